This is an optimization exercise on Yosys and OpenROAD, whose aim is small area, a short achievable clock period and few clock cycles, not a production implementation.
Where RTL was checked, it was by simulation tests only, not by an equivalence proof against the original.
The runs stand in the order in which they began. Some may have run side by side, so a run need not build on the results above it, and the first need not be the original design.
Not every run is shown, and edits may drop behaviour that the tests do not exercise.
No functional check of the RTL was part of runs 2 to 5.
Power and IR drop assume default switching activity.

--- flow/design.v ---
`timescale 1ns/1ps
module cpu16 (
	input  logic clk,
	input  logic arstN,
	output logic iCyc,
	output logic iStb,
	output logic [15:0] iAdr,
	input  logic iAck,
	input  logic [15:0] iDatR,
	output logic dCyc,
	output logic dStb,
	output logic dWe,
	output logic [15:0] dAdr,
	output logic [15:0] dDatW,
	input  logic dAck,
	input  logic [15:0] dDatR,
	output logic halted,
	output logic err
);
	logic [15:0] pc;
	logic [15:0] rf [8];
	logic [7:0] rfValid;    
	logic stopped;
	logic errR;
	logic wEn;              
	logic wLoad;            
	logic [2:0] wDest;
	logic mReq;             
	logic mWe;
	logic [15:0] res;       
	logic [15:0] sDat;      
	logic stall;
	logic [15:0] wVal;
	logic wCommit;
	assign stall = mReq && !dAck;
	assign wVal = wLoad ? dDatR : res;
	assign wCommit = wEn && !stall;
	always_ff @(posedge clk) begin
		if (wCommit) rf[wDest] <= wVal;
	end
	always_ff @(posedge clk or negedge arstN) begin
		if (!arstN) rfValid <= '0;
		else if (wCommit) rfValid[wDest] <= 1'b1;
	end
	logic [15:0] ins;
	logic [4:0] op;
	logic [2:0] rs, rt;
	logic [15:0] rsRf, rtRf, a, b;
	logic [15:0] imm5, imm8;
	logic isAddi, isSubi, isBeqz, isBnez, isSt, isLd, isAlu, isHalt, isNop, isIll;
	logic exec;
	logic sub, useImm, logicOp, regWe, memOp, taken, stop;
	logic [15:0] opB, sum, result, pcNext;
	assign ins = iDatR;
	assign op = ins[15:11];
	assign rs = ins[10:8];
	assign rt = ins[7:5];
	assign imm5 = {{11{ins[4]}}, ins[4:0]};
	assign imm8 = {{8{ins[7]}}, ins[7:0]};
	assign isHalt = op == 5'b00000;
	assign isNop  = op == 5'b00001;
	assign isAddi = op == 5'b01000;
	assign isSubi = op == 5'b01001;
	assign isBeqz = op == 5'b01100;
	assign isBnez = op == 5'b01101;
	assign isSt   = op == 5'b10000;
	assign isLd   = op == 5'b10001;
	assign isAlu  = op == 5'b11011;
	assign isIll  = !(isHalt || isNop || isAddi || isSubi || isBeqz || isBnez ||
		isSt || isLd || isAlu);
	assign stop = isHalt || isIll;
	assign exec = iAck && !stall && !stopped;
	assign rsRf = rfValid[rs] ? rf[rs] : 16'h0000;
	assign rtRf = rfValid[rt] ? rf[rt] : 16'h0000;
	assign a = (wEn && wDest == rs) ? wVal : rsRf;
	assign b = (wEn && wDest == rt) ? wVal : rtRf;
	assign useImm = isAddi || isSubi || isSt || isLd;
	assign sub = isSubi || (isAlu && ins[1:0] == 2'b01);
	assign logicOp = isAlu && ins[1];
	assign opB = useImm ? imm5 : b;
	assign sum = opB + (sub ? ~a : a) + {15'b0, sub};
	assign result = logicOp ? (ins[0] ? (a & ~b) : (a ^ b)) : sum;
	assign regWe = isAddi || isSubi || isLd || isAlu;
	assign memOp = isLd || isSt;
	assign taken = (isBeqz && a == 16'h0000) || (isBnez && a != 16'h0000);
	assign pcNext = taken ? pc + 16'd2 + imm8 : pc + 16'd2;
	always_ff @(posedge clk or negedge arstN) begin
		if (!arstN) begin
			pc <= '0;
			stopped <= 1'b0;
			errR <= 1'b0;
			wEn <= 1'b0;
			mReq <= 1'b0;
		end else begin
			if (exec) begin
				pc <= pcNext;
				if (stop) begin
					stopped <= 1'b1;
					errR <= isIll;
				end
			end
			if (!stall) begin
				wEn <= exec && regWe;
				mReq <= exec && memOp;
			end
		end
	end
	always_ff @(posedge clk) begin
		if (exec) begin
			wLoad <= isLd;
			wDest <= isAlu ? ins[4:2] : ins[7:5];
			mWe <= isSt;
			res <= result;
			sDat <= b;
		end
	end
	assign iCyc = !stopped;
	assign iStb = !stopped;
	assign iAdr = pc;
	assign dCyc = mReq;
	assign dStb = mReq;
	assign dWe = mWe;
	assign dAdr = res;
	assign dDatW = sDat;
	assign halted = stopped;
	assign err = errR;
endmodule
--- flow/run.sh ---
#!/bin/bash
# synth_recipe.tcl (not shown) runs the flow's synth.tcl, then flattens the netlist and writes it again
# the make line also repeats each setting of config.mk as NAME=value (left out here)
make -C /OpenROAD-flow-scripts/flow DESIGN_CONFIG=/design/flow/config.mk WORK_HOME=/design/flow/orfs CLKGATE_MAP_FILE= SYNTH_SCRIPT=/design/flow/synth_recipe.tcl finish
--- flow/config.mk ---
export PLATFORM = sky130hd
export DESIGN_NAME = cpu16
export DESIGN_NICKNAME = cpu16
export VERILOG_FILES = /design/flow/design.v
export SDC_FILE = /design/flow/constraint.sdc
export NUM_CORES = 4
export LEC_CHECK = 0
export CAP_MARGIN = 20
export CORE_MARGIN = 2
export CORE_UTILIZATION = 40
export SLEW_MARGIN = 20
--- flow/constraint.sdc ---
create_clock -name core_clock -period 6.0 [get_ports {clk}]
set_input_delay 1.2000 -clock core_clock [delete_from_list [all_inputs] [get_ports {clk}]]
set_output_delay 1.2000 -clock core_clock [all_outputs]
set_load 0.01 [all_outputs]
==> results of run 1 <==
cell families after synthesis:
| group | after synthesis | share of synthesized area (%) |
|---|---|---|
| AOI/OAI and AO/OA | 199 | 10.79 |
| and+or+nand+nor | 179 | 7.681 |
| muxes | 132 | 18.70 |
| DFF | 193 | 48.56 |
| xor gates and xnor gates | 59 | 4.437 |
| buffers and inverters | 116 | 4.232 |
| adders and majority gates | 51 | 5.608 |
critical path, cell delays in order:
cell,delay [ns]
clkdlybuf4s50_1,0.70
mux4_2,0.36
mux2i_1,0.23
nor3_1,0.10
o22ai_1,0.32
nand2_1,0.15
fa_1,0.42
a21o_1,0.19
a21oi_1,0.25
o21bai_1,0.10
a21oi_1,0.23
o21ai_0,0.21
a211oi_1,0.37
o21ai_0,0.17
and3_1,0.19
o31ai_1,0.21
layout make-up:
type / instances / area (um^2) / area share, %
well taps: 384 / 480.5 / 3.513
repair buffers: 125 / 1151 / 8.416
inverters: 58 / 217.7 / 1.592
clock buffers: 17 / 425.4 / 3.110
flip-flops and latches: 193 / 5655 / 41.35
clock inverters: 15 / 235.2 / 1.720
multi-input cells: 620 / 5513 / 40.30
registers in the layout (all words and copies together), names as in the netlist:
name     flops
errR         1
mReq         1
mWe          1
pc          16
res         16
rf         128
rfValid      8
sDat        16
stopped      1
wDest        3
wEn          1
wLoad        1
worst max path at each step:
stage | start | to | slack [ns]
5_1_grt | iDatR[10] | res[12]$_DFFE_PP_ | 0.59
4_1_cts | iDatR[10] | res[12]$_DFFE_PP_ | 0.91
3_5_place_dp | iDatR[10] | res[12]$_DFFE_PP_ | 0.45
6_report | iDatR[10] | res[12]$_DFFE_PP_ | 0.87
2_1_floorplan | iDatR[5] | res[12]$_DFFE_PP_ | 0.86
3_3_place_gp | iDatR[10] | res[12]$_DFFE_PP_ | 0.50
per-layer routing:
metal	vias to the layer above	track usage, %	share of wire [%]	wire length, um
met5	-	0	0	0
met4	0	7.674	2.7	805
met3	38	2.698	4.9	1482
met2	235	33.42	49	14710
met1	3997	27.16	44	13140
li1	3744	-	-	-
cell usage in the layout, fill, tap and decap left out, types with 8 or more instances in the layout:
master,Yosys,final
a211oi_1,13,13
a21o_1,14,14
a21oi_1,52,51
and3_1,15,15
buf_4,2,34
clkbuf_16,0,17
clkdlybuf4s50_1,0,85
dfrtp_1,28,28
edfxtp_1,165,165
ha_1,49,49
inv_1,58,57
mux2i_1,59,59
mux4_2,68,68
nand2_1,39,39
nand3_1,15,15
nand4_1,12,12
nor2_1,48,48
nor3_1,16,14
o21ai_0,37,37
o22a_1,12,12
o22ai_1,22,22
or3_1,8,8
xnor2_1,38,38
xor2_1,21,21
stage by stage:
stage / instance area, um^2 / std cells / power [mW] / hold WS [ns]
3_5_place_dp: 13020 / 1380 / 2.666 / 0.4722
6_report: 13680 / 1412 / 3.895 / 0.4853
3_3_place_gp: 13020 / 1380 / 2.658 / 0.4666
4_1_cts: 13680 / 1412 / 3.921 / 0.4870
5_1_grt: 13680 / 1412 / 4.095 / 0.4985
2_1_floorplan: 11650 / 929 / 2.330 / 0.4390
power by group:
part | internal [mW] | total, mW | switching, mW
logic | 0.480 | 1.02 | 0.544
clock network | 0.607 | 1.26 | 0.651
registers | 1.54 | 1.61 | 0.0755
==> results.json, run 1 <==
{
  "outcome": "complete, no violations",
  "crit_fanout": 6,
  "num_rows": 62,
  "cts_setup_buffers": 0,
  "cts_hold_buf": 0,
  "postSynthCellCount": 929,
  "max_slew_margin_pct": 43.10,
  "cts_made_buffers": 17,
  "boundaryPins": 91,
  "io_buffers": 90,
  "synthTopCellsByCount": "165 x edfxtp_1, 68 x mux4_2, 59 x mux2i_1",
  "rr_worst_depth": 14,
  "syn-num-nets": 1016,
  "maxSlewViolCount": 0,
  "die_w_um": 174.6,
  "startpoint_type": "input port",
  "hold_viol": 0,
  "wl_per_cell_um": 21.34,
  "fillers": 2547,
  "min_to": "pc[15]$_DFFE_PN0P_",
  "preCtsSetupSlack_ns": 0.4515,
  "grt_pass1_wl_um": 46180,
  "synth_top_area_share_pct": 42.54,
  "arrival_ns": 5.41,
  "path_class": "input port to flip-flop",
  "ys_ff_latch": 193,
  "dieHeight_um": 174.6,
  "clock-root-buffer": "clkbuf_16",
  "synthTopCellsByArea": "edfxtp_1 43%, mux4_2 13%, dfrtp_1 6.0%",
  "final_core_util_pct": 47.65,
  "rrSetupSlack_ns": 1.30,
  "grt_max_degree": 32,
  "async_reset_ff_share_pct": 14.51,
  "critical_path_required_ns": 6.28,
  "drive_gt1_share_pct": 15.56,
  "r2r_end": "res[12]$_DFFE_PP_",
  "clkTransAtPathRegs_ns": 0.09,
  "cts_tree": "built",
  "area_delta_synth_final_pct": 17.43,
  "wirelength_um": 30140,
  "first_pass_iters": 5,
  "ys.flop_type": "edfxtp_1",
  "grt_pass1_vias": 7921,
  "core_area_um2": 28700,
  "routabilityCongestion": 0.8887,
  "synth_edf_count": 165,
  "seq_area_frac_synth_pct": 48.56,
  "antenna_found_initial": 0,
  "r2r_start": "wLoad$_DFFE_PP_",
  "clock_skew_ns": 0.01723,
  "htreeDepth": 4,
  "cts.sinks": 193,
  "initial_core_util_pct": 40.58,
  "drv_cap": 0,
  "powerDensity_nw_per_um2": 284.8,
  "cts_resized": 0,
  "hold_path_class": "flip-flop to flip-flop",
  "drc": 0,
  "n_antenna_cell": 0,
  "ant_nets": 0,
  "avgSynthCellArea_um2": 12.54,
  "max_freq_ghz": 0.1950,
  "yosys.area.top_type": "edfxtp_1",
  "nets": 1102,
  "dp_hpwl_um": 22360,
  "whs_path_depth": 1,
  "grt-ovfl-total": 0,
  "setup_violations": 0,
  "die_area_um2": 30500,
  "vias_per_cell": 5.676,
  "mappedNetlistArea_um2": 11650,
  "worst_pin_slew_ns": 0.8297,
  "p_leak_nw": 5.201,
  "synth_cell_type_count": 61,
  "drtIter0Drc": 611,
  "holdCritStartpoint": "pc[15]$_DFFE_PN0P_",
  "grt_use_total_pct": 20.18,
  "crit_path_end_kind": "flip-flop",
  "clk_latency_ns": 0.45,
  "yosysWarningCount": 1,
  "yosysMostFrequentCell": "edfxtp_1",
  "rsz0062_at_grt": "false",
  "setup_slack_ns": 0.8710,
  "fin_setup_tns_ns": 0,
  "dr_total_vias": 8014,
  "cts_buffer_depth": 2,
  "ir_drop_v": 0.0002003,
  "min_period_ns": 5.129,
  "finalCritPeriodShare_pct": 85.48
}
Testbench counts, summed over its fixed seeds: cycles 70,213.
==> inputs of run 2 (changes only) <==
--- a/flow/design.v
+++ b/flow/design.v
@@ -17,7 +17,9 @@
 	output logic halted,
 	output logic err
 );
-	logic [15:0] pc;
+	logic [15:0] pc;        
+	logic [15:0] ir;
+	logic irValid;
 	logic [15:0] rf [8];
 	logic [7:0] rfValid;    
 	logic stopped;
@@ -42,21 +44,19 @@
 		if (!arstN) rfValid <= '0;
 		else if (wCommit) rfValid[wDest] <= 1'b1;
 	end
-	logic [15:0] ins;
 	logic [4:0] op;
 	logic [2:0] rs, rt;
-	logic [15:0] rsRf, rtRf, a, b;
+	logic [15:0] a, b;
 	logic [15:0] imm5, imm8;
 	logic isAddi, isSubi, isBeqz, isBnez, isSt, isLd, isAlu, isHalt, isNop, isIll;
-	logic exec;
+	logic exec, ctl;
 	logic sub, useImm, logicOp, regWe, memOp, taken, stop;
-	logic [15:0] opB, sum, result, pcNext;
-	assign ins = iDatR;
-	assign op = ins[15:11];
-	assign rs = ins[10:8];
-	assign rt = ins[7:5];
-	assign imm5 = {{11{ins[4]}}, ins[4:0]};
-	assign imm8 = {{8{ins[7]}}, ins[7:0]};
+	logic [15:0] opB, sum, result;
+	assign op = ir[15:11];
+	assign rs = ir[10:8];
+	assign rt = ir[7:5];
+	assign imm5 = {{11{ir[4]}}, ir[4:0]};
+	assign imm8 = {{8{ir[7]}}, ir[7:0]};
 	assign isHalt = op == 5'b00000;
 	assign isNop  = op == 5'b00001;
 	assign isAddi = op == 5'b01000;
@@ -69,35 +69,50 @@
 	assign isIll  = !(isHalt || isNop || isAddi || isSubi || isBeqz || isBnez ||
 		isSt || isLd || isAlu);
 	assign stop = isHalt || isIll;
-	assign exec = iAck && !stall && !stopped;
-	assign rsRf = rfValid[rs] ? rf[rs] : 16'h0000;
-	assign rtRf = rfValid[rt] ? rf[rt] : 16'h0000;
-	assign a = (wEn && wDest == rs) ? wVal : rsRf;
-	assign b = (wEn && wDest == rt) ? wVal : rtRf;
+	assign ctl = isBeqz || isBnez || stop;
+	assign exec = irValid && !stall && !stopped && (iAck || !ctl);
+	logic fwdA, fwdB;
+	logic [7:0] hotA, hotB;
+	assign fwdA = wEn && wDest == rs;
+	assign fwdB = wEn && wDest == rt;
+	always_comb begin
+		a = {16{fwdA}} & wVal;
+		b = {16{fwdB}} & wVal;
+		for (int i = 0; i < 8; i++) begin
+			hotA[i] = rs == 3'(i) && rfValid[i] && !fwdA;
+			hotB[i] = rt == 3'(i) && rfValid[i] && !fwdB;
+			a = a | ({16{hotA[i]}} & rf[i]);
+			b = b | ({16{hotB[i]}} & rf[i]);
+		end
+	end
 	assign useImm = isAddi || isSubi || isSt || isLd;
-	assign sub = isSubi || (isAlu && ins[1:0] == 2'b01);
-	assign logicOp = isAlu && ins[1];
+	assign sub = isSubi || (isAlu && ir[1:0] == 2'b01);
+	assign logicOp = isAlu && ir[1];
 	assign opB = useImm ? imm5 : b;
 	assign sum = opB + (sub ? ~a : a) + {15'b0, sub};
-	assign result = logicOp ? (ins[0] ? (a & ~b) : (a ^ b)) : sum;
+	assign result = logicOp ? (ir[0] ? (a & ~b) : (a ^ b)) : sum;
 	assign regWe = isAddi || isSubi || isLd || isAlu;
 	assign memOp = isLd || isSt;
 	assign taken = (isBeqz && a == 16'h0000) || (isBnez && a != 16'h0000);
-	assign pcNext = taken ? pc + 16'd2 + imm8 : pc + 16'd2;
+	logic redirect, accept;
+	assign redirect = exec && taken;
+	assign accept = iAck && !stopped && (!irValid || exec) && !redirect && !(exec && stop);
 	always_ff @(posedge clk or negedge arstN) begin
 		if (!arstN) begin
 			pc <= '0;
+			irValid <= 1'b0;
 			stopped <= 1'b0;
 			errR <= 1'b0;
 			wEn <= 1'b0;
 			mReq <= 1'b0;
 		end else begin
-			if (exec) begin
-				pc <= pcNext;
-				if (stop) begin
-					stopped <= 1'b1;
-					errR <= isIll;
-				end
+			if (redirect) pc <= pc + imm8;
+			else if (accept) pc <= pc + 16'd2;
+			if (accept) irValid <= 1'b1;
+			else if (exec || redirect) irValid <= 1'b0;
+			if (exec && stop) begin
+				stopped <= 1'b1;
+				errR <= isIll;
 			end
 			if (!stall) begin
 				wEn <= exec && regWe;
@@ -106,9 +121,10 @@
 		end
 	end
 	always_ff @(posedge clk) begin
+		if (accept) ir <= iDatR;
 		if (exec) begin
 			wLoad <= isLd;
-			wDest <= isAlu ? ins[4:2] : ins[7:5];
+			wDest <= isAlu ? ir[4:2] : ir[7:5];
 			mWe <= isSt;
 			res <= result;
 			sDat <= b;
==> results.json, run 2 <==
{
  "crit_end": "res[14]$_DFFE_PP_",
  "layout_common_cells": "181 x edfxtp_1, 90 x clkdlybuf4s50_1, 78 x a21oi_1",
  "io_buffers": 90,
  "htreeDepth": 1,
  "grt_pass1_wl_um": 53260,
  "n_antenna_cell": 0,
  "max_freq_ghz": 0.1847,
  "initial_core_util_pct": 40.33,
  "yosysWarningCount": 1,
  "boundaryPins": 91,
  "maxSlewViolCount": 0,
  "core_area_um2": 28550,
  "fin_cells": 1524,
  "ant_nets": 0,
  "crit_fanout": 15,
  "r2r_end": "res[14]$_DFFE_PP_",
  "yosysMostFrequentCell": "edfxtp_1",
  "final_common_cell": "edfxtp_1",
  "largest_register": "rf",
  "hold_viol": 0,
  "r2r_start": "wDest[1]$_DFFE_PP_",
  "hold_path_class": "flip-flop to flip-flop",
  "num_rows": 62,
  "yosys.area_share.adder_pct": 5.781,
  "wirelength_um": 35000,
  "min_period_ns": 5.414,
  "clock-root-buffer": "clkbuf_16",
  "dieHeight_um": 173.7,
  "antenna_found_initial": 0,
  "ys.flop_type": "edfxtp_1",
  "critical_path_required_ns": 6.26,
  "synth_compound_gate_area_share_pct": 20.23,
  "path_class": "flip-flop to flip-flop",
  "max_slew_margin_pct": 28.17,
  "fin_setup_tns_ns": 0,
  "synth_comb_area_leader": "compound AO/OA/AOI/OAI gates",
  "postSynthCellCount": 1018,
  "die_area_um2": 30160,
  "clock_skew_ns": 0.03673,
  "vias_per_cell": 6.065,
  "cts_hold_buf": 0,
  "cts_buffer_depth": 3,
  "cts_setup_buffers": 0,
  "area_delta_synth_final_pct": 19.82,
  "setup_violations": 0,
  "finalCritPeriodShare_pct": 90.23,
  "nets": 1210,
  "outcome": "complete, no violations",
  "rsz0062_at_grt": "false",
  "clk_latency_ns": 0.54,
  "synth_cell_type_count": 73,
  "dr_total_vias": 9243,
  "dp_hpwl_um": 23940,
  "die_w_um": 173.7,
  "cts_tree": "built",
  "clkTransAtPathRegs_ns": 0.06,
  "crit_start": "wDest[1]$_DFFE_PP_",
  "cts_made_buffers": 24,
  "synthTopCellsByArea": "edfxtp_1 47%, dfrtp_1 6.3%, ha_1 5.4%",
  "drv_cap": 0,
  "rr_worst_depth": 19,
  "async_reset_ff_share_pct": 13.81,
  "wl_per_cell_um": 22.97,
  "first_pass_iters": 7,
  "seq_area_frac_synth_pct": 53.51,
  "rrSetupSlack_ns": 0.59,
  "synth.area.mux_share_pct": 1.923,
  "holdWs_ns": 0.4729,
  "crit_path_end_kind": "flip-flop",
  "syn-num-nets": 1106,
  "drtIter0Drc": 1338,
  "routabilityCongestion": 0.9121,
  "synth_edf_count": 181,
  "cts_resized": 0,
  "avgSynthCellArea_um2": 11.31,
  "placed_cells": 1480,
  "ys_ff_latch": 210,
  "grt_use_total_pct": 22.77,
  "mappedNetlistArea_um2": 11510,
  "drive_gt1_share_pct": 10.35,
  "grt_max_degree": 36,
  "arrival_ns": 5.68,
  "drc": 0,
  "synthXorXnorAreaFrac_pct": 3.804,
  "largest_register_ffs": 128,
  "cts.sinks": 210,
  "synthTopCellsByCount": "181 x edfxtp_1, 78 x a21oi_1, 70 x inv_1",
  "synth_top_area_share_pct": 47.21,
  "worst_pin_slew_ns": 1.072,
  "grt-ovfl-total": 0,
  "yosys.area.top_type": "edfxtp_1",
  "startpoint_type": "flip-flop",
  "grt_pass1_vias": 8927,
  "synth-simple-area-share_pct": 9.780
}
## run 2: cell count changes after synthesis, sizes merged, moves of 13 or more
cell	delta
mux2i	-44
edfxtp	+16
a221oi	+25
o22ai	-15
clkbuf	+15
a222oi	+29
inv	+13
mux4	-68
a22oi	+57
a31oi	+16
a21oi	+27
nand3	+17
## run 2: worst max-delay path, cell delays in order (launching register included)
cell	delay (ns)
edfxtp_1	0.61
xnor2_1	0.34
and4_1	0.58
nor3_1	0.10
buf_4	0.24
a222oi_1	0.35
nand3_1	0.11
a221oi_1	0.38
a21oi_1	0.15
ha_1	0.37
a21o_1	0.20
a21oi_1	0.23
o21bai_1	0.10
a21oi_1	0.21
o21ai_0	0.21
a211oi_1	0.37
o21ai_0	0.15
a31oi_1	0.20
xor2_1	0.15
o21ai_0	0.10
## run 2: area by class of cell
| type | count | area [um^2] |
|---|---|---|
| Clock buffer | 29 | 619.3 |
| Clock inverter | 15 | 142.6 |
| Fill cell | 2572 | 14750 |
| Inverter | 71 | 266.5 |
| Multi-Input combinational cell | 674 | 4842 |
| Sequential cell | 210 | 6161 |
| Tap cell | 384 | 480.5 |
| Timing Repair Buffer | 141 | 1284 |
## run 2: cell families after synthesis
logic type / Yosys count
AO/OA/AOI/OAI: 334
XOR/XNOR: 50
adder cells (fa/ha/maj): 52
buffers and inverters: 134
flip-flops: 210
multiplexers: 21
AND/OR/NAND/NOR: 217
## run 2: through the flow
step	cell area, um^2	setup WS [ns]	util, %
2_1_floorplan	11510	1.420	-
3_3_place_gp	13030	0.7571	45.65
3_5_place_dp	13030	0.6874	45.66
4_1_cts	13800	0.6886	48.33
5_1_grt	13800	0.2744	48.33
6_report	13800	0.5864	48.33
## run 2: worst min-delay path by stage
stage | from | end | slack [ns] | cells after the start
2_1_floorplan | rfValid[3]$_DFFE_PN0P_ | rfValid[3]$_DFFE_PN0P_ | 0.44 | 1
3_3_place_gp | errR$_DFFE_PN0P_ | errR$_DFFE_PN0P_ | 0.46 | 2
3_5_place_dp | errR$_DFFE_PN0P_ | errR$_DFFE_PN0P_ | 0.46 | 2
4_1_cts | errR$_DFFE_PN0P_ | errR$_DFFE_PN0P_ | 0.48 | 2
5_1_grt | errR$_DFFE_PN0P_ | errR$_DFFE_PN0P_ | 0.51 | 2
6_report | errR$_DFFE_PN0P_ | errR$_DFFE_PN0P_ | 0.47 | 2
## run 2: per-layer routing
| layer | share of wire [%] | global-route usage, % | up-vias |
|---|---|---|---|
| met3 | 9.9 | 5.570 | 77 |
| met2 | 44 | 34.93 | 515 |
| met4 | 2.6 | 7.563 | 0 |
| met5 | 0 | 0 | - |
| met1 | 43 | 31.75 | 4471 |
| li1 | - | - | 4180 |
Power of run 2 is not shown: the default activity estimate is doubtful for this run.
==> inputs of run 3 (changes only) <==
--- a/flow/config.mk
+++ b/flow/config.mk
@@ -8,4 +8,5 @@
 export CAP_MARGIN = 20
 export CORE_MARGIN = 2
 export CORE_UTILIZATION = 40
+export SETUP_SLACK_MARGIN = 2.0
 export SLEW_MARGIN = 20
==> results.json, run 3 <==
{
  "rrSetupSlack_ns": 1.65,
  "cpPeakStageDelay_ns": 0.44,
  "drv_cap": 0,
  "drive_gt1_share_pct": 21.85,
  "grt_use_total_pct": 23.42,
  "r2r_start": "wDest[1]$_DFFE_PP_",
  "wl_per_cell_um": 23.12,
  "synth_edf_count": 181,
  "syn-num-nets": 1106,
  "clkTransAtPathRegs_ns": 0.06,
  "die_area_um2": 30160,
  "largest_register_ffs": 128,
  "path_cells": "buf_4 > buf_4 > xor2_1 > nor4_4 > buf_4 > buf_6 > buf_4 > buf_4 > a221oi_2 > xnor2_1 > ha_1 > a21oi_2 > o21bai_1 > a21o_1 > a21o_1 > a21oi_1 > o21bai_1 > a21oi_1 > o31ai_1 > xnor2_1 > a21oi_1",
  "grt_max_degree": 37,
  "boundaryPins": 91,
  "postSynthCellCount": 1018,
  "seq_area_frac_synth_pct": 53.51,
  "min_period_ns": 4.349,
  "setup_violations": 0,
  "crit_path_end_kind": "flip-flop",
  "startpoint_type": "flip-flop",
  "cts_tree": "built",
  "synth_top_area_share_pct": 47.21,
  "maxSlewViolCount": 0,
  "crit_start": "wDest[1]$_DFFE_PP_",
  "cts.sinks": 210,
  "outcome": "complete, no violations",
  "io_buffers": 90,
  "critical_path_required_ns": 6.24,
  "num_rows": 62,
  "crit_end": "res[13]$_DFFE_PP_",
  "dr_total_vias": 9662,
  "worst_pin_slew_ns": 0.8536,
  "core_area_um2": 28550,
  "drtIter0Drc": 1327,
  "r2r_end": "res[13]$_DFFE_PP_",
  "holdWs_ns": 0.4785,
  "max_freq_ghz": 0.2300,
  "rr_worst_depth": 21,
  "layout_common_cells": "181 x edfxtp_1, 112 x buf_4, 90 x clkdlybuf4s50_1",
  "max_slew_margin_pct": 42.95,
  "dp_hpwl_um": 22630,
  "clock-root-buffer": "clkbuf_16",
  "hold_path_class": "flip-flop to flip-flop",
  "avgSynthCellArea_um2": 11.31,
  "crit_path_top_delay_cell": "edfxtp_1",
  "synthTopCellsByCount": "181 x edfxtp_1, 78 x a21oi_1, 70 x inv_1",
  "crit_fanout": 10,
  "ant_nets": 0,
  "final_common_cell": "edfxtp_1",
  "mappedNetlistArea_um2": 11510,
  "grt_pass1_wl_um": 54170,
  "ys.flop_type": "edfxtp_1",
  "arrival_ns": 4.59,
  "final_core_util_pct": 52.75,
  "vias_per_cell": 6.016,
  "dieHeight_um": 173.7,
  "ys_ff_latch": 210,
  "nets": 1292,
  "first_pass_iters": 9,
  "fin_setup_tns_ns": 0,
  "grt_pass1_vias": 9116,
  "path_class": "flip-flop to flip-flop",
  "holdCritStartpoint": "pc[15]$_DFFE_PN0P_",
  "rsz0062_at_grt": "true",
  "die_w_um": 173.7,
  "clk_latency_ns": 0.53,
  "n_antenna_cell": 0,
  "htreeDepth": 1,
  "area_delta_synth_final_pct": 30.79,
  "yosys.area.top_type": "edfxtp_1",
  "finalCritPeriodShare_pct": 72.48,
  "wirelength_um": 37140,
  "async_reset_ff_share_pct": 13.81,
  "cts_buffer_depth": 3,
  "clock_skew_ns": 0.01619,
  "cts_hold_buf": 0,
  "synthTopCellsByArea": "edfxtp_1 47%, dfrtp_1 6.3%, ha_1 5.4%",
  "yosysMostFrequentCell": "edfxtp_1",
  "antenna_found_initial": 0,
  "initial_core_util_pct": 40.33,
  "synth_cell_type_count": 73,
  "hold_viol": 0,
  "routabilityCongestion": 0.8700,
  "largest_register": "rf",
  "yosysWarningCount": 1,
  "grt-ovfl-total": 0,
  "cts_made_buffers": 24,
  "drc": 0,
  "cpMostUsedCell": "buf_4"
}
run 3: cell count changes in the layout (fill, tap and decap cells not counted), sizes merged:
cell      before  now
or3b           2    3
inv           71   72
clkinv        11    8
clkinvlp       2    3
clkbuf        29   32
buf           51  130
run 3: repair_timing:
| item | in CTS | in global routing |
|---|---|---|
| pin swaps | 31 | 50 |
| gates resized for setup | 57 | 53 |
| endpoints found under the setup margin | 44 | 43 |
| setup buffers | 50 | 38 |
| gates cloned | 1 | 3 |
run 3: how the worst min path moves through the flow:
stage / end / slack [ns] / cells past startpoint
4_1_cts: pc[15]$_DFFE_PN0P_ / 0.49 / 1
5_1_grt: pc[15]$_DFFE_PN0P_ / 0.52 / 1
3_3_place_gp: pc[15]$_DFFE_PN0P_ / 0.46 / 1
6_report: pc[15]$_DFFE_PN0P_ / 0.48 / 1
3_5_place_dp: pc[15]$_DFFE_PN0P_ / 0.48 / 1
2_1_floorplan: rfValid[3]$_DFFE_PN0P_ / 0.44 / 1
run 3: stage by stage:
stage | setup slack [ns] | instances | cell area (um^2)
final | 1.651 | 1606 | 15060
after global routing | 1.481 | 1606 | 15060
after CTS | 1.784 | 1565 | 14440
after detailed placement | 1.021 | 1470 | 13020
after global placement | 1.020 | 1470 | 13020
after floorplan | 1.948 | 1018 | 11630
run 3: per-layer routing:
| metal | up-vias | share of wire (%) | GRT usage, % |
|---|---|---|---|
| li1 | 4345 | - | - |
| met1 | 4697 | 42 | 32.30 |
| met2 | 536 | 46 | 36.32 |
| met3 | 84 | 9.5 | 5.482 |
| met4 | 0 | 2.8 | 8.228 |
| met5 | - | 0 | 0 |
run 3: cell families (layout without fill, tap and decap cells):
group	after synthesis	in the layout	share of synthesized area, %
buffers and inverters	134	337	4.966
muxes	21	21	1.923
and+or+nand+nor	217	218	9.781
adders and majority gates	52	52	5.781
DFF	210	210	53.51
xor gates and xnor gates	50	50	3.804
AOI/OAI and AO/OA	334	334	20.23
run 3: worst max-delay path: cells and delay by family, from the launching register on:
family / cells / cell delay (ns)
and+or+nand+nor: 1 / 0.08
buffers and inverters: 6 / 0.89
xor gates and xnor gates: 3 / 0.61
adders and majority gates: 1 / 0.37
AOI/OAI and AO/OA: 10 / 1.65
DFF: 1 / 0.44
run 3: cell type report:
| cell class | instances | area, um^2 |
|---|---|---|
| clock inverter | 14 | 140.1 |
| multi-input combinational | 675 | 5333 |
| fill | 2509 | 13490 |
| timing repair buffer | 222 | 2054 |
| sequential | 210 | 6161 |
| tap | 384 | 480.5 |
| inverter | 71 | 266.5 |
| clock buffer | 30 | 623.1 |
Power of run 3 is not shown: the default activity estimate is doubtful for this run.
==> inputs of run 4 (changes only) <==
--- a/flow/design.v
+++ b/flow/design.v
@@ -17,9 +17,7 @@
 	output logic halted,
 	output logic err
 );
-	logic [15:0] pc;        
-	logic [15:0] ir;
-	logic irValid;
+	logic [15:0] pc;
 	logic [15:0] rf [8];
 	logic [7:0] rfValid;    
 	logic stopped;
@@ -44,19 +42,21 @@
 		if (!arstN) rfValid <= '0;
 		else if (wCommit) rfValid[wDest] <= 1'b1;
 	end
+	logic [15:0] ins;
 	logic [4:0] op;
 	logic [2:0] rs, rt;
 	logic [15:0] a, b;
 	logic [15:0] imm5, imm8;
 	logic isAddi, isSubi, isBeqz, isBnez, isSt, isLd, isAlu, isHalt, isNop, isIll;
-	logic exec, ctl;
+	logic exec;
 	logic sub, useImm, logicOp, regWe, memOp, taken, stop;
-	logic [15:0] opB, sum, result;
-	assign op = ir[15:11];
-	assign rs = ir[10:8];
-	assign rt = ir[7:5];
-	assign imm5 = {{11{ir[4]}}, ir[4:0]};
-	assign imm8 = {{8{ir[7]}}, ir[7:0]};
+	logic [15:0] opB, sum, result, pcNext;
+	assign ins = iDatR;
+	assign op = ins[15:11];
+	assign rs = ins[10:8];
+	assign rt = ins[7:5];
+	assign imm5 = {{11{ins[4]}}, ins[4:0]};
+	assign imm8 = {{8{ins[7]}}, ins[7:0]};
 	assign isHalt = op == 5'b00000;
 	assign isNop  = op == 5'b00001;
 	assign isAddi = op == 5'b01000;
@@ -69,8 +69,7 @@
 	assign isIll  = !(isHalt || isNop || isAddi || isSubi || isBeqz || isBnez ||
 		isSt || isLd || isAlu);
 	assign stop = isHalt || isIll;
-	assign ctl = isBeqz || isBnez || stop;
-	assign exec = irValid && !stall && !stopped && (iAck || !ctl);
+	assign exec = iAck && !stall && !stopped;
 	logic fwdA, fwdB;
 	logic [7:0] hotA, hotB;
 	assign fwdA = wEn && wDest == rs;
@@ -86,33 +85,29 @@
 		end
 	end
 	assign useImm = isAddi || isSubi || isSt || isLd;
-	assign sub = isSubi || (isAlu && ir[1:0] == 2'b01);
-	assign logicOp = isAlu && ir[1];
+	assign sub = isSubi || (isAlu && ins[1:0] == 2'b01);
+	assign logicOp = isAlu && ins[1];
 	assign opB = useImm ? imm5 : b;
 	assign sum = opB + (sub ? ~a : a) + {15'b0, sub};
-	assign result = logicOp ? (ir[0] ? (a & ~b) : (a ^ b)) : sum;
+	assign result = logicOp ? (ins[0] ? (a & ~b) : (a ^ b)) : sum;
 	assign regWe = isAddi || isSubi || isLd || isAlu;
 	assign memOp = isLd || isSt;
 	assign taken = (isBeqz && a == 16'h0000) || (isBnez && a != 16'h0000);
-	logic redirect, accept;
-	assign redirect = exec && taken;
-	assign accept = iAck && !stopped && (!irValid || exec) && !redirect && !(exec && stop);
+	assign pcNext = taken ? pc + 16'd2 + imm8 : pc + 16'd2;
 	always_ff @(posedge clk or negedge arstN) begin
 		if (!arstN) begin
 			pc <= '0;
-			irValid <= 1'b0;
 			stopped <= 1'b0;
 			errR <= 1'b0;
 			wEn <= 1'b0;
 			mReq <= 1'b0;
 		end else begin
-			if (redirect) pc <= pc + imm8;
-			else if (accept) pc <= pc + 16'd2;
-			if (accept) irValid <= 1'b1;
-			else if (exec || redirect) irValid <= 1'b0;
-			if (exec && stop) begin
-				stopped <= 1'b1;
-				errR <= isIll;
+			if (exec) begin
+				pc <= pcNext;
+				if (stop) begin
+					stopped <= 1'b1;
+					errR <= isIll;
+				end
 			end
 			if (!stall) begin
 				wEn <= exec && regWe;
@@ -121,10 +116,9 @@
 		end
 	end
 	always_ff @(posedge clk) begin
-		if (accept) ir <= iDatR;
 		if (exec) begin
 			wLoad <= isLd;
-			wDest <= isAlu ? ir[4:2] : ir[7:5];
+			wDest <= isAlu ? ins[4:2] : ins[7:5];
 			mWe <= isSt;
 			res <= result;
 			sDat <= b;
--- a/flow/config.mk
+++ b/flow/config.mk
@@ -8,5 +8,5 @@
 export CAP_MARGIN = 20
 export CORE_MARGIN = 2
 export CORE_UTILIZATION = 40
-export SETUP_SLACK_MARGIN = 2.0
+export SETUP_SLACK_MARGIN = 1.5
 export SLEW_MARGIN = 20
==> results.json, run 4 <==
{
  "grt_max_degree": 36,
  "cts.sinks": 193,
  "outcome": "complete, no violations",
  "largest_register_ffs": 128,
  "avgSynthCellArea_um2": 11.11,
  "dieHeight_um": 172.6,
  "hold_path_class": "flip-flop to flip-flop",
  "yosysMostFrequentCell": "edfxtp_1",
  "hold_viol": 0,
  "synthTopCellsByArea": "edfxtp_1 44%, dfrtp_1 6.2%, ha_1 5.5%",
  "antenna_found_initial": 0,
  "synth_cell_type_count": 73,
  "wl_per_cell_um": 21.30,
  "layout_common_cells": "165 x edfxtp_1, 96 x buf_4, 83 x clkdlybuf4s50_1",
  "maxSlewViolCount": 0,
  "initial_core_util_pct": 40.84,
  "clock_skew_ns": 0.01191,
  "core_area_um2": 27860,
  "setup_violations": 0,
  "final_common_cell": "edfxtp_1",
  "critical_path_required_ns": 6.31,
  "grt_pass1_vias": 8577,
  "cts_made_buffers": 17,
  "io_buffers": 90,
  "path_class": "input port to flip-flop",
  "grt-ovfl-total": 0,
  "synth_edf_count": 165,
  "drc": 0,
  "die_area_um2": 29800,
  "first_pass_iters": 9,
  "startpoint_type": "input port",
  "largest_register": "rf",
  "yosysWarningCount": 1,
  "seq_area_frac_synth_pct": 49.71,
  "syn-num-nets": 1112,
  "ant_nets": 0,
  "wirelength_um": 33220,
  "synth_top_area_share_pct": 43.55,
  "min_period_ns": 4.547,
  "nets": 1257,
  "area_delta_synth_final_pct": 24.94,
  "holdWs_ns": 0.5088,
  "worst_pin_slew_ns": 0.6826,
  "powerDensity_nw_per_um2": 267.7,
  "rsz0062_at_grt": "true",
  "clk_latency_ns": 0.45,
  "num_rows": 61,
  "grt_use_total_pct": 21.88,
  "dr_total_vias": 9147,
  "drv_cap": 0,
  "cts_buffer_depth": 2,
  "finalCritPeriodShare_pct": 75.78,
  "drtIter0Drc": 1166,
  "n_antenna_cell": 0,
  "cts_tree": "built",
  "max_slew_margin_pct": 54.33,
  "arrival_ns": 4.86,
  "ir_drop_v": 0.0002406,
  "routabilityCongestion": 0.9234,
  "yosys.area.top_type": "edfxtp_1",
  "fin_setup_tns_ns": 0,
  "clkTransAtPathRegs_ns": 0.08,
  "p_leak_nw": 5.510,
  "dp_hpwl_um": 24400,
  "vias_per_cell": 5.863,
  "postSynthCellCount": 1024,
  "drive_gt1_share_pct": 18.87,
  "ys_ff_latch": 193,
  "htreeDepth": 4,
  "crit_fanout": 15,
  "boundaryPins": 91,
  "async_reset_ff_share_pct": 14.51,
  "synthTopCellsByCount": "165 x edfxtp_1, 58 x inv_1, 52 x nor2_1",
  "mappedNetlistArea_um2": 11380,
  "crit_path_end_kind": "flip-flop",
  "clock-root-buffer": "clkbuf_16",
  "max_freq_ghz": 0.2199,
  "ys.flop_type": "edfxtp_1",
  "grt_pass1_wl_um": 50760,
  "die_w_um": 172.6
}
==> run 4: cell count changes after synthesis, moves of 16 or more <==
| cell | previous run | this run |
|---|---|---|
| a22oi_1 | 61 | 37 |
| edfxtp_1 | 181 | 165 |
| and3_1 | 8 | 25 |
| mux2i_1 | 14 | 40 |
| a22o_1 | 3 | 35 |
| nand3_1 | 32 | 51 |
| a21oi_1 | 78 | 46 |
==> run 4: report_power, final <==
part	internal, mW	switching [mW]	total (mW)
clock network	0.604	0.569	1.17
logic	0.490	0.532	1.02
registers	1.53	0.0756	1.61
==> run 4: routing by layer <==
metal / track usage (%) / routed length [um] / vias to the layer above
li1: - / - / 4247
met1: 31.92 / 15520 / 4468
met2: 33.38 / 14820 / 393
met3: 3.936 / 2287 / 39
met4: 6.125 / 598 / 0
met5: 0 / 0 / -
==> run 4: worst max-delay path, cell delays in order <==
cell,delay [ns]
buf_12,0.11
xnor2_4,0.20
buf_4,0.15
buf_4,0.10
and4_4,0.22
nor3b_2,0.05
buf_6,0.16
a22o_1,0.23
a221oi_1,0.25
and3_2,0.32
a21oi_1,0.09
ha_1,0.35
a21oi_2,0.14
o21bai_1,0.09
a21o_1,0.17
a21oi_2,0.13
nor2_1,0.06
a211oi_2,0.21
o31ai_4,0.13
or4_1,0.41
nand3_1,0.08
==> run 4: cell families after synthesis <==
kind of cell / share of synthesized area, %
multiplexers: 4.542
AND/OR/NAND/NOR: 12.68
XOR/XNOR: 4.949
AO/OA/AOI/OAI: 17.52
buffers and inverters: 4.740
adder cells (fa/ha/maj): 5.851
flip-flops: 49.71
==> run 4: final cells by class <==
cell class | count | area, um^2
clock buffer | 18 | 429.2
timing repair buffer | 194 | 1710
tap | 378 | 473.0
multi-input combinational | 704 | 5535
sequential | 193 | 5655
fill | 2418 | 13640
clock inverter | 14 | 186.4
inverter | 59 | 224.0
==> run 4: worst paths after layout <==
kind	startpoint	end	depth (start not counted)	slack (ns)
min in group asynchronous	arstN	pc[6]$_DFFE_PN0P_	2	1.14
setup reg to reg	wDest[2]$_DFFE_PP_	res[15]$_DFFE_PP_	20	1.55
hold reg to reg	stopped$_DFFE_PN0P_	stopped$_DFFE_PN0P_	1	0.51
max in group asynchronous	arstN	wEn$_DFFE_PN0N_	2	4.57
setup / recovery	iDatR[7]	res[15]$_DFFE_PP_	21	1.45
hold / removal	stopped$_DFFE_PN0P_	stopped$_DFFE_PN0P_	1	0.51
==> run 4: per-stage QoR <==
stage	area, um^2	utilization (%)	total power [mW]	instances	worst slack, ns
after detailed placement	12890	46.29	2.605	1473	0.3166
after global routing	14210	51.02	4.001	1560	1.250
final	14210	51.02	3.805	1560	1.453
after CTS	13910	49.94	3.802	1542	1.502
after floorplan	11500	-	2.292	1024	1.134
after global placement	12890	46.29	2.599	1473	0.3614
==> run 4: timing repair <==
item | 4_1_cts | 5_1_grt
hold buffers | 0 | 0
gates cloned | 0 | 0
gates resized for setup | 69 | 37
endpoints found under the setup margin | 27 | 19
pin swaps | 42 | 41
setup buffers | 37 | 18
==> inputs of run 5 (changes only) <==
==> flow/design.v (replaced) <==
`timescale 1ns/1ps
module cpu16 (
	input  logic clk,
	input  logic arstN,
	output logic iCyc,
	output logic iStb,
	output logic [15:0] iAdr,
	input  logic iAck,
	input  logic [15:0] iDatR,
	output logic dCyc,
	output logic dStb,
	output logic dWe,
	output logic [15:0] dAdr,
	output logic [15:0] dDatW,
	input  logic dAck,
	input  logic [15:0] dDatR,
	output logic halted,
	output logic err
);
	logic [15:0] pc;        
	logic [15:0] ir;
	logic irValid;
	logic [15:0] rf [8];
	logic [7:0] rfValid;    
	logic stopped;
	logic errR;
	logic wEn;              
	logic wLoad;            
	logic [2:0] wDest;
	logic mReq;             
	logic mWe;
	logic [15:0] res;       
	logic [15:0] sDat;      
	logic stall;
	logic [15:0] wVal;
	logic wCommit;
	assign stall = mReq && !dAck;
	assign wVal = wLoad ? dDatR : res;
	assign wCommit = wEn && !stall;
	always_ff @(posedge clk) begin
		if (wCommit) rf[wDest] <= wVal;
	end
	always_ff @(posedge clk or negedge arstN) begin
		if (!arstN) rfValid <= '0;
		else if (wCommit) rfValid[wDest] <= 1'b1;
	end
	logic [4:0] op;
	logic [2:0] rs, rt;
	logic [15:0] a, b;
	logic [15:0] imm5, imm8;
	logic isAddi, isSubi, isBeqz, isBnez, isSt, isLd, isAlu, isHalt, isNop, isIll;
	logic exec, ctl, usesRs, usesRt, loadUse;
	logic sub, useImm, logicOp, regWe, memOp, taken, stop;
	logic [15:0] opB, sum, result;
	assign op = ir[15:11];
	assign rs = ir[10:8];
	assign rt = ir[7:5];
	assign imm5 = {{11{ir[4]}}, ir[4:0]};
	assign imm8 = {{8{ir[7]}}, ir[7:0]};
	assign isHalt = op == 5'b00000;
	assign isNop  = op == 5'b00001;
	assign isAddi = op == 5'b01000;
	assign isSubi = op == 5'b01001;
	assign isBeqz = op == 5'b01100;
	assign isBnez = op == 5'b01101;
	assign isSt   = op == 5'b10000;
	assign isLd   = op == 5'b10001;
	assign isAlu  = op == 5'b11011;
	assign isIll  = !(isHalt || isNop || isAddi || isSubi || isBeqz || isBnez ||
		isSt || isLd || isAlu);
	assign stop = isHalt || isIll;
	assign ctl = isBeqz || isBnez || stop;
	assign usesRs = !(isHalt || isNop || isIll);
	assign usesRt = isSt || isAlu;
	assign loadUse = wEn && wLoad && ((usesRs && fwdA) || (usesRt && fwdB));
	assign exec = irValid && !stall && !loadUse && !stopped && (iAck || !ctl);
	logic fwdA, fwdB;
	logic [7:0] hotA, hotB;
	logic [15:0] rdA, rdB;
	always_comb begin
		rdA = '0;
		rdB = '0;
		for (int i = 0; i < 8; i++) begin
			hotA[i] = rs == 3'(i) && rfValid[i];
			hotB[i] = rt == 3'(i) && rfValid[i];
			rdA = rdA | ({16{hotA[i]}} & rf[i]);
			rdB = rdB | ({16{hotB[i]}} & rf[i]);
		end
	end
	assign a = fwdA ? res : rdA;
	assign b = fwdB ? res : rdB;
	assign useImm = isAddi || isSubi || isSt || isLd;
	assign sub = isSubi || (isAlu && ir[1:0] == 2'b01);
	assign logicOp = isAlu && ir[1];
	assign opB = useImm ? imm5 : b;
	function automatic logic [15:0] addFast(input logic [15:0] x, input logic [15:0] y,
		input logic inv);
		logic [15:0] p, gg, pp;
		p = x ^ y ^ {16{inv}};
		gg = y & (x ^ {16{inv}});
		gg[0] = gg[0] | (p[0] & inv);
		pp = p;
		for (int d = 1; d < 16; d = d * 2) begin
			for (int i = 15; i >= d; i--) begin
				gg[i] = gg[i] | (pp[i] & gg[i - d]);
				pp[i] = pp[i] & pp[i - d];
			end
		end
		addFast = p ^ {gg[14:0], inv};
	endfunction
	assign sum = addFast(a, opB, sub);
	assign result = logicOp ? (ir[0] ? (a & ~b) : (a ^ b)) : sum;
	assign regWe = isAddi || isSubi || isLd || isAlu;
	assign memOp = isLd || isSt;
	assign taken = (isBeqz && a == 16'h0000) || (isBnez && a != 16'h0000);
	logic redirect, accept;
	assign redirect = exec && taken;
	assign accept = iAck && !stopped && (!irValid || exec) && !redirect && !(exec && stop);
	always_ff @(posedge clk or negedge arstN) begin
		if (!arstN) begin
			pc <= '0;
			irValid <= 1'b0;
			stopped <= 1'b0;
			errR <= 1'b0;
			wEn <= 1'b0;
			mReq <= 1'b0;
		end else begin
			if (redirect) pc <= pc + imm8;
			else if (accept) pc <= pc + 16'd2;
			if (accept) irValid <= 1'b1;
			else if (exec || redirect) irValid <= 1'b0;
			if (exec && stop) begin
				stopped <= 1'b1;
				errR <= isIll;
			end
			if (!stall) begin
				wEn <= exec && regWe;
				mReq <= exec && memOp;
			end
		end
	end
	logic [2:0] eDest, wDestN, rsN, rtN;
	logic wEnN;
	assign eDest = isAlu ? ir[4:2] : ir[7:5];
	assign wEnN = stall ? wEn : (exec && regWe);
	assign wDestN = exec ? eDest : wDest;
	assign rsN = accept ? iDatR[10:8] : ir[10:8];
	assign rtN = accept ? iDatR[7:5] : ir[7:5];
	always_ff @(posedge clk) begin
		fwdA <= wEnN && wDestN == rsN;
		fwdB <= wEnN && wDestN == rtN;
	end
	always_ff @(posedge clk) begin
		if (accept) ir <= iDatR;
		if (exec) begin
			wLoad <= isLd;
			wDest <= eDest;
			mWe <= isSt;
			res <= result;
			sDat <= b;
		end
	end
	assign iCyc = !stopped;
	assign iStb = !stopped;
	assign iAdr = pc;
	assign dCyc = mReq;
	assign dStb = mReq;
	assign dWe = mWe;
	assign dAdr = res;
	assign dDatW = sDat;
	assign halted = stopped;
	assign err = errR;
endmodule
--- a/flow/config.mk
+++ b/flow/config.mk
@@ -8,5 +8,5 @@
 export CAP_MARGIN = 20
 export CORE_MARGIN = 2
 export CORE_UTILIZATION = 40
-export SETUP_SLACK_MARGIN = 1.5
+export SETUP_SLACK_MARGIN = 2.5
 export SLEW_MARGIN = 20
==> results.json, run 5 <==
{
  "outcome": "complete, no violations",
  "drv_cap": 0,
  "worst_pin_slew_ns": 0.9320,
  "ant_nets": 0,
  "htreeDepth": 1,
  "vias_per_cell": 6.124,
  "setup_violations": 0,
  "fin_cells": 1668,
  "yosysWarningCount": 1,
  "avgSynthCellArea_um2": 11.11,
  "final_common_cell": "edfxtp_1",
  "synth_top_area_share_pct": 43.85,
  "initial_core_util_pct": 40.91,
  "ys_ff_latch": 212,
  "postSynthCellCount": 1097,
  "powerDensity_nw_per_um2": 318.9,
  "clk_latency_ns": 0.53,
  "die_w_um": 178.6,
  "drtIter0Drc": 1708,
  "wirelength_um": 40080,
  "max_freq_ghz": 0.2539,
  "nets": 1334,
  "ir_drop_v": 0.0002304,
  "drc": 0,
  "layout_common_cells": "178 x edfxtp_1, 94 x buf_4, 90 x clkdlybuf4s50_1",
  "dieHeight_um": 178.6,
  "dp_hpwl_um": 25060,
  "final_core_util_pct": 52.37,
  "area_delta_synth_final_pct": 28.00,
  "cts_tree": "built",
  "finalCritPeriodShare_pct": 65.64,
  "seq_area_frac_synth_pct": 50.62,
  "hold_path_class": "flip-flop to flip-flop",
  "fillers": 2598,
  "p_leak_nw": 5.741,
  "yosysMostFrequentCell": "edfxtp_1",
  "synthTopCellsByCount": "178 x edfxtp_1, 81 x a22oi_1, 74 x inv_1",
  "io_buffers": 90,
  "async_reset_ff_share_pct": 13.68,
  "ys.flop_type": "edfxtp_1",
  "synth_cell_type_count": 87,
  "synthTopCellsByArea": "edfxtp_1 44%, dfrtp_1 6.0%, a22oi_1 5.0%",
  "crit_fanout": 7,
  "grt_use_met3_pct": 3.026,
  "placed_cells": 1535,
  "drive_gt1_share_pct": 21.21,
  "grt_max_degree": 42,
  "hold_viol": 0,
  "yosys.area.top_type": "edfxtp_1",
  "cts_hold_buf": 0,
  "routabilityCongestion": 0.8784,
  "rsz0062_at_grt": "true",
  "top_usage_layer": "met2",
  "grt-ovfl-total": 0,
  "fin_setup_tns_ns": 0,
  "syn-num-nets": 1171,
  "maxSlewViolCount": 0,
  "boundaryPins": 91,
  "grt_pass1_wl_um": 59620,
  "holdWs_ns": 0.5149,
  "cts.sinks": 212,
  "startpoint_type": "flip-flop",
  "cts_buffer_depth": 3,
  "arrival_ns": 4.33,
  "first_pass_iters": 7,
  "max_slew_margin_pct": 37.21,
  "num_rows": 63,
  "clock-root-buffer": "clkbuf_16",
  "antenna_found_initial": 1,
  "dr_total_vias": 10220,
  "grt_use_total_pct": 24.92,
  "clock_skew_ns": 0.01066,
  "largest_register": "rf",
  "min_period_ns": 3.938,
  "mappedNetlistArea_um2": 12190,
  "met2_usage_pct": 38.85,
  "wl_per_cell_um": 24.03,
  "n_antenna_cell": 0,
  "grt_pass1_vias": 9781,
  "path_class": "flip-flop to flip-flop",
  "clkTransAtPathRegs_ns": 0.07,
  "critical_path_required_ns": 6.40,
  "cts_made_buffers": 24,
  "die_area_um2": 31890,
  "synth_edf_count": 178,
  "crit_path_end_kind": "flip-flop",
  "use_met1_pct": 35.53,
  "core_area_um2": 29800,
  "largest_register_ffs": 128
}
-- run 5: metrics by stage --
step / instance area [um^2] / power, mW / setup WS (ns)
floorplan: 12280 / 2.743 / 2.437
global placement: 13610 / 3.180 / 1.158
detailed placement: 13610 / 3.189 / 1.101
CTS: 15250 / 4.917 / 2.097
global route: 15600 / 5.189 / 1.822
finish: 15600 / 4.977 / 2.062
-- run 5: layout make-up --
class / instances / area (um^2) / share of cell area (%)
timing repair buffer: 202 / 1842 / 11.80
inverter: 75 / 290.3 / 1.860
clock buffer: 27 / 633.1 / 4.057
clock inverter: 17 / 212.7 / 1.363
multi-input combinational: 744 / 5961 / 38.20
sequential: 212 / 6172 / 39.56
tap: 390 / 488.0 / 3.127
timing repair inverter: 1 / 5.005 / 0.03207
-- run 5: per-layer routing --
layer	part of all wire (%)	vias to the layer above
met5	0.040	-
met4	3.6	2
met3	8.6	88
met2	45	583
met1	43	4970
li1	-	4572
-- run 5: cells by family after synthesis --
| group | Yosys count | synth area share, % |
|---|---|---|
| AND/OR/NAND/NOR | 269 | 11.62 |
| adder cells (fa/ha/maj) | 40 | 4.136 |
| buffers and inverters | 143 | 5.204 |
| multiplexers | 46 | 4.259 |
| flip-flops | 212 | 50.62 |
| AO/OA/AOI/OAI | 324 | 19.63 |
| XOR/XNOR | 63 | 4.526 |
-- run 5: what timing repair did --
item / CTS / global route
setup endpoints to repair: 50 / 47
cloned: 3 / 0
setup buffers: 65 / 21
gates resized for setup: 62 / 40
endpoints found under the hold margin: 0 / 0
pin swaps: 23 / 26
-- run 5: path summary, 6_finish.rpt --
kind	depth (start not counted)	slack, ns	from	end
setup / recovery	15	2.06	ir[6]$_DFFE_PN_	res[13]$_DFFE_PN_
hold / removal	1	0.51	pc[15]$_DFFE_PN0P_	pc[15]$_DFFE_PN0P_
setup reg to reg	15	2.06	ir[6]$_DFFE_PN_	res[13]$_DFFE_PN_
hold reg to reg	1	0.51	pc[15]$_DFFE_PN0P_	pc[15]$_DFFE_PN0P_
max in group asynchronous	2	4.61	arstN	rfValid[3]$_DFFE_PN0P_
min in group asynchronous	2	1.07	arstN	pc[11]$_DFFE_PN0P_
-- run 5: critical path: stages, from the launching register on --
cell and delay, ns:
edfxtp_1 0.51, buf_6 0.15, nor4b_4 0.03, buf_4 0.15, buf_6 0.14, a222oi_1 0.33, and4_4 0.32, a21oi_4 0.05
mux2_4 0.29, maj3_2 0.33, o32ai_4 0.34, o41ai_4 0.14, o31ai_4 0.37, a21boi_2 0.12, a2111o_1 0.44, nand3_2 0.06
-- run 5: power breakdown --
part / total (mW) / internal (mW) / switching, mW / leakage (nW)
registers: 1.91 / 1.74 / 0.169 / 2.02
clock network: 1.60 / 0.973 / 0.625 / 0.411
logic: 1.47 / 0.661 / 0.806 / 3.31
total: 4.98 / 3.38 / 1.60 / 5.74
==> inputs of run 6 (changes only) <==
==> flow/design.v (replaced) <==
`timescale 1ns/1ps
module cpu16 (
	input  logic clk,
	input  logic arstN,
	output logic iCyc,
	output logic iStb,
	output logic [15:0] iAdr,
	input  logic iAck,
	input  logic [15:0] iDatR,
	output logic dCyc,
	output logic dStb,
	output logic dWe,
	output logic [15:0] dAdr,
	output logic [15:0] dDatW,
	input  logic dAck,
	input  logic [15:0] dDatR,
	output logic halted,
	output logic err
);
	logic [15:0] pc;
	logic [15:0] rf [8];
	logic [7:0] rfValid;    
	logic stopped;
	logic errR;
	logic wEn;              
	logic wLoad;            
	logic [2:0] wDest;
	logic mReq;             
	logic mWe;
	logic [15:0] res;       
	logic [15:0] sDat;      
	logic stall;
	logic [15:0] wVal;
	logic wCommit;
	assign stall = mReq && !dAck;
	assign wVal = wLoad ? dDatR : res;
	assign wCommit = wEn && !stall;
	always_ff @(posedge clk) begin
		if (wCommit) rf[wDest] <= wVal;
	end
	always_ff @(posedge clk or negedge arstN) begin
		if (!arstN) rfValid <= '0;
		else if (wCommit) rfValid[wDest] <= 1'b1;
	end
	logic [15:0] ins;
	logic [4:0] op;
	logic [2:0] rs, rt;
	logic [15:0] a, b;
	logic [15:0] imm5, imm8;
	logic isAddi, isSubi, isBeqz, isBnez, isSt, isLd, isAlu, isHalt, isNop, isIll;
	logic exec;
	logic sub, useImm, logicOp, regWe, memOp, taken, stop;
	logic [15:0] opB, sum, result, pcNext;
	assign ins = iDatR;
	assign op = ins[15:11];
	assign rs = ins[10:8];
	assign rt = ins[7:5];
	assign imm5 = {{11{ins[4]}}, ins[4:0]};
	assign imm8 = {{8{ins[7]}}, ins[7:0]};
	assign isHalt = op == 5'b00000;
	assign isNop  = op == 5'b00001;
	assign isAddi = op == 5'b01000;
	assign isSubi = op == 5'b01001;
	assign isBeqz = op == 5'b01100;
	assign isBnez = op == 5'b01101;
	assign isSt   = op == 5'b10000;
	assign isLd   = op == 5'b10001;
	assign isAlu  = op == 5'b11011;
	assign isIll  = !(isHalt || isNop || isAddi || isSubi || isBeqz || isBnez ||
		isSt || isLd || isAlu);
	assign stop = isHalt || isIll;
	assign exec = iAck && !stall && !stopped;
	logic fwdA, fwdB;
	logic [7:0] hotA, hotB;
	assign fwdA = wEn && wDest == rs;
	assign fwdB = wEn && wDest == rt;
	always_comb begin
		a = {16{fwdA}} & wVal;
		b = {16{fwdB}} & wVal;
		for (int i = 0; i < 8; i++) begin
			hotA[i] = rs == 3'(i) && rfValid[i] && !fwdA;
			hotB[i] = rt == 3'(i) && rfValid[i] && !fwdB;
			a = a | ({16{hotA[i]}} & rf[i]);
			b = b | ({16{hotB[i]}} & rf[i]);
		end
	end
	assign useImm = isAddi || isSubi || isSt || isLd;
	assign sub = isSubi || (isAlu && ins[1:0] == 2'b01);
	assign logicOp = isAlu && ins[1];
	assign opB = useImm ? imm5 : b;
	function automatic logic [15:0] addFast(input logic [15:0] x, input logic [15:0] y,
		input logic inv);
		logic [15:0] p, gg, pp;
		p = x ^ y ^ {16{inv}};
		gg = y & (x ^ {16{inv}});
		gg[0] = gg[0] | (p[0] & inv);
		pp = p;
		for (int d = 1; d < 16; d = d * 2) begin
			for (int i = 15; i >= d; i--) begin
				gg[i] = gg[i] | (pp[i] & gg[i - d]);
				pp[i] = pp[i] & pp[i - d];
			end
		end
		addFast = p ^ {gg[14:0], inv};
	endfunction
	assign sum = addFast(a, opB, sub);
	assign result = logicOp ? (ins[0] ? (a & ~b) : (a ^ b)) : sum;
	assign regWe = isAddi || isSubi || isLd || isAlu;
	assign memOp = isLd || isSt;
	assign taken = (isBeqz && a == 16'h0000) || (isBnez && a != 16'h0000);
	assign pcNext = taken ? pc + 16'd2 + imm8 : pc + 16'd2;
	always_ff @(posedge clk or negedge arstN) begin
		if (!arstN) begin
			pc <= '0;
			stopped <= 1'b0;
			errR <= 1'b0;
			wEn <= 1'b0;
			mReq <= 1'b0;
		end else begin
			if (exec) begin
				pc <= pcNext;
				if (stop) begin
					stopped <= 1'b1;
					errR <= isIll;
				end
			end
			if (!stall) begin
				wEn <= exec && regWe;
				mReq <= exec && memOp;
			end
		end
	end
	always_ff @(posedge clk) begin
		if (exec) begin
			wLoad <= isLd;
			wDest <= isAlu ? ins[4:2] : ins[7:5];
			mWe <= isSt;
			res <= result;
			sDat <= b;
		end
	end
	assign iCyc = !stopped;
	assign iStb = !stopped;
	assign iAdr = pc;
	assign dCyc = mReq;
	assign dStb = mReq;
	assign dWe = mWe;
	assign dAdr = res;
	assign dDatW = sDat;
	assign halted = stopped;
	assign err = errR;
endmodule
--- a/flow/config.mk
+++ b/flow/config.mk
@@ -8,5 +8,5 @@
 export CAP_MARGIN = 20
 export CORE_MARGIN = 2
 export CORE_UTILIZATION = 40
-export SETUP_SLACK_MARGIN = 2.5
+export SETUP_SLACK_MARGIN = 2.0
 export SLEW_MARGIN = 20
==> results.json, run 6 <==
{
  "cpMostUsedCell": "buf_12",
  "finalCritPeriodShare_pct": 69.76,
  "register_area_um2": 5655,
  "grt-ovfl-total": 0,
  "dp_hpwl_um": 25920,
  "setup_violations": 0,
  "synthTopCellsByArea": "edfxtp_1 42%, dfrtp_1 6.0%, a22oi_1 5.3%",
  "syn-num-nets": 1175,
  "yosysWarningCount": 1,
  "postSynthCellCount": 1101,
  "drive_gt1_share_pct": 29.83,
  "arrival_ns": 4.50,
  "rsz0062_at_grt": "true",
  "num_rows": 62,
  "fin_setup_tns_ns": 0,
  "wirelength_um": 39650,
  "use_met1_pct": 34.55,
  "max_slew_margin_pct": 37.26,
  "synth-simple-area-share_pct": 13.13,
  "met2_usage_pct": 39.34,
  "yosysMostFrequentCell": "edfxtp_1",
  "die_area_um2": 30560,
  "max_freq_ghz": 0.2389,
  "top_usage_layer": "met2",
  "synthXorXnorAreaFrac_pct": 6.003,
  "vias_per_cell": 6.092,
  "ant_nets": 0,
  "cpPeakStageDelay_ns": 0.36,
  "drc": 0,
  "dieHeight_um": 174.8,
  "cts_tree": "built",
  "min_period_ns": 4.186,
  "clock_skew_ns": 0.01672,
  "worst_pin_slew_ns": 0.9391,
  "drtIter0Drc": 1318,
  "path_cells": "buf_12 > buf_12 > xor2_4 > nor4_4 > buf_6 > buf_12 > nand2b_4 > o31ai_4 > xor2_2 > xnor2_2 > ha_2 > inv_2 > o221ai_2 > a31oi_2 > maj3_2 > o21bai_4 > nand2_2 > o41ai_4 > mux2_4 > o21ai_2",
  "core_area_um2": 28700,
  "synth_edf_count": 165,
  "fillers": 2280,
  "synth_cell_type_count": 87,
  "grt_max_degree": 32,
  "synth_comb_area_leader": "compound AO/OA/AOI/OAI gates",
  "clock-root-buffer": "clkbuf_16",
  "wl_per_cell_um": 23.12,
  "clk_latency_ns": 0.45,
  "crit_path_end_kind": "flip-flop",
  "rrSetupSlack_ns": 1.94,
  "final_core_util_pct": 56.15,
  "area_delta_synth_final_pct": 38.09,
  "routabilityCongestion": 0.9508,
  "crit_path_top_delay_cell": "maj3_2",
  "die_w_um": 174.8,
  "cts.sinks": 193,
  "nets": 1392,
  "hold_viol": 0,
  "first_pass_iters": 7,
  "layout_common_cells": "165 x edfxtp_1, 122 x buf_4, 81 x nand2_1",
  "io_buffers": 90,
  "powerDensity_nw_per_um2": 253.5,
  "n_antenna_cell": 0,
  "grt_use_total_pct": 25.02,
  "grt_pass1_wl_um": 58030,
  "grt_use_met3_pct": 4.678,
  "yosys.area.top_type": "edfxtp_1",
  "largest_register": "rf",
  "htreeDepth": 4,
  "avgSynthCellArea_um2": 10.60,
  "largest_register_ffs": 128,
  "ys_ff_latch": 193,
  "synthTopCellsByCount": "165 x edfxtp_1, 88 x nand2_1, 83 x a22oi_1",
  "clkTransAtPathRegs_ns": 0.08,
  "dr_total_vias": 10450,
  "grt_pass1_vias": 9646,
  "initial_core_util_pct": 40.66,
  "outcome": "complete, no violations",
  "synth.area.mux_share_pct": 3.967,
  "async_reset_ff_share_pct": 14.51,
  "synth_top_area_share_pct": 42.45,
  "boundaryPins": 91,
  "cts_made_buffers": 17,
  "critical_path_required_ns": 6.31,
  "seq_area_frac_synth_pct": 48.46,
  "yosys.area_share.adder_pct": 4.567,
  "ir_drop_v": 0.0001933,
  "startpoint_type": "input port",
  "path_class": "input port to flip-flop",
  "drv_cap": 0,
  "ys.flop_type": "edfxtp_1",
  "multi_input_area_um2": 6432,
  "synth_compound_gate_area_share_pct": 18.45,
  "crit_fanout": 6,
  "final_common_cell": "edfxtp_1",
  "antenna_found_initial": 0,
  "hold_path_class": "flip-flop to flip-flop",
  "mappedNetlistArea_um2": 11670,
  "preCtsSetupSlack_ns": 0.4672,
  "setup_slack_ns": 1.814,
  "maxSlewViolCount": 0,
  "p_leak_nw": 6.243,
  "cts_buffer_depth": 2
}
run 6: final cells by class:
type / instances / share of cell area (%)
clock buffers: 17 / 2.640
clock inverters: 15 / 1.258
inverters: 79 / 1.863
multi-input cells: 760 / 39.91
flip-flops and latches: 193 / 35.09
well taps: 384 / 2.981
repair buffers: 267 / 16.26
run 6: final timing paths:
check	startpoint	end	depth (start not counted)
setup reg to reg	wDest[1]$_DFFE_PP_	res[14]$_DFFE_PP_	17
max in group asynchronous	arstN	pc[1]$_DFFE_PN0P_	2
min in group asynchronous	arstN	rfValid[7]$_DFFE_PN0P_	2
setup / recovery	iDatR[9]	res[14]$_DFFE_PP_	20
hold reg to reg	pc[15]$_DFFE_PN0P_	pc[15]$_DFFE_PN0P_	1
hold / removal	pc[15]$_DFFE_PN0P_	pc[15]$_DFFE_PN0P_	1
run 6: where the power goes:
part | internal (mW) | total, mW | switching, mW
clock network | 0.611 | 1.22 | 0.605
registers | 1.54 | 1.62 | 0.0836
logic | 0.598 | 1.25 | 0.649
total | 2.75 | 4.09 | 1.34
run 6: layer usage:
layer | wire [um] | vias to the layer above
met4 | 1382 | 0
met2 | 18170 | 614
met5 | 0 | -
li1 | - | 4599
met3 | 3597 | 111
met1 | 16500 | 5124
run 6: metrics by stage:
step                      cell area [um^2]  instances  hold WS, ns  total power, mW
after detailed placement             13280       1558       0.4622            2.679
after CTS                            15210       1671       0.4766            3.976
final                                16120       1715       0.4689            4.086
after global routing                 16120       1715       0.5012            4.270
after global placement               13280       1558       0.4563            2.661
after floorplan                      11850       1101       0.4328            2.331
run 6: critical path: cells and delay by family:
kind	cells	cell delay, ns
AOI/OAI and AO/OA	6	0.80
xor gates and xnor gates	3	0.52
adders and majority gates	2	0.57
buffers and inverters	5	0.60
muxes	1	0.34
and+or+nand+nor	3	0.47
run 6: logic make-up (layout without fill, tap and decap cells):
kind of cell | count (synthesis) | in the layout
xor gates and xnor gates | 74 | 74
muxes | 44 | 44
adders and majority gates | 43 | 43
DFF | 193 | 193
AOI/OAI and AO/OA | 304 | 304
buffers and inverters | 148 | 378
and+or+nand+nor | 295 | 295
run 6: what timing repair did:
action,in CTS,in global routing
pin swaps,48,78
setup buffers,77,40
hold buffers,0,0
cloned,4,4
setup endpoints to repair,30,25
resized for setup,180,120
Testbench counts for the RTL of run 6, summed over its fixed seeds: cycles 70,213.
==> inputs of run 7 (changes only) <==
--- a/flow/design.v
+++ b/flow/design.v
@@ -72,18 +72,21 @@
 	assign exec = iAck && !stall && !stopped;
 	logic fwdA, fwdB;
 	logic [7:0] hotA, hotB;
+	logic [15:0] rdA, rdB;
 	assign fwdA = wEn && wDest == rs;
 	assign fwdB = wEn && wDest == rt;
 	always_comb begin
-		a = {16{fwdA}} & wVal;
-		b = {16{fwdB}} & wVal;
+		rdA = '0;
+		rdB = '0;
 		for (int i = 0; i < 8; i++) begin
-			hotA[i] = rs == 3'(i) && rfValid[i] && !fwdA;
-			hotB[i] = rt == 3'(i) && rfValid[i] && !fwdB;
-			a = a | ({16{hotA[i]}} & rf[i]);
-			b = b | ({16{hotB[i]}} & rf[i]);
+			hotA[i] = rs == 3'(i) && rfValid[i];
+			hotB[i] = rt == 3'(i) && rfValid[i];
+			rdA = rdA | ({16{hotA[i]}} & rf[i]);
+			rdB = rdB | ({16{hotB[i]}} & rf[i]);
 		end
 	end
+	assign a = fwdA ? wVal : rdA;
+	assign b = fwdB ? wVal : rdB;
 	assign useImm = isAddi || isSubi || isSt || isLd;
 	assign sub = isSubi || (isAlu && ins[1:0] == 2'b01);
 	assign logicOp = isAlu && ins[1];
==> flow/flow/run.sh (new file) <==
#!/bin/bash
# The standard layout, with buf_2 as the buffer that buffer_ports puts on
# every input and output port. make's full output goes to standard.log.
set -euo pipefail
bash standard.sh "BUFFER_PORTS_ARGS=-buffer_cell sky130_fd_sc_hd__buf_2" finish > standard.log 2>&1
==> flow/standard.sh (new file) <==
#!/bin/bash
# synth_recipe.tcl (not shown) runs the flow's synth.tcl, then flattens the netlist and writes it again
# the make line also repeats each setting of config.mk as NAME=value (left out here)
make -C /OpenROAD-flow-scripts/flow DESIGN_CONFIG=/design/flow/config.mk WORK_HOME=/design/flow/orfs CLKGATE_MAP_FILE= SYNTH_SCRIPT=/design/flow/synth_recipe.tcl "${@:-finish}"
--- a/flow/config.mk
+++ b/flow/config.mk
@@ -8,5 +8,6 @@
 export CAP_MARGIN = 20
 export CORE_MARGIN = 2
 export CORE_UTILIZATION = 40
-export SETUP_SLACK_MARGIN = 2.0
+export SETUP_SLACK_MARGIN = 2.3
 export SLEW_MARGIN = 20
+export TNS_END_PERCENT = 5
removed: flow/run.sh
==> results.json, run 7 <==
{
  "placed_cell_area_um2": 12300,
  "seq_area_frac_synth_pct": 49.96,
  "die_area_um2": 29660,
  "powerDensity_nw_per_um2": 267.9,
  "grt_max_degree": 33,
  "r2r_end": "pc[15]$_DFFE_PN0P_",
  "cts.sinks": 193,
  "yosysWarningCount": 1,
  "max_freq_ghz": 0.2367,
  "synth_top_area_share_pct": 43.77,
  "dieHeight_um": 172.2,
  "rrSetupSlack_ns": 2.03,
  "die_w_um": 172.2,
  "synthTopCellsByArea": "edfxtp_1 44%, dfrtp_1 6.2%, a22oi_1 4.4%",
  "drv_cap": 0,
  "max_slew_margin_pct": 28.46,
  "drtIter0Drc": 1082,
  "wirelength_um": 35530,
  "fin_setup_tns_ns": 0,
  "final_core_util_pct": 50.65,
  "holdWs_ns": 0.4763,
  "path_class": "input port to flip-flop",
  "vias_per_cell": 5.921,
  "ys_ff_latch": 193,
  "clkTransAtPathRegs_ns": 0.09,
  "r2r_start": "pc[3]$_DFFE_PN0P_",
  "cts_made_buffers": 17,
  "min_period_ns": 4.225,
  "wl_per_cell_um": 22.50,
  "rsz0062_at_grt": "true",
  "crit_path_end_kind": "flip-flop",
  "crit_fanout": 11,
  "boundaryPins": 91,
  "initial_core_util_pct": 40.63,
  "multi_input_area_um2": 5620,
  "worst_pin_slew_ns": 1.073,
  "nets": 1261,
  "ys.flop_type": "edfxtp_1",
  "cts_buffer_depth": 2,
  "placed_cells": 1471,
  "n_antenna_cell": 0,
  "hold_path_class": "flip-flop to flip-flop",
  "layout_common_cells": "165 x edfxtp_1, 91 x nand2_1, 85 x buf_2, 85 x buf_4, 73 x inv_1",
  "min_to": "pc[15]$_DFFE_PN0P_",
  "setup_violations": 0,
  "grt-ovfl-total": 0,
  "holdCritStartpoint": "pc[15]$_DFFE_PN0P_",
  "ir_drop_v": 0.0001487,
  "core_area_um2": 27860,
  "drc": 0,
  "maxSlewViolCount": 0,
  "drive_gt1_share_pct": 28.06,
  "largest_register_ffs": 128,
  "arrival_ns": 4.44,
  "first_pass_iters": 7,
  "final_common_cell": "edfxtp_1",
  "htreeDepth": 4,
  "synth_edf_count": 165,
  "antenna_found_initial": 0,
  "hold_viol": 0,
  "yosysMostFrequentCell": "edfxtp_1",
  "grt_pass1_vias": 9060,
  "grt_use_total_pct": 24.09,
  "ant_nets": 0,
  "synthTopCellsByCount": "165 x edfxtp_1, 93 x nand2_1, 74 x inv_1",
  "clk_latency_ns": 0.46,
  "finalCritPeriodShare_pct": 70.41,
  "register_area_um2": 5655,
  "fillers": 2410,
  "clock_skew_ns": 0.02183,
  "critical_path_required_ns": 6.21,
  "routabilityCongestion": 0.8497,
  "avgSynthCellArea_um2": 10.83,
  "async_reset_ff_share_pct": 14.51,
  "mappedNetlistArea_um2": 11320,
  "io_buffers": 90,
  "yosys.area.top_type": "edfxtp_1",
  "largest_register": "rf",
  "rr_worst_depth": 16,
  "p_leak_nw": 5.570,
  "postSynthCellCount": 1045,
  "dr_total_vias": 9349,
  "outcome": "complete, no violations",
  "area_delta_synth_final_pct": 24.66,
  "stdcell_area_um2": 14110,
  "cts_hold_buf": 0,
  "syn-num-nets": 1118,
  "whs_path_depth": 1,
  "cts_tree": "built",
  "fin_cells": 1579,
  "startpoint_type": "input port",
  "synth_cell_type_count": 75,
  "num_rows": 61,
  "dp_hpwl_um": 23290,
  "clock-root-buffer": "clkbuf_16",
  "grt_pass1_wl_um": 53140
}
-- run 7: per-stage QoR --
step                setup WS, ns  power, mW
finish                     1.775      3.780
global route               1.638      3.962
CTS                        1.829      3.765
detailed placement        0.6051      2.550
global placement          0.7441      2.534
floorplan                  1.552      2.297
-- run 7: worst max-delay path, stage by stage --
cell      delay [ns]
buf_12          0.13
and4b_1         0.23
buf_12          0.14
a22o_1          0.20
a221oi_2        0.21
a41oi_2         0.19
mux2_4          0.33
xor2_1          0.17
ha_2            0.18
a21oi_2         0.14
nor2b_2         0.07
o221ai_2        0.18
nand3_1         0.11
a31oi_2         0.21
maj3_2          0.24
a21oi_4         0.06
maj3_2          0.31
mux2i_1         0.12
-- run 7: final cells by class --
class,count,area share (%)
clock inverter,15,1.312
inverter,74,1.968
clock buffer,17,3.015
timing repair buffer,195,10.45
multi-input combinational,707,39.83
sequential,193,40.08
tap,378,3.352
-- run 7: worst max-delay path by stage --
stage | start | end | cells past startpoint
6_report | iDatR[5] | res[14]$_DFFE_PP_ | 18
3_3_place_gp | iDatR[7] | res[15]$_DFFE_PP_ | 14
4_1_cts | iDatR[8] | res[15]$_DFFE_PP_ | 16
5_1_grt | iDatR[5] | res[14]$_DFFE_PP_ | 18
2_1_floorplan | iDatR[5] | res[14]$_DFFE_PP_ | 18
3_5_place_dp | iDatR[7] | res[14]$_DFFE_PP_ | 17
-- run 7: kinds of logic after synthesis --
| kind of cell | count (synthesis) | synth area share, % |
|---|---|---|
| AOI/OAI and AO/OA | 294 | 18.90 |
| xor gates and xnor gates | 83 | 6.422 |
| adders and majority gates | 42 | 4.620 |
| buffers and inverters | 145 | 5.582 |
| DFF | 193 | 49.96 |
| muxes | 36 | 3.272 |
| and+or+nand+nor | 252 | 11.24 |
-- run 7: per-layer routing --
metal,global-route usage [%],part of all wire (%),wire [um]
met2,38.69,47,16630
met3,5.150,8.9,3164
met4,8.696,3.3,1176
met5,0,0,0
met1,32.22,41,14560
-- run 7: report_power, final --
part,switching [mW],internal [mW]
Clock,0.603,0.567
Sequential,0.0775,1.54
Combinational,0.557,0.435
Total,1.24,2.54
-- run 7: repair_timing --
| action | 4_1_cts | 5_1_grt |
|---|---|---|
| pin swaps | 60 | 23 |
| resized for setup | 109 | 22 |
| hold endpoints to repair | 0 | 0 |
| setup endpoints to repair | 31 | 29 |
| setup buffers | 58 | 15 |
| gates cloned | 3 | 0 |
Testbench counts for the RTL of run 7, summed over its fixed seeds: cycles 70,213.
==> inputs of run 8 (changes only) <==
--- a/flow/design.v
+++ b/flow/design.v
@@ -27,11 +27,18 @@
 	logic [2:0] wDest;
 	logic mReq;             
 	logic mWe;
+	logic [7:0] resLo;      
+	logic [7:0] xHi, yHi;   
+	logic cLo;              
+	logic wLogic, wAndn;    
 	logic [15:0] res;       
 	logic [15:0] sDat;      
 	logic stall;
 	logic [15:0] wVal;
 	logic wCommit;
+	logic [7:0] resHi;
+	assign resHi = wLogic ? (wAndn ? (xHi & ~yHi) : (xHi ^ yHi)) : (xHi + yHi + {7'b0, cLo});
+	assign res = {resHi, resLo};
 	assign stall = mReq && !dAck;
 	assign wVal = wLoad ? dDatR : res;
 	assign wCommit = wEn && !stall;
@@ -50,7 +57,7 @@
 	logic isAddi, isSubi, isBeqz, isBnez, isSt, isLd, isAlu, isHalt, isNop, isIll;
 	logic exec;
 	logic sub, useImm, logicOp, regWe, memOp, taken, stop;
-	logic [15:0] opB, sum, result, pcNext;
+	logic [15:0] opB, pcNext;
 	assign ins = iDatR;
 	assign op = ins[15:11];
 	assign rs = ins[10:8];
@@ -91,26 +98,17 @@
 	assign sub = isSubi || (isAlu && ins[1:0] == 2'b01);
 	assign logicOp = isAlu && ins[1];
 	assign opB = useImm ? imm5 : b;
-	function automatic logic [15:0] addFast(input logic [15:0] x, input logic [15:0] y,
-		input logic inv);
-		logic [15:0] p, gg, pp;
-		p = x ^ y ^ {16{inv}};
-		gg = y & (x ^ {16{inv}});
-		gg[0] = gg[0] | (p[0] & inv);
-		pp = p;
-		for (int d = 1; d < 16; d = d * 2) begin
-			for (int i = 15; i >= d; i--) begin
-				gg[i] = gg[i] | (pp[i] & gg[i - d]);
-				pp[i] = pp[i] & pp[i - d];
-			end
-		end
-		addFast = p ^ {gg[14:0], inv};
-	endfunction
-	assign sum = addFast(a, opB, sub);
-	assign result = logicOp ? (ins[0] ? (a & ~b) : (a ^ b)) : sum;
+	logic [15:0] aX;
+	logic [8:0] sumLo;
+	logic [7:0] resultLo;
+	assign aX = sub ? ~a : a;
+	assign sumLo = {1'b0, opB[7:0]} + {1'b0, aX[7:0]} + {8'b0, sub};
+	assign resultLo = logicOp ? (ins[0] ? (a[7:0] & ~b[7:0]) : (a[7:0] ^ b[7:0])) : sumLo[7:0];
 	assign regWe = isAddi || isSubi || isLd || isAlu;
 	assign memOp = isLd || isSt;
-	assign taken = (isBeqz && a == 16'h0000) || (isBnez && a != 16'h0000);
+	logic aZero;
+	assign aZero = fwdA ? wVal == 16'h0000 : rdA == 16'h0000;
+	assign taken = (isBeqz && aZero) || (isBnez && !aZero);
 	assign pcNext = taken ? pc + 16'd2 + imm8 : pc + 16'd2;
 	always_ff @(posedge clk or negedge arstN) begin
 		if (!arstN) begin
@@ -138,7 +136,12 @@
 			wLoad <= isLd;
 			wDest <= isAlu ? ins[4:2] : ins[7:5];
 			mWe <= isSt;
-			res <= result;
+			resLo <= resultLo;
+			cLo <= sumLo[8];
+			xHi <= aX[15:8];
+			yHi <= opB[15:8];
+			wLogic <= logicOp;
+			wAndn <= ins[0];
 			sDat <= b;
 		end
 	end
==> results.json, run 8 <==
{
  "die_area_um2": 30600,
  "core_area_um2": 28700,
  "crit_fanout": 3,
  "fillers": 2593,
  "path_class": "flip-flop to output port",
  "clk_latency_ns": 0.54,
  "boundaryPins": 91,
  "grt_pass1_vias": 8859,
  "ir_drop_v": 0.0001929,
  "wl_per_cell_um": 21.97,
  "dieHeight_um": 174.9,
  "ys.flop_type": "edfxtp_1",
  "holdWs_ns": 0.4783,
  "max_freq_ghz": 0.2649,
  "cts_tree": "built",
  "p_leak_nw": 5.327,
  "avgSynthCellArea_um2": 11.11,
  "drtIter0Drc": 1082,
  "yosysWarningCount": 1,
  "routabilityCongestion": 0.8795,
  "layout_common_cells": "176 x edfxtp_1, 105 x a22oi_1, 85 x buf_2",
  "io_buffers": 90,
  "r2r_start": "cLo$_DFFE_PP_",
  "clkTransAtPathRegs_ns": 0.06,
  "r2r_end": "pc[15]$_DFFE_PN0P_",
  "drv_cap": 0,
  "cts_buffer_depth": 3,
  "rr_worst_depth": 15,
  "grt-ovfl-total": 0,
  "num_rows": 62,
  "dr_total_vias": 9165,
  "area_delta_synth_final_pct": 18.07,
  "cpPeakStageDelay_ns": 0.43,
  "grt_max_degree": 50,
  "rsz0062_at_grt": "true",
  "ant_nets": 0,
  "multi_input_area_um2": 5459,
  "wirelength_um": 34190,
  "largest_register": "rf",
  "yosysMostFrequentCell": "edfxtp_1",
  "die_w_um": 174.9,
  "largest_register_ffs": 128,
  "finalCritPeriodShare_pct": 62.91,
  "hold_path_class": "flip-flop to flip-flop",
  "dr_wl_met2_um": 15500,
  "worst_pin_slew_ns": 0.9968,
  "crit_path_top_delay_cell": "fa_2",
  "routed.top_layer": "met4",
  "holdCritStartpoint": "pc[15]$_DFFE_PN0P_",
  "path_cells": "fa_2 > fa_2 > nand2b_4 > a21oi_1 > o21a_1 > o31ai_4 > inv_1 > buf_2",
  "rrSetupSlack_ns": 2.28,
  "htreeDepth": 1,
  "grt_pass1_wl_um": 52410,
  "final_core_util_pct": 48.07,
  "cts_hold_buf": 0,
  "synth_top_area_share_pct": 45.22,
  "dp_hpwl_um": 23180,
  "first_pass_iters": 7,
  "clock_skew_ns": 0.01865,
  "setup_violations": 0,
  "synthTopCellsByArea": "edfxtp_1 45%, a22oi_1 6.9%, dfrtp_1 6.0%",
  "fin_setup_tns_ns": 0,
  "synthTopCellsByCount": "176 x edfxtp_1, 107 x a22oi_1, 75 x nand2_1",
  "postSynthCellCount": 1052,
  "maxSlewViolCount": 0,
  "wl_met3_um": 2848,
  "nets": 1243,
  "vias_per_cell": 5.890,
  "seq_area_frac_synth_pct": 51.22,
  "power.total_mw": 4.142,
  "min_period_ns": 3.775,
  "clock-root-buffer": "clkbuf_16",
  "crit_start": "cLo$_DFFE_PP_",
  "hold_viol": 0,
  "synth_edf_count": 176,
  "n_antenna_cell": 0,
  "async_reset_ff_share_pct": 13.73,
  "cts_made_buffers": 24,
  "whs_path_depth": 1,
  "arrival_ns": 2.57,
  "syn-num-nets": 1140,
  "cpMostUsedCell": "fa_2",
  "register_area_um2": 5986,
  "top_regs": "rf (128), pc (16), sDat (16)",
  "synth_cell_type_count": 76,
  "cts.sinks": 204,
  "initial_core_util_pct": 40.71,
  "drc": 0,
  "crit_path_end_kind": "output port",
  "mappedNetlistArea_um2": 11690,
  "final_common_cell": "edfxtp_1",
  "min_to": "pc[15]$_DFFE_PN0P_",
  "critical_path_required_ns": 4.80,
  "drive_gt1_share_pct": 21.33,
  "outcome": "complete, no violations",
  "max_slew_margin_pct": 33.45,
  "ys_ff_latch": 204,
  "wl_met1_um": 14710,
  "antenna_found_initial": 0,
  "yosys.area.top_type": "edfxtp_1",
  "startpoint_type": "flip-flop",
  "grt_use_total_pct": 22.11,
  "powerDensity_nw_per_um2": 300.1
}
## run 8: cell count changes in the layout (fill, tap and decap cells not counted), sizes merged, moves of 8 or more
| cell | before | now |
|---|---|---|
| a222oi | 15 | 1 |
| nor3 | 13 | 25 |
| a221oi | 19 | 11 |
| buf | 193 | 139 |
| clkbuf | 17 | 30 |
| nand2 | 93 | 76 |
| a22o | 19 | 11 |
| edfxtp | 165 | 176 |
| ha | 36 | 48 |
| a22oi | 66 | 108 |
| o21ai | 66 | 43 |
| xor2 | 35 | 12 |
| inv | 80 | 58 |
## run 8: cells by family (layout without fill, tap and decap cells)
logic type | Yosys count | in the layout | share of synthesized area (%)
AO/OA/AOI/OAI | 293 | 293 | 17.59
XOR/XNOR | 56 | 56 | 4.197
adder cells (fa/ha/maj) | 52 | 52 | 5.824
buffers and inverters | 121 | 241 | 4.582
flip-flops | 204 | 204 | 51.22
multiplexers | 37 | 37 | 3.308
AND/OR/NAND/NOR | 289 | 289 | 13.28
## run 8: layer usage
layer / vias up / track usage (%)
li1: 4206 / -
met1: 4412 / 31.01
met2: 472 / 34.98
met3: 75 / 3.786
met4: 0 / 7.083
met5: - / 0
## run 8: power breakdown
group          switching, mW  internal, mW  leakage, nW
logic                  0.575         0.427         3.01
registers             0.0811          1.64         1.95
clock network          0.596         0.825        0.364
## run 8: per-stage QoR
step | worst slack (ns) | instances | instance area [um^2]
floorplan | 1.934 | 1052 | 11800
global placement | 1.124 | 1485 | 12590
detailed placement | 1.090 | 1485 | 12590
CTS | 2.186 | 1550 | 13670
global route | 2.066 | 1556 | 13800
finish | 2.225 | 1556 | 13800
## run 8: timing repair
action | 4_1_cts | 5_1_grt
setup endpoints to repair | 27 | 26
resized for setup | 32 | 20
pin swaps | 13 | 8
setup buffers | 22 | 6
## run 8: critical path, delay by kind of cell, from the launching register on
family / cells / cell delay (ns)
buf+inv: 2 / 0.21
flops: 1 / 0.42
compound gates: 3 / 0.51
simple gates: 1 / 0.09
fa+ha+maj: 2 / 0.81
## run 8: cell type report
cell class	count	area share [%]
flip-flops and latches	204	43.38
multi-input cells	727	39.56
repair buffers	141	6.484
clock buffers	28	4.461
well taps	384	3.482
inverters	57	1.551
clock inverters	15	1.079
## run 8: worst max path at each step
stage	end	slack, ns	cells past startpoint
finish	dAdr[12]	2.23	8
global placement	resLo[7]$_DFFE_PP_	1.12	14
detailed placement	resLo[7]$_DFFE_PP_	1.09	14
CTS	dAdr[12]	2.19	8
floorplan	cLo$_DFFE_PP_	1.93	17
global route	pc[15]$_DFFE_PN0P_	2.07	15
Testbench counts for the RTL of run 8, summed over its fixed seeds: cycles 70,213.
==> inputs of run 9 (changes only) <==
--- a/flow/config.mk
+++ b/flow/config.mk
@@ -7,7 +7,7 @@
 export LEC_CHECK = 0
 export CAP_MARGIN = 20
 export CORE_MARGIN = 2
-export CORE_UTILIZATION = 40
+export CORE_UTILIZATION = 70
 export SETUP_SLACK_MARGIN = 2.3
 export SLEW_MARGIN = 20
 export TNS_END_PERCENT = 5
==> results.json, run 9 <==
{
  "async_reset_ff_share_pct": 13.73,
  "clock-root-buffer": "clkbuf_16",
  "synth_edf_count": 176,
  "max_freq_ghz": 0.2645,
  "ir_drop_v": 0.0002665,
  "ys_ff_latch": 204,
  "yosysMostFrequentCell": "edfxtp_1",
  "dr_total_vias": 9837,
  "synthTopCellsByCount": "176 x edfxtp_1, 107 x a22oi_1, 75 x nand2_1",
  "arrival_ns": 2.58,
  "powerDensity_nw_per_um2": 303.8,
  "syn-num-nets": 1140,
  "grt-ovfl-total": 0,
  "largest_register": "rf",
  "nets": 1248,
  "initial_core_util_pct": 70.97,
  "drtIter0Drc": 1507,
  "p_switching_mw": 1.207,
  "cts_made_buffers": 22,
  "avgSynthCellArea_um2": 11.11,
  "seq_area_frac_synth_pct": 51.22,
  "ant_nets": 0,
  "ys.flop_type": "edfxtp_1",
  "clock_skew_ns": 0.02297,
  "maxSlewViolCount": 0,
  "finalCritPeriodShare_pct": 63.01,
  "synth_top_area_share_pct": 45.22,
  "p_leak_nw": 5.348,
  "top_regs": "rf (128), pc (16), sDat (16)",
  "wirelength_um": 33700,
  "startpoint_type": "flip-flop",
  "cts_buffer_depth": 3,
  "min_period_ns": 3.780,
  "dp_hpwl_um": 21440,
  "cts_tree": "built",
  "drc": 0,
  "clk_latency_ns": 0.51,
  "area_delta_synth_final_pct": 16.71,
  "n_antenna_cell": 0,
  "vias_per_cell": 7.047,
  "fin_setup_tns_ns": 0,
  "comb_power_share_pct": 24.3,
  "yosysWarningCount": 1,
  "p_seq_share_pct": 41.5,
  "pwr-share-clk_pct": 34.3,
  "placed_cells": 1319,
  "p_int_mw": 2.936,
  "num_rows": 47,
  "grt_use_total_pct": 37.32,
  "die_area_um2": 17740,
  "drive_gt1_share_pct": 22.28,
  "yosys.area.top_type": "edfxtp_1",
  "path_class": "flip-flop to output port",
  "postSynthCellCount": 1052,
  "clkTransAtPathRegs_ns": 0.07,
  "final_common_cell": "edfxtp_1",
  "mappedNetlistArea_um2": 11690,
  "cts.sinks": 204,
  "first_pass_iters": 7,
  "boundaryPins": 91,
  "synth_cell_type_count": 76,
  "grt_pass1_vias": 9210,
  "crit_path_end_kind": "output port",
  "routabilityCongestion": 0.9379,
  "drv_cap": 0,
  "swShare_pct": 29.13,
  "antenna_found_initial": 0,
  "fin_cells": 1396,
  "hold_viol": 0,
  "synthTopCellsByArea": "edfxtp_1 45%, a22oi_1 6.9%, dfrtp_1 6.0%",
  "setup_violations": 0,
  "crit_fanout": 3,
  "grt_max_degree": 46,
  "core_area_um2": 16470,
  "largest_register_ffs": 128,
  "die_w_um": 133.2,
  "hold_path_class": "flip-flop to flip-flop",
  "critical_path_required_ns": 4.80,
  "grt_pass1_wl_um": 50560,
  "io_buffers": 90,
  "layout_common_cells": "176 x edfxtp_1, 104 x a22oi_1, 84 x buf_2",
  "htreeDepth": 1,
  "rsz0062_at_grt": "true",
  "dieHeight_um": 133.2,
  "outcome": "complete, no violations",
  "wl_per_cell_um": 24.14,
  "worst_pin_slew_ns": 0.9148,
  "cts_hold_buf": 0,
  "max_slew_margin_pct": 38.92
}
run 9: cell counts after synthesis:
Identical to the previous run, type by type.
run 9: timing repair:
item	4_1_cts	5_1_grt
pin swaps	12	20
cloned	2	0
gates resized for setup	44	20
endpoints found under the setup margin	25	23
setup buffers	23	12
run 9: final timing paths:
check	to	from	cells past startpoint	slack, ns
min	rfValid[1]$_DFFE_PN0P_	rfValid[1]$_DFFE_PN0P_	1	0.48
max	dAdr[12]	cLo$_DFFE_PP_	8	2.22
max in group asynchronous	rfValid[7]$_DFFE_PN0P_	arstN	1	4.86
max reg2reg	pc[11]$_DFFE_PN0P_	cLo$_DFFE_PP_	13	2.31
min in group asynchronous	pc[9]$_DFFE_PN0P_	arstN	1	0.71
min reg2reg	rfValid[1]$_DFFE_PN0P_	rfValid[1]$_DFFE_PN0P_	1	0.48
run 9: per-layer routing:
| layer | up-vias | GRT usage [%] | wire length, um |
|---|---|---|---|
| li1 | 4219 | - | - |
| met1 | 4661 | 50.35 | 12280 |
| met2 | 794 | 59.27 | 15420 |
| met3 | 163 | 6.393 | 4056 |
| met4 | 0 | 18.68 | 1935 |
| met5 | - | 0 | 0 |
run 9: final cells by class:
type / instances / area [um^2]
multi-input cells: 729 / 5494
inverters: 57 / 214.0
fillers: 952 / 2826
repair buffers: 146 / 908.4
well taps: 220 / 275.3
clock buffers: 27 / 590.6
clock inverters: 13 / 171.4
flip-flops and latches: 204 / 5986
run 9: critical path, stage by stage, from the launching register on:
cell and delay [ns]:
edfxtp_1 0.43, fa_2 0.44, fa_2 0.41, nand2b_4 0.11, a21oi_2 0.08, o21a_1 0.22
o31ai_4 0.20, inv_1 0.06, buf_2 0.14
run 9: per-stage QoR:
stage | util (%) | instance area, um^2 | total power [mW] | worst slack (ns) | hold WS [ns]
CTS | 81.76 | 13460 | 4.108 | 2.262 | 0.4823
detailed placement | 74.87 | 12330 | 2.681 | 1.218 | 0.4651
global route | 82.83 | 13640 | 4.308 | 2.145 | 0.4895
floorplan | - | 11800 | 2.432 | 1.934 | 0.4331
global placement | 74.87 | 12330 | 2.664 | 1.275 | 0.4611
finish | 82.83 | 13640 | 4.143 | 2.220 | 0.4840
run 9: power groups by stage:
stage | registers (mW) | clock network (mW) | logic (mW)
detailed placement | 1.74 | 0 | 0.939
global route | 1.73 | 1.47 | 1.11
CTS | 1.72 | 1.42 | 0.972
floorplan | 1.75 | 0 | 0.684
global placement | 1.74 | 0 | 0.922
finish | 1.72 | 1.42 | 1.01
run 9: cell families (layout without fill, tap and decap cells):
| logic type | count (synthesis) | after routing | synth area share (%) |
|---|---|---|---|
| AOI/OAI and AO/OA | 293 | 293 | 17.59 |
| xor gates and xnor gates | 56 | 56 | 4.197 |
| adders and majority gates | 52 | 52 | 5.824 |
| buffers and inverters | 121 | 243 | 4.582 |
| DFF | 204 | 204 | 51.22 |
| muxes | 37 | 37 | 3.308 |
| and+or+nand+nor | 289 | 291 | 13.28 |
==> inputs of run 10 (changes only) <==
--- a/flow/config.mk
+++ b/flow/config.mk
@@ -7,7 +7,9 @@
 export LEC_CHECK = 0
 export CAP_MARGIN = 20
 export CORE_MARGIN = 2
-export CORE_UTILIZATION = 70
+export CORE_UTILIZATION = 40
+export CTS_CLUSTER_DIAMETER = 80
+export CTS_CLUSTER_SIZE = 20
 export SETUP_SLACK_MARGIN = 2.3
 export SLEW_MARGIN = 20
 export TNS_END_PERCENT = 5
==> results.json, run 10 <==
{
  "synth_top_area_share_pct": 45.22,
  "drc": 0,
  "power.total_mw": 3.733,
  "dieHeight_um": 174.9,
  "cts.sinks": 204,
  "dr_total_vias": 9077,
  "largest_register_ffs": 128,
  "dp_hpwl_um": 23180,
  "wl_per_cell_um": 22.03,
  "clk_latency_ns": 0.48,
  "placed_cells": 1485,
  "startpoint_type": "flip-flop",
  "drtIter0Drc": 1093,
  "drive_gt1_share_pct": 21.08,
  "crit_path_end_kind": "output port",
  "max_slew_margin_pct": 33.22,
  "area_delta_synth_final_pct": 15.49,
  "register_area_um2": 5986,
  "cts_hold_buf": 0,
  "crit_family": "adder cells",
  "r2r_start": "xHi[0]$_DFFE_PP_",
  "outcome": "complete, no violations",
  "n_antenna_cell": 0,
  "synth_edf_count": 176,
  "clock-root-buffer": "clkbuf_16",
  "boundaryPins": 91,
  "arrival_ns": 2.56,
  "die_w_um": 174.9,
  "nets": 1235,
  "holdWs_ns": 0.4804,
  "grt-ovfl-total": 0,
  "grt_max_degree": 50,
  "routabilityCongestion": 0.8795,
  "clkTransAtPathRegs_ns": 0.08,
  "setup_violations": 0,
  "ir_drop_v": 0.0001747,
  "postSynthCellCount": 1052,
  "setup_slack_ns": 2.239,
  "max_freq_ghz": 0.2659,
  "p_leak_nw": 5.174,
  "largest_register": "rf",
  "critical_path_required_ns": 4.80,
  "async_reset_ff_share_pct": 13.73,
  "crit_path_top_delay_cell": "edfxtp_1",
  "wirelength_um": 33860,
  "cts_tree": "built",
  "initial_core_util_pct": 40.71,
  "path_buf_inv": 2,
  "finalCritPeriodShare_pct": 62.69,
  "cts_made_buffers": 15,
  "fin_setup_tns_ns": 0,
  "grt_pass1_vias": 8733,
  "core_area_um2": 28700,
  "cts_buffer_depth": 3,
  "die_area_um2": 30600,
  "yosysWarningCount": 1,
  "fin_cells": 1537,
  "mappedNetlistArea_um2": 11690,
  "hold_path_class": "flip-flop to flip-flop",
  "io_buffers": 90,
  "layout_common_cells": "176 x edfxtp_1, 104 x a22oi_1, 84 x buf_2",
  "drv_cap": 0,
  "vias_per_cell": 5.906,
  "htreeDepth": 1,
  "synth_cell_type_count": 76,
  "maxSlewViolCount": 0,
  "ant_nets": 0,
  "powerDensity_nw_per_um2": 276.6,
  "final_common_cell": "edfxtp_1",
  "avgSynthCellArea_um2": 11.11,
  "preCtsSetupSlack_ns": 1.090,
  "path_cells": "fa_2 > fa_2 > nand2b_4 > a21oi_1 > o21a_1 > o31ai_4 > inv_1 > buf_2",
  "min_period_ns": 3.761,
  "crit_fanout": 3,
  "fillers": 2626,
  "cpPeakStageDelay_ns": 0.43,
  "ys_ff_latch": 204,
  "multi_input_area_um2": 5487,
  "ys.flop_type": "edfxtp_1",
  "clock_skew_ns": 0.02074,
  "holdCritStartpoint": "pc[15]$_DFFE_PN0P_",
  "yosysMostFrequentCell": "edfxtp_1",
  "synthTopCellsByArea": "edfxtp_1 45%, a22oi_1 6.9%, dfrtp_1 6.0%",
  "antenna_found_initial": 0,
  "yosys.area.top_type": "edfxtp_1",
  "first_pass_iters": 6,
  "cpMostUsedCell": "fa_2",
  "hold_viol": 0,
  "syn-num-nets": 1140,
  "rsz0062_at_grt": "true",
  "num_rows": 62,
  "path_class": "flip-flop to output port",
  "top_regs": "rf (128), pc (16), sDat (16)",
  "grt_pass1_wl_um": 51940,
  "seq_area_frac_synth_pct": 51.22,
  "crit_start": "xHi[0]$_DFFE_PP_",
  "worst_pin_slew_ns": 1.000,
  "grt_use_total_pct": 22.00,
  "synthTopCellsByCount": "176 x edfxtp_1, 107 x a22oi_1, 75 x nand2_1"
}
run 10: cell counts after synthesis:
Identical to the previous run, type by type.
run 10: through the flow:
stage,utilization (%),instance area (um^2)
final,47.02,13500
after CTS,46.51,13350
after global routing,47.02,13500
after detailed placement,43.87,12590
after floorplan,-,11800
after global placement,43.87,12590
run 10: timing repair:
action,CTS,global route
setup buffers,22,7
resized for setup,39,22
pin swaps,12,6
endpoints found under the setup margin,26,39
run 10: final timing paths:
path / end / slack [ns] / cells past startpoint
setup / recovery: dAdr[12] / 2.24 / 8
hold reg to reg: pc[15]$_DFFE_PN0P_ / 0.48 / 1
min in group asynchronous: pc[3]$_DFFE_PN0P_ / 0.74 / 1
setup reg to reg: pc[1]$_DFFE_PN0P_ / 2.29 / 14
max in group asynchronous: rfValid[6]$_DFFE_PN0P_ / 4.80 / 1
hold / removal: pc[15]$_DFFE_PN0P_ / 0.48 / 1
run 10: report_power, final:
part / internal, mW / switching (mW)
Clock: 0.512 / 0.499
Combinational: 0.429 / 0.576
Sequential: 1.63 / 0.0830
Total: 2.58 / 1.16
run 10: kinds of logic (layout without fill, tap and decap cells):
kind of cell	count (synthesis)	after routing	share of synthesized area [%]
adder cells (fa/ha/maj)	52	52	5.824
multiplexers	37	37	3.308
flip-flops	204	204	51.22
XOR/XNOR	56	56	4.197
buffers and inverters	121	222	4.582
AND/OR/NAND/NOR	289	289	13.28
AO/OA/AOI/OAI	293	293	17.59
run 10: cell type report:
cell class / instances / share of cell area (%)
Timing Repair Buffer: 142 / 6.489
Inverter: 57 / 1.585
Tap cell: 384 / 3.560
Clock buffer: 17 / 2.837
Clock inverter: 6 / 0.5284
Multi-Input combinational cell: 727 / 40.65
Sequential cell: 204 / 44.35
run 10: layer usage:
metal  wire [um]  GRT usage (%)  vias to the layer above  share of wire [%]
li1            -              -                     4184                  -
met1       14530          30.96                     4383                 43
met2       15350          34.77                      445                 45
met3        2813          3.416                       65                8.3
met4        1167          7.396                        0                3.4
met5           0              0                        -                  0
==> inputs of run 11 (changes only) <==
==> flow/run.sh (new file) <==
#!/bin/bash
# synth_recipe.tcl (not shown) runs the flow's synth.tcl, then flattens the netlist and writes it again
# the make line also repeats each setting of config.mk as NAME=value (left out here)
make -C /OpenROAD-flow-scripts/flow DESIGN_CONFIG=/design/flow/config.mk WORK_HOME=/design/flow/orfs CLKGATE_MAP_FILE= SYNTH_SCRIPT=/design/flow/synth_recipe.tcl finish
removed: flow/flow/run.sh
removed: flow/standard.sh
==> results.json, run 11 <==
{
  "outcome": "complete, no violations",
  "area_delta_synth_final_pct": 21.56,
  "final_common_cell": "edfxtp_1",
  "holdWs_ns": 0.4809,
  "p_leak_nw": 5.345,
  "startpoint_type": "flip-flop",
  "layout_common_cells": "176 x edfxtp_1, 104 x a22oi_1, 74 x nand2_1",
  "die_area_um2": 30600,
  "synth_cell_type_count": 76,
  "clk_latency_ns": 0.50,
  "grt_max_degree": 29,
  "grt_pass1_vias": 9108,
  "grt_pass1_wl_um": 54300,
  "first_pass_iters": 6,
  "setup_slack_ns": 2.198,
  "crit_path_end_kind": "output port",
  "seq_area_frac_synth_pct": 51.22,
  "crit_end": "dAdr[12]",
  "grt-ovfl-total": 0,
  "hold_path_class": "flip-flop to flip-flop",
  "synth_edf_count": 176,
  "dp_hpwl_um": 24410,
  "largest_register_ffs": 128,
  "max_slew_margin_pct": 35.37,
  "mappedNetlistArea_um2": 11690,
  "hold_viol": 0,
  "nets": 1264,
  "rsz0062_at_grt": "true",
  "register_area_um2": 5986,
  "crit_fanout": 3,
  "vias_per_cell": 6.042,
  "postSynthCellCount": 1052,
  "wl_per_cell_um": 22.84,
  "synthTopCellsByArea": "edfxtp_1 45%, a22oi_1 6.9%, dfrtp_1 6.0%",
  "cts.sinks": 204,
  "dieHeight_um": 174.9,
  "cts_buffer_depth": 3,
  "dr_total_vias": 9468,
  "wirelength_um": 35790,
  "yosysMostFrequentCell": "edfxtp_1",
  "preCtsSetupSlack_ns": 0.8584,
  "worst_pin_slew_ns": 0.9642,
  "max_freq_ghz": 0.2630,
  "yosysWarningCount": 1,
  "ys.flop_type": "edfxtp_1",
  "powerDensity_nw_per_um2": 267.3,
  "critical_path_required_ns": 4.80,
  "maxSlewViolCount": 0,
  "num_rows": 62,
  "io_buffers": 90,
  "path_class": "flip-flop to output port",
  "r2r_start": "cLo$_DFFE_PP_",
  "drc": 0,
  "ys_ff_latch": 204,
  "clock-root-buffer": "clkbuf_16",
  "die_w_um": 174.9,
  "ir_drop_v": 0.0001658,
  "top_regs": "rf (128), pc (16), sDat (16)",
  "final_core_util_pct": 49.49,
  "syn-num-nets": 1140,
  "r2r_end": "pc[13]$_DFFE_PN0P_",
  "cts_made_buffers": 15,
  "rr_worst_depth": 12,
  "rrSetupSlack_ns": 2.26,
  "boundaryPins": 91,
  "setup_violations": 0,
  "ant_nets": 0,
  "clock_skew_ns": 0.01832,
  "avgSynthCellArea_um2": 11.11,
  "arrival_ns": 2.60,
  "synthTopCellsByCount": "176 x edfxtp_1, 107 x a22oi_1, 75 x nand2_1",
  "core_area_um2": 28700,
  "multi_input_area_um2": 5518,
  "crit_start": "cLo$_DFFE_PP_",
  "drtIter0Drc": 1219,
  "synth_top_area_share_pct": 45.22,
  "grt_use_total_pct": 23.10,
  "largest_register": "rf",
  "n_antenna_cell": 0,
  "antenna_found_initial": 0,
  "async_reset_ff_share_pct": 13.73,
  "drive_gt1_share_pct": 16.74,
  "yosys.area.top_type": "edfxtp_1",
  "fillers": 2649,
  "initial_core_util_pct": 40.71,
  "cts_tree": "built",
  "min_period_ns": 3.802,
  "finalCritPeriodShare_pct": 63.37,
  "htreeDepth": 1,
  "fin_setup_tns_ns": 0,
  "routabilityCongestion": 0.9478,
  "drv_cap": 0,
  "clkTransAtPathRegs_ns": 0.09
}
## run 11: cell types whose count changed in the layout (fill, tap and decap cells not counted), moves of 4 or more
| cell | previous run | this run |
|---|---|---|
| clkdlybuf4s50_1 | 0 | 71 |
| dlygate4sd2_1 | 0 | 6 |
| buf_6 | 2 | 12 |
| buf_4 | 54 | 66 |
| buf_2 | 84 | 3 |
| dlymetal6s2s_1 | 0 | 4 |
## run 11: where the power goes
part | switching [mW] | leakage [nW] | internal [mW]
Clock | 0.519 | 0.207 | 0.470
Combinational | 0.586 | 3.19 | 0.505
Sequential | 0.0837 | 1.95 | 1.63
Total | 1.19 | 5.35 | 2.61
## run 11: worst min-delay path by stage
stage / cells after the start / end / slack, ns / from
after floorplan: 1 / rfValid[1]$_DFFE_PN0P_ / 0.43 / rfValid[1]$_DFFE_PN0P_
after global placement: 1 / pc[15]$_DFFE_PN0P_ / 0.47 / pc[15]$_DFFE_PN0P_
after detailed placement: 1 / pc[15]$_DFFE_PN0P_ / 0.46 / pc[15]$_DFFE_PN0P_
after CTS: 1 / pc[15]$_DFFE_PN0P_ / 0.48 / pc[15]$_DFFE_PN0P_
after global routing: 1 / pc[15]$_DFFE_PN0P_ / 0.53 / pc[15]$_DFFE_PN0P_
final: 1 / pc[15]$_DFFE_PN0P_ / 0.48 / pc[15]$_DFFE_PN0P_
## run 11: logic make-up after synthesis
kind of cell,count (synthesis),share of synthesized area [%]
compound gates,293,17.59
xor+xnor,56,4.197
fa+ha+maj,52,5.824
buf+inv,121,4.582
flops,204,51.22
mux,37,3.308
simple gates,289,13.28
## run 11: routing by layer
metal	up-vias	share of wire, %	global-route usage [%]
li1	4246	-	-
met1	4599	41	31.50
met2	544	45	36.66
met3	79	9.6	3.808
met4	0	4.1	9.618
met5	-	0	0
## run 11: what timing repair did
action,4_1_cts,5_1_grt
setup buffers,17,25
pin swaps,10,20
hold buffers,0,0
resized for setup,92,41
cloned,1,1
endpoints found under the setup margin,31,30
endpoints found under the hold margin,0,0
## run 11: through the flow
stage,std cells,instance area (um^2),total power [mW]
2_1_floorplan,1052,11800,2.432
3_3_place_gp,1499,13120,2.768
3_5_place_dp,1499,13120,2.777
4_1_cts,1541,13860,3.785
5_1_grt,1567,14210,3.995
6_report,1567,14210,3.798
## run 11: worst max-delay path: stages (launching register included)
cell and delay, ns:
edfxtp_1 0.43, fa_2 0.44, fa_2 0.41, nand2b_4 0.09, a21oi_1 0.09, o21a_1 0.23
o31ai_4 0.22, inv_1 0.06, buf_2 0.14
## run 11: area by class of cell
type	count	area share [%]
clock buffer	16	2.669
clock inverter	8	0.4228
inverter	57	1.506
multi-input combinational	728	38.84
sequential	204	42.13
tap	384	3.382
timing repair buffer	170	11.04

-- port drivers added, routing unchanged --
No port has a modelled driver above. Below, the same layouts with a new extraction and two added sets of constraints.
Step 1, drivers: a clkbuf_16 drives clk and a buf_2 each remaining input, both assumed.
Step 2 times the ports against the registers' clock, not the clock port: input delays grow and output delays shrink by t, the midpoint of the rising clock arrivals with the driver on.
a / b / c = ideal / step 1 / step 2; a / b = the first two.
| run | t, ns | setup slack, ns | worst setup path at the end |
|---|---|---|---|
| run 1 | 0.495 | 0.871 / 0.899 / 0.404 | input to register |
| run 2 | 0.576 | 0.586 / 0.586 / 0.586 | register to register |
| run 3 | 0.579 | 1.651 / 1.651 / 1.214 | input to register |
| run 4 | 0.498 | 1.453 / 1.463 / 0.965 | input to register |
| run 5 | 0.577 | 2.062 / 2.062 / 1.750 | input to register |
| run 6 | 0.493 | 1.814 / 1.817 / 1.324 | input to register |
| run 7 | 0.499 | 1.775 / 1.725 / 1.226 | input to register |
| run 8 | 0.575 | 2.225 / 2.176 / 1.703 | input to register |
| run 9 | 0.547 | 2.220 / 2.170 / 1.734 | input to register |
| run 10 | 0.522 | 2.239 / 2.190 / 1.739 | input to register |
| run 11 | 0.535 | 2.198 / 2.150 / 1.724 | input to register |
After both steps every run listed still meets setup and hold. The setup slack of run 7, which loses most, moves by -0.050 ns with the drivers and by -0.549 ns with both steps.
